Source: an optimization exercise on an open RTL-to-GDS flow (aim: small area). Production flows keep margins and buffers that such runs may drop.
The RTL was checked by simulation tests, not by an equivalence proof against the original design.
Runs are listed by start time; runs that overlapped did not see each other's results, and the first one shown may already differ from the original design.
Some runs may be left out. An edit can pass the tests and still lose a function that they never use.
No driver is modelled on the clock port, so clocking that relies on it looks cheaper here than on a real chip.
Power and IR drop assume default switching activity.

[flow/run.sh]
#!/bin/bash
# synth_recipe.tcl (not shown) runs the flow's synth.tcl, then flattens the netlist and writes it again
# the make line also repeats each setting of config.mk as NAME=value (left out here)
make -C /OpenROAD-flow-scripts/flow DESIGN_CONFIG=/design/flow/config.mk WORK_HOME=/design/flow/orfs CLKGATE_MAP_FILE= SYNTH_SCRIPT=/design/flow/synth_recipe.tcl finish
[flow/config.mk]
export PLATFORM = sky130hd
export DESIGN_NAME = cae_pers_top
export DESIGN_NICKNAME = cae_pers_top
export VERILOG_FILES = /design/flow/design.v
export SDC_FILE = /design/flow/constraint.sdc
export NUM_CORES = 4
export LEC_CHECK = 0
export CAP_MARGIN = 20
export CORE_MARGIN = 2
export CORE_UTILIZATION = 40
export SLEW_MARGIN = 20
[flow/constraint.sdc]
create_clock -name core_clock -period 5.0 [get_ports {clk_per}]
set_input_delay 1.0000 -clock core_clock [delete_from_list [all_inputs] [get_ports {clk_per}]]
set_output_delay 1.0000 -clock core_clock [all_outputs]
set_load 0.01 [all_outputs]
[flow/design.v]
package cae_pkg;
   localparam int CAE_INST_W = 32;
   localparam int CAE_DATA_W = 64;
   localparam int CAE_EXC_W  = 16;
   localparam int AEG_IDX_W  = 18;
   localparam int CAEP_W     = 5;
   localparam logic [CAEP_W-1:0] CAEP_LAST = 5'd5;
   localparam int EXC_UNIMPL_BIT = 0;
   localparam int EXC_AEGIDX_BIT = 1;
   localparam int CAE_OP_MSB = 31;
   localparam int CAE_OP_LSB = 30;
   localparam int CAEP_MSB   = 29;
   localparam int CAEP_LSB   = 25;
   typedef enum logic [1:0] {
      OP_NONE   = 2'd0,
      OP_AEG_WR = 2'd1,
      OP_AEG_RD = 2'd2,
      OP_CAEP   = 2'd3
   } cae_op_e;
   typedef logic [CAE_DATA_W-1:0] aeg_word_t;
   typedef struct packed {
      logic                 aeg_wr;
      logic                 aeg_rd;
      logic                 err_aegidx;
      logic                 err_unimpl;
      logic                 custom_start;
      logic [AEG_IDX_W-1:0] aeg_idx;
      aeg_word_t            wr_data;
   } dispatch_t;
   localparam int DISPATCH_W = 5 + AEG_IDX_W + CAE_DATA_W;
endpackage
module cae_inst_decoder #(
   parameter int NUM_AEG = 51
) (
   input  logic [cae_pkg::CAE_INST_W-1:0] cae_inst_i,
   input  logic [cae_pkg::CAE_DATA_W-1:0] cae_data_i,
   input  logic                           cae_inst_vld_i,
   input  logic                           busy_i,
   output logic [cae_pkg::DISPATCH_W-1:0] dispatch_o
);
   cae_pkg::dispatch_t dispatch;
   assign dispatch_o = dispatch;
   localparam logic [cae_pkg::AEG_IDX_W-1:0] IDX_LIMIT = NUM_AEG;
   logic                 accept;
   logic [1:0]                    op;
   logic [cae_pkg::CAEP_W-1:0]    caep;
   logic [cae_pkg::AEG_IDX_W-1:0] idx;
   logic                 idx_ok;
   assign accept = cae_inst_vld_i & ~busy_i;
   assign op     = cae_inst_i[cae_pkg::CAE_OP_MSB:cae_pkg::CAE_OP_LSB];
   assign caep   = cae_inst_i[cae_pkg::CAEP_MSB:cae_pkg::CAEP_LSB];
   assign idx    = cae_inst_i[cae_pkg::AEG_IDX_W-1:0];
   assign idx_ok = idx < IDX_LIMIT;
   always_comb begin
      dispatch         = '0;
      dispatch.aeg_idx = idx;
      dispatch.wr_data = cae_data_i;
      if (accept) begin
         case (op)
            cae_pkg::OP_AEG_WR: begin
               dispatch.aeg_wr     = idx_ok;
               dispatch.err_aegidx = ~idx_ok;
            end
            cae_pkg::OP_AEG_RD: begin
               dispatch.aeg_rd     = idx_ok;
               dispatch.err_aegidx = ~idx_ok;
            end
            cae_pkg::OP_CAEP: begin
               if (caep <= cae_pkg::CAEP_LAST) begin
                  dispatch.custom_start = 1'b1;
               end else begin
                  dispatch.err_unimpl = 1'b1;
               end
            end
            default: begin
               dispatch.err_unimpl = 1'b1;
            end
         endcase
      end
   end
endmodule
module aeg_reg_file #(
   parameter int NUM_AEG = 51
) (
   input  logic               clk_per,
   input  logic               rst_n_i,
   input  logic [cae_pkg::DISPATCH_W-1:0] dispatch_i,
   output logic [cae_pkg::CAE_DATA_W-1:0] rd_data_o
);
   cae_pkg::dispatch_t dispatch;
   assign dispatch = dispatch_i;
   localparam int ADDR_W = $clog2(NUM_AEG);
   logic [cae_pkg::CAE_DATA_W-1:0]      aeg_mem [NUM_AEG];
   logic [ADDR_W-1:0] addr;
   assign addr = dispatch.aeg_idx[ADDR_W-1:0];
   always_ff @(posedge clk_per) begin
      if (!rst_n_i) begin
         for (int i = 0; i < NUM_AEG; i++) begin
            aeg_mem[i] <= '0;
         end
      end else if (dispatch.aeg_wr) begin
         aeg_mem[addr] <= dispatch.wr_data;
      end
   end
   assign rd_data_o = aeg_mem[addr];
endmodule
module custom_busy_timer #(
   parameter int BUSY_CYCLES = 4
) (
   input  logic clk_per,
   input  logic rst_n_i,
   input  logic start_i,
   output logic busy_o,
   output logic cae_stall_o,
   output logic cae_idle_o
);
   localparam int CNT_W = $clog2(BUSY_CYCLES + 1);
   logic [CNT_W-1:0] busy_cnt;
   always_ff @(posedge clk_per) begin
      if (!rst_n_i) begin
         busy_cnt <= '0;
      end else if (start_i) begin
         busy_cnt <= CNT_W'(BUSY_CYCLES);
      end else if (busy_cnt != '0) begin
         busy_cnt <= busy_cnt - 1'b1;
      end
   end
   assign busy_o = busy_cnt != '0;
   assign cae_stall_o = start_i | busy_o;
   assign cae_idle_o  = ~cae_stall_o;
endmodule
module cae_response (
   input  logic                          clk_per,
   input  logic                          rst_n_i,
   input  logic [cae_pkg::DISPATCH_W-1:0] dispatch_i,
   input  logic [cae_pkg::CAE_DATA_W-1:0] rd_data_i,
   output logic [cae_pkg::CAE_DATA_W-1:0] cae_ret_data_o,
   output logic                          cae_ret_data_vld_o,
   output logic [cae_pkg::CAE_EXC_W-1:0] cae_exception_o
);
   cae_pkg::dispatch_t dispatch;
   assign dispatch = dispatch_i;
   logic [cae_pkg::CAE_DATA_W-1:0]         ret_data_q;
   logic                 ret_vld_q;
   logic [cae_pkg::CAE_EXC_W-1:0] exc_q;
   always_ff @(posedge clk_per) begin
      if (!rst_n_i) begin
         ret_vld_q <= 1'b0;
         exc_q     <= '0;
      end else begin
         ret_vld_q                 <= dispatch.aeg_rd;
         exc_q                     <= '0;
         exc_q[cae_pkg::EXC_UNIMPL_BIT]     <= dispatch.err_unimpl;
         exc_q[cae_pkg::EXC_AEGIDX_BIT]     <= dispatch.err_aegidx;
      end
   end
   always_ff @(posedge clk_per) begin
      if (dispatch.aeg_rd) begin
         ret_data_q <= rd_data_i;
      end
   end
   assign cae_ret_data_o     = ret_data_q;
   assign cae_ret_data_vld_o = ret_vld_q;
   assign cae_exception_o    = exc_q;
endmodule
module cae_pers_top #(
   parameter int NUM_AEG     = 51,
   parameter int BUSY_CYCLES = 4
) (
   input  logic                          clk_per,
   input  logic                          rst_n_i,
   input  logic [cae_pkg::CAE_INST_W-1:0] cae_inst_i,
   input  logic [cae_pkg::CAE_DATA_W-1:0] cae_data_i,
   input  logic                           cae_inst_vld_i,
   output logic [cae_pkg::CAE_DATA_W-1:0] cae_ret_data_o,
   output logic                           cae_ret_data_vld_o,
   output logic [cae_pkg::CAE_EXC_W-1:0]  cae_exception_o,
   output logic                           cae_stall_o,
   output logic                           cae_idle_o
);
   cae_pkg::dispatch_t dispatch;
   cae_pkg::aeg_word_t rd_data;
   logic      busy;
   cae_inst_decoder #(
      .NUM_AEG (NUM_AEG)
   ) cae_inst_decoder_inst (
      .cae_inst_i     (cae_inst_i),
      .cae_data_i     (cae_data_i),
      .cae_inst_vld_i (cae_inst_vld_i),
      .busy_i         (busy),
      .dispatch_o     (dispatch)
   );
   aeg_reg_file #(
      .NUM_AEG (NUM_AEG)
   ) aeg_reg_file_inst (
      .clk_per    (clk_per),
      .rst_n_i    (rst_n_i),
      .dispatch_i (dispatch),
      .rd_data_o  (rd_data)
   );
   custom_busy_timer #(
      .BUSY_CYCLES (BUSY_CYCLES)
   ) custom_busy_timer_inst (
      .clk_per     (clk_per),
      .rst_n_i     (rst_n_i),
      .start_i     (dispatch.custom_start),
      .busy_o      (busy),
      .cae_stall_o (cae_stall_o),
      .cae_idle_o  (cae_idle_o)
   );
   cae_response cae_response_inst (
      .clk_per            (clk_per),
      .rst_n_i            (rst_n_i),
      .dispatch_i         (dispatch),
      .rd_data_i          (rd_data),
      .cae_ret_data_o     (cae_ret_data_o),
      .cae_ret_data_vld_o (cae_ret_data_vld_o),
      .cae_exception_o    (cae_exception_o)
   );
endmodule
==> results.toml, run 1 <==
[cts]
ctsResizeCount = 0
holdBufCountCts = 0
tritoncts = "built"
numCtsBuffers = 434
numClockSinks = 4166
cts.clk_slew.worst_paths_ns = 0.06
clockBufferDepth = 4
clkLatencyLatePin_ns = 1.05
cts_max_level = 5
cts_setup_buffers = 0
cts-root-buf = "clkbuf_16"

[timing]
max_slew_margin_pct = 16.26
worst_pin_slew_ns = 1.256
worst_clock_skew_ns = 0.07561
post-route-min-period_ns = 3.767
setup_viol = 0
rsz0062_at_grt = "no"
finalMaxSlewViolations = 0
hold_viol_final = 0
max_freq_mhz = 265.4
fin_crit_sh_pct = 75.35

[global_routing]
grt_pass1_vias = 108783
grt_start_max_net_pins = 70
grt_pass1_wl_um = 889200
grt_usage_pct = 27.69
antenna_found_initial = 95
grt_overflow_total = 0

[critical_path]
critPathKind = "flip-flop to output pin"
r2r-start = "custom_busy_timer_inst.busy_cnt[0]$_SDFFE_PP0P_"
r2r_setup_slack_ns = 1.68
critPathMaxFanout = 9
cp_cell_sequence = "inv_1, ha_1, ha_1, nand4_1, nand2_1, clkdlybuf4s50_1"
cp-start-kind = "flip-flop"
end_kind = "output pin"
critPathSlowestCell = "clkdlybuf4s50_1"
ff2ff_path_depth = 7
slowest_delay_ns = 0.55
worstPathRequired_ns = 4.00
reg2reg_to = "aeg_reg_file_inst.aeg_mem[48][37]$_SDFFCE_PN0P_"
cp_top_family = "buffers and inverters"
crit_buf_inv = 2
worst_ep_arrival_time_ns = 2.77
crit_top_cell = "ha_1"

[final_layout]
fin_util_pct = 46.46
syn_to_final_growth_pct = 15.81
final_area_um2 = 209900
drive_gt1_share_pct = 14.69
regArea_um2 = 125000
nFillCells = 39086
multiInputGateArea_um2 = 55320
fin_nets = 12904

[floorplanning]
die_area_um2 = 458500
initial_core_util_pct = 40.12
rows = 247
io_pins = 182
core_area_um2 = 451800
die_h_um = 677.2
die_w_um = 677.2

[synthesis]
yosys.area_share.simple_pct = 12.89
synthesis.area_um2 = 181300
synth_comb_area_leader = "simple AND/OR/NAND/NOR gates"
ys_ff_latch = 4166
synthArstFlopShare_pct = 0
synthCells = 11985
seq_area_frac_synth_pct = 68.99
synth_compound_area_share_pct = 6.444
ys.warnings.count = 4
synth_edf_count = 4160
syn_area_per_cell_um2 = 15.12
synth-xor-area-share_pct = 0.004832
synth_flop_cell = "edfxtp_1"
synth_mux_area_share_pct = 8.794
yosysUniqueCellTypes = 62
yosys.area_share.adder_pct = 0.04142

[routing]
drt_pre_antenna_iters = 6
via_per_inst = 5.898
drc = 0
wl_per_cell_um = 33.87
ant_nets = 0
drt_wl_total_um = 649500
via_count = 113113
drt-initial-drc-count = 17634

[placed_design]
place.gp.congestion = 0.8443
hpwl_um = 363400
port_buffers = 159
dpl_cell_area_um2 = 196500

[worst_hold_path]
hp-start = "custom_busy_timer_inst.busy_cnt[1]$_SDFFE_PP0P_"
hold_path.class = "flip-flop to flip-flop"
whs_path_depth = 2
holdPathEnd = "custom_busy_timer_inst.busy_cnt[1]$_SDFFE_PP0P_"

[run_status]
status = "complete, no violations"

[job]
drv_cap = 0

[pwr]
ir_drop_mv = 0.2839
leakage_nw = 76.24
p_per_area_nw_per_um2 = 366.6
==> layer usage <==
layer | vias to the layer above | global-route usage, % | share of wire [%]
li1 | 45907 | - | -
met1 | 58323 | 36.97 | 37
met2 | 7403 | 43.31 | 46
met3 | 1458 | 6.109 | 11
met4 | 22 | 12.70 | 5.3
met5 | - | 0 | 0.022
==> synthesized netlist by cell type (19+ instances only) <==
cell | instances | area [um2]
nand3_1 | 48 | 240.2
nor2_1 | 267 | 1002
clkbuf_1 | 849 | 3187
mux4_2 | 389 | 8761
mux2i_1 | 482 | 4825
nand2_1 | 184 | 690.7
edfxtp_1 | 4160 | 124900
a31oi_1 | 28 | 175.2
or4_1 | 19 | 142.6
mux2_2 | 209 | 2354
o211ai_1 | 22 | 165.2
nand4_1 | 33 | 206.5
buf_1 | 53 | 198.9
or3_1 | 20 | 125.1
o22ai_1 | 121 | 757.0
a22o_1 | 40 | 350.3
and2_1 | 3272 | 20470
a221oi_1 | 508 | 4449
a21oi_1 | 173 | 865.8
buf_4 | 86 | 645.6
a22oi_1 | 287 | 2155
a221o_1 | 73 | 730.7
buf_2 | 207 | 1036
o21ai_0 | 279 | 1396
==> flip-flops by register name, summed over array words and instances, names as in the netlist <==
register	count
cae_response_inst.ret_data_q	64
aeg_reg_file_inst.aeg_mem	4096
cae_response_inst.ret_vld_q	1
cae_response_inst.exc_q	2
custom_busy_timer_inst.busy_cnt	3
==> metrics by stage <==
stage	std cells	hold WS, ns	TNS [ns]	power [W]	setup slack (ns)
2_1_floorplan	12830	0.4544	-214.13	0.04385	-0.6712
3_3_place_gp	18339	0.4870	0	0.04653	0.5714
3_5_place_dp	18339	0.4875	0	0.04662	0.5571
4_1_cts	19121	0.5005	0	0.07703	1.198
5_1_grt	19130	0.5318	0	0.07878	1.082
6_report	19178	0.5013	0	0.07694	1.233
==> worst min-delay path, delay by kind of cell (launching register included) <==
| kind | cells | cell delay, ns |
|---|---|---|
| DFF | 1 | 0.33 |
| and+or+nand+nor | 1 | 0.07 |
| AOI/OAI and AO/OA | 1 | 0.06 |
==> report_power, final <==
group          internal (W)  switching [W]
clock                0.0171         0.0139
combinational       0.00176        0.00401
sequential           0.0399       0.000362
total                0.0587         0.0182
==> cell type report <==
class	instances	area share (%)
Clock inverter	233	0.8661
Timing Repair Buffer	731	4.120
Inverter	10	0.02861
Sequential cell	4166	59.57
Tap cell	5976	3.562
Multi-Input combinational cell	7456	26.36
Clock buffer	549	5.430
Antenna cell	57	0.06795
==> cells by family (layout without fill, tap and decap cells) <==
kind of cell               Yosys count  after routing
DFF                               4166           4166
and+or+nand+nor                   3918           3918
AOI/OAI and AO/OA                 1605           1605
buffers and inverters             1208           1523
muxes                             1080           1080
adders and majority gates            6              6
other                                1            903
xor gates and xnor gates             1              1
==> cells in the final DEF, fill, tap and decap left out, types with 224 or more instances in the layout <==
| master | n |
|---|---|
| a221oi_1 | 508 |
| edfxtp_1 | 4160 |
| mux2i_1 | 482 |
| conb_1 | 846 |
| buf_12 | 240 |
| buf_4 | 348 |
| nor2_1 | 224 |
| clkbuf_16 | 439 |
| a22oi_1 | 287 |
| mux4_2 | 389 |
| and2_1 | 3267 |
| o21ai_0 | 228 |
==> how the worst max path moves through the flow <==
stage | from | to | slack, ns | cells after the start
3_3_place_gp | cae_inst_i[8] | aeg_reg_file_inst.aeg_mem[48][2]$_SDFFCE_PN0P_ | 0.57 | 7
2_1_floorplan | cae_inst_i[0] | aeg_reg_file_inst.aeg_mem[48][0]$_SDFFCE_PN0P_ | -0.67 | 6
4_1_cts | custom_busy_timer_inst.busy_cnt[0]$_SDFFE_PP0P_ | cae_stall_o | 1.20 | 6
5_1_grt | custom_busy_timer_inst.busy_cnt[0]$_SDFFE_PP0P_ | cae_stall_o | 1.08 | 6
6_report | custom_busy_timer_inst.busy_cnt[0]$_SDFFE_PP0P_ | cae_stall_o | 1.23 | 6
3_5_place_dp | cae_inst_i[8] | aeg_reg_file_inst.aeg_mem[48][2]$_SDFFCE_PN0P_ | 0.56 | 7
==> inputs of run 2 (changes only) <==
==> flow/design.v (replaced) <==
package cae_pkg;
   localparam int CAE_INST_W = 32;
   localparam int CAE_DATA_W = 64;
   localparam int CAE_EXC_W  = 16;
   localparam int AEG_IDX_W  = 18;
   localparam int CAEP_W     = 5;
   localparam int NUM_AEG    = 51;
   localparam int ADDR_W     = 6;
   localparam logic [CAEP_W-1:0] CAEP_LAST = 5'd5;
   localparam int EXC_UNIMPL_BIT = 0;
   localparam int EXC_AEGIDX_BIT = 1;
   localparam int CAE_OP_MSB = 31;
   localparam int CAE_OP_LSB = 30;
   localparam int CAEP_MSB   = 29;
   localparam int CAEP_LSB   = 25;
   localparam logic [1:0] OP_NONE   = 2'd0;
   localparam logic [1:0] OP_AEG_WR = 2'd1;
   localparam logic [1:0] OP_AEG_RD = 2'd2;
   localparam logic [1:0] OP_CAEP   = 2'd3;
endpackage
module cae_inst_decoder (
   input  logic [cae_pkg::CAE_INST_W-1:0] cae_inst_i,
   input  logic                           cae_inst_vld_i,
   input  logic                           busy_i,
   output logic                           aeg_wr_o,
   output logic                           aeg_rd_o,
   output logic                           err_aegidx_o,
   output logic                           err_unimpl_o,
   output logic                           custom_start_o,
   output logic [cae_pkg::ADDR_W-1:0]     addr_o
);
   localparam logic [cae_pkg::AEG_IDX_W-1:0] IDX_LIMIT = cae_pkg::NUM_AEG;
   logic                          accept;
   logic [1:0]                    op;
   logic [cae_pkg::CAEP_W-1:0]    caep;
   logic [cae_pkg::AEG_IDX_W-1:0] idx;
   logic                          idx_ok;
   assign accept = cae_inst_vld_i & ~busy_i;
   assign op     = cae_inst_i[cae_pkg::CAE_OP_MSB:cae_pkg::CAE_OP_LSB];
   assign caep   = cae_inst_i[cae_pkg::CAEP_MSB:cae_pkg::CAEP_LSB];
   assign idx    = cae_inst_i[cae_pkg::AEG_IDX_W-1:0];
   assign addr_o = idx[cae_pkg::ADDR_W-1:0];
   assign idx_ok = idx < IDX_LIMIT;
   assign aeg_wr_o       = accept & (op == cae_pkg::OP_AEG_WR) & idx_ok;
   assign aeg_rd_o       = accept & (op == cae_pkg::OP_AEG_RD) & idx_ok;
   assign err_aegidx_o   = accept & (op[1] ^ op[0]) & ~idx_ok;
   assign custom_start_o = accept & (op == cae_pkg::OP_CAEP) & (caep <= cae_pkg::CAEP_LAST);
   assign err_unimpl_o   = accept & ((op == cae_pkg::OP_NONE) |
                                     ((op == cae_pkg::OP_CAEP) & (caep > cae_pkg::CAEP_LAST)));
endmodule
module aeg_bit (
   input  logic clk_per,
   input  logic set_i,
   input  logic keep_i,
   input  logic d_i,
   output logic q_o
);
   logic q;
   always_ff @(posedge clk_per) begin
      q <= ~((q | set_i) & (d_i | keep_i));
   end
   assign q_o = q;
endmodule
module aeg_phase (
   input  logic clk_per,
   input  logic set_i,
   input  logic keep_i,
   output logic q_o
);
   logic q;
   always_ff @(posedge clk_per) begin
      q <= ~((q | set_i) & keep_i);
   end
   assign q_o = q;
endmodule
module aeg_rd3 (
   input  logic [2:0] d_i,
   input  logic [2:0] sel_i,
   output logic       y_n_o
);
   assign y_n_o = ~((d_i[0] & sel_i[0]) | (d_i[1] & sel_i[1]) | (d_i[2] & sel_i[2]));
endmodule
module aeg_reg_file (
   input  logic                           clk_per,
   input  logic                           rst_n_i,
   input  logic                           wr_i,
   input  logic [cae_pkg::ADDR_W-1:0]     wr_addr_i,
   input  logic [cae_pkg::CAE_DATA_W-1:0] wr_data_i,
   input  logic [cae_pkg::ADDR_W-1:0]     rd_addr_i,
   output logic [cae_pkg::CAE_DATA_W-1:0] rd_data_o
);
   localparam int N  = cae_pkg::NUM_AEG;
   localparam int DW = cae_pkg::CAE_DATA_W;
   localparam int W  = DW + 1;
   localparam int NG = (N + 2) / 3;
   logic [N-1:0]    we, set, keep;
   logic [W-1:0]    q [N];
   logic [3*NG-1:0] rsel;
   logic [NG-1:0]   rd_n [W];
   logic [W-1:0]    rword;
   always_comb begin
      for (int i = 0; i < N; i++) begin
         we[i]   = wr_i & (wr_addr_i == i[cae_pkg::ADDR_W-1:0]);
         set[i]  = ~rst_n_i | we[i];
         keep[i] = ~rst_n_i | ~we[i];
      end
   end
   for (genvar i = 0; i < N; i++) begin : g_word
      for (genvar j = 0; j < DW; j++) begin : g_bit
         aeg_bit u_bit (
            .clk_per (clk_per),
            .set_i   (set[i]),
            .keep_i  (keep[i]),
            .d_i     (wr_data_i[j]),
            .q_o     (q[i][j])
         );
      end
      aeg_phase u_phase (
         .clk_per (clk_per),
         .set_i   (set[i]),
         .keep_i  (keep[i]),
         .q_o     (q[i][DW])
      );
   end
   always_comb begin
      rsel = '0;
      for (int i = 0; i < N; i++) begin
         rsel[i] = (rd_addr_i == i[cae_pkg::ADDR_W-1:0]);
      end
   end
   for (genvar j = 0; j < W; j++) begin : g_col
      for (genvar g = 0; g < NG; g++) begin : g_grp
         logic [2:0] d;
         for (genvar k = 0; k < 3; k++) begin : g_in
            if (3*g + k < N) begin : g_on
               assign d[k] = q[3*g+k][j];
            end else begin : g_off
               assign d[k] = 1'b0;
            end
         end
         aeg_rd3 u_rd3 (
            .d_i   (d),
            .sel_i (rsel[3*g +: 3]),
            .y_n_o (rd_n[j][g])
         );
      end
      assign rword[j] = ~&rd_n[j];
   end
   assign rd_data_o = rword[DW-1:0] ^ {DW{rword[DW]}};
endmodule
module custom_busy_timer #(
   parameter int BUSY_CYCLES = 4
) (
   input  logic clk_per,
   input  logic rst_n_i,
   input  logic start_i,
   output logic busy_o,
   output logic cae_stall_o,
   output logic cae_idle_o
);
   localparam int CNT_W = $clog2(BUSY_CYCLES + 1);
   logic [CNT_W-1:0] busy_cnt;
   always_ff @(posedge clk_per) begin
      if (!rst_n_i) begin
         busy_cnt <= '0;
      end else if (start_i) begin
         busy_cnt <= CNT_W'(BUSY_CYCLES);
      end else if (busy_cnt != '0) begin
         busy_cnt <= busy_cnt - 1'b1;
      end
   end
   assign busy_o      = busy_cnt != '0;
   assign cae_stall_o = start_i | busy_o;
   assign cae_idle_o  = ~cae_stall_o;
endmodule
module cae_response (
   input  logic                          clk_per,
   input  logic                          rst_n_i,
   input  logic                          aeg_rd_i,
   input  logic                          err_aegidx_i,
   input  logic                          err_unimpl_i,
   input  logic [cae_pkg::ADDR_W-1:0]    addr_i,
   output logic [cae_pkg::ADDR_W-1:0]    rd_addr_o,
   output logic                          cae_ret_data_vld_o,
   output logic [cae_pkg::CAE_EXC_W-1:0] cae_exception_o
);
   logic [cae_pkg::ADDR_W-1:0] rd_addr_q;
   logic                       ret_vld_q;
   logic [1:0]                 exc_q;
   always_ff @(posedge clk_per) begin
      if (!rst_n_i) begin
         ret_vld_q <= 1'b0;
         exc_q     <= '0;
      end else begin
         ret_vld_q <= aeg_rd_i;
         exc_q     <= {err_aegidx_i, err_unimpl_i};
      end
   end
   always_ff @(posedge clk_per) begin
      rd_addr_q <= addr_i;
   end
   assign rd_addr_o          = rd_addr_q;
   assign cae_ret_data_vld_o = ret_vld_q;
   assign cae_exception_o    = {{(cae_pkg::CAE_EXC_W-2){1'b0}}, exc_q};
endmodule
module cae_pers_top #(
   parameter int NUM_AEG     = 51,
   parameter int BUSY_CYCLES = 4
) (
   input  logic                          clk_per,
   input  logic                          rst_n_i,
   input  logic [cae_pkg::CAE_INST_W-1:0] cae_inst_i,
   input  logic [cae_pkg::CAE_DATA_W-1:0] cae_data_i,
   input  logic                           cae_inst_vld_i,
   output logic [cae_pkg::CAE_DATA_W-1:0] cae_ret_data_o,
   output logic                           cae_ret_data_vld_o,
   output logic [cae_pkg::CAE_EXC_W-1:0]  cae_exception_o,
   output logic                           cae_stall_o,
   output logic                           cae_idle_o
);
   logic                       busy;
   logic                       aeg_wr, aeg_rd, err_aegidx, err_unimpl, custom_start;
   logic [cae_pkg::ADDR_W-1:0] addr, rd_addr;
   cae_inst_decoder cae_inst_decoder_inst (
      .cae_inst_i     (cae_inst_i),
      .cae_inst_vld_i (cae_inst_vld_i),
      .busy_i         (busy),
      .aeg_wr_o       (aeg_wr),
      .aeg_rd_o       (aeg_rd),
      .err_aegidx_o   (err_aegidx),
      .err_unimpl_o   (err_unimpl),
      .custom_start_o (custom_start),
      .addr_o         (addr)
   );
   aeg_reg_file aeg_reg_file_inst (
      .clk_per   (clk_per),
      .rst_n_i   (rst_n_i),
      .wr_i      (aeg_wr),
      .wr_addr_i (addr),
      .wr_data_i (cae_data_i),
      .rd_addr_i (rd_addr),
      .rd_data_o (cae_ret_data_o)
   );
   custom_busy_timer #(
      .BUSY_CYCLES (BUSY_CYCLES)
   ) custom_busy_timer_inst (
      .clk_per     (clk_per),
      .rst_n_i     (rst_n_i),
      .start_i     (custom_start),
      .busy_o      (busy),
      .cae_stall_o (cae_stall_o),
      .cae_idle_o  (cae_idle_o)
   );
   cae_response cae_response_inst (
      .clk_per            (clk_per),
      .rst_n_i            (rst_n_i),
      .aeg_rd_i           (aeg_rd),
      .err_aegidx_i       (err_aegidx),
      .err_unimpl_i       (err_unimpl),
      .addr_i             (addr),
      .rd_addr_o          (rd_addr),
      .cae_ret_data_vld_o (cae_ret_data_vld_o),
      .cae_exception_o    (cae_exception_o)
   );
endmodule
--- a/flow/config.mk
+++ b/flow/config.mk
@@ -9,3 +9,5 @@
 export CORE_MARGIN = 2
 export CORE_UTILIZATION = 40
 export SLEW_MARGIN = 20
+export SYNTH_HIERARCHICAL = 1
+export SYNTH_MINIMUM_KEEP_SIZE = 0
==> run 2 against run 1 <==
Against the previous run: the layout now fails its checks (negative setup slack); largest power group unchanged; sequential power fell by 27%; global-route usage up 6.2 points; critical path type unchanged; final area decreased by 38%.
==> results.toml, run 2 <==
[cts]
numClockSinks = 3327
cts-root-buf = "clkbuf_16"
tritoncts = "built"
numCtsBuffers = 340
cts_max_level = 5
clkLatencyLatePin_ns = 0.96
holdBufCountCts = 0
clockBufferDepth = 4
cts.clk_slew.worst_paths_ns = 0.06

[run_status]
status = "complete, but fails checks"
so.violations = "negative setup slack"

[placed_design]
dpl_cell_area_um2 = 115200
place.gp.congestion = 0.9281
hpwl_um = 265600
port_buffers = 159

[floorplanning]
io_pins = 182
initial_core_util_pct = 40.15
die_area_um2 = 261300
core_area_um2 = 256200
rows = 186
die_w_um = 511.1
die_h_um = 511.1

[final_layout]
reg_top3 = "aeg_reg_file_inst.g_word.g_bit.u_bit.q: 3264 flops, aeg_reg_file_inst.g_word.u_phase.q: 51 flops, cae_response_inst.rd_addr_q: 6 flops"
final_area_um2 = 129200
syn_to_final_growth_pct = 25.56
nFillCells = 21980
largest_register_ffs = 3264
layout_commonest_cell = "dfxtp_1"
regMostFlops = "aeg_reg_file_inst.g_word.g_bit.u_bit.q"
multiInputGateArea_um2 = 38050
fin_nets = 9773
layout_common_cells = "dfxtp_1, o22ai_1, a222oi_1"
drive_gt1_share_pct = 16.01
regArea_um2 = 66620
fin_util_pct = 50.41

[synthesis]
ys.warnings.count = 13
synth.top_cells.by_count = "dfxtp_1, o22ai_1, a222oi_1"
syn_area_per_cell_um2 = 12.06
yosys.area.top_type = "dfxtp_1"
yosys-top-cells-area = "dfxtp_1, o22ai_1, a222oi_1"
yosysTopAreaCellShare_pct = 64.74
synthCells = 8528
yosysUniqueCellTypes = 37
synth.most_common_cell = "dfxtp_1"
ys_ff_latch = 3327
synth_edf_count = 0
synth_flop_cell = "dfxtp_1"
synthesis.area_um2 = 102900
synthArstFlopShare_pct = 0
seq_area_frac_synth_pct = 64.74

[timing]
post-route-min-period_ns = 5.517
worst_clock_skew_ns = 0.07464
worst_slack_ns = -0.5171
hold_viol_final = 0
rsz0062_at_grt = "yes"
fin_crit_sh_pct = 110.3
worst_pin_slew_ns = 1.237
setup_viol = 64
max_slew_margin_pct = 17.52
finalMaxSlewViolations = 0
max_freq_mhz = 181.3

[pwr]
swShare_pct = 24.41
p_sw_w = 0.01465
internal-power_w = 0.04537
p_clk_share_pct = 42.7
combPwrFrac_pct = 8.2
seqPwrFrac_pct = 49.1
leakage_nw = 48.62
ir_drop_mv = 0.3872
p_per_area_nw_per_um2 = 464.7
report.power.total_w = 0.06002

[critical_path]
reg2reg_to = "aeg_reg_file_inst.g_word[5].g_bit[18].u_bit.q$_DFF_P_"
critPathMaxFanout = 22
critPathSlowestCell = "nand4_1"
ff2ff_path_depth = 13
cp_cell_sequence = "nor2b_4, buf_8, nand2_8, buf_8, nor2_4, buf_4, buf_6, buf_12, a222oi_1, nand4_1, nor4_4, buf_4, nand4_1, buf_6, xor2_1, buf_2"
worst_ep_arrival_time_ns = 4.52
r2r_setup_slack_ns = 1.33
critPathKind = "flip-flop to output pin"
cp-start-kind = "flip-flop"
worstPathRequired_ns = 4.00
end_kind = "output pin"
slowest_delay_ns = 0.53
r2r-start = "custom_busy_timer_inst.busy_cnt[0]$_SDFFE_PP0P_"

[global_routing]
grt_overflow_total = 0
antenna_found_initial = 25
grt_start_max_net_pins = 66
grt_pass1_vias = 95395
grt_usage_pct = 33.90
grt_pass1_wl_um = 665400

[worst_hold_path]
holdPathEnd = "aeg_reg_file_inst.g_word[40].g_bit[54].u_bit.q$_DFF_P_"
whs_path_depth = 2
hp-start = "cae_data_i[54]"
hold_path.class = "primary input to flip-flop"

[routing]
drt-initial-drc-count = 19468
ant_nets = 0
via_count = 99372
drc = 0
drt_pre_antenna_iters = 12
drt_wl_total_um = 469700
wl_per_cell_um = 35.31
via_per_inst = 7.470

[job]
drv_cap = 0
[run 2: through the flow]
stage                     hold WS [ns]  setup WS [ns]   TNS, ns  cells
after floorplan                 0.4033         -1.283  -3407.53   8541
after global placement          0.4125        -0.3891    -5.457  12557
after detailed placement        0.4162        -0.3164    -9.359  12557
after CTS                       0.3826        -0.3439    -14.88  13266
after global routing            0.3796        -0.5356    -26.37  13302
final                           0.3786        -0.5171    -24.39  13303
[run 2: power by group through the flow]
stage,logic (W),clock network [W],registers [W]
4_1_cts,0.00465,0.0256,0.0294
6_report,0.00491,0.0256,0.0295
2_1_floorplan,0.00217,0,0.0298
5_1_grt,0.00505,0.0267,0.0297
3_5_place_dp,0.00461,0,0.0300
3_3_place_gp,0.00447,0,0.0299
[run 2: layer usage]
layer / global-route usage (%) / up-vias / share of wire [%]
met5: 0 / - / 0.033
met4: 17.17 / 24 / 5.5
met3: 11.29 / 1539 / 15
met2: 50.87 / 7830 / 43
met1: 43.35 / 49593 / 37
li1: - / 40386 / -
[run 2: Yosys stat by module (local to each module, per instance), excerpt]
module            flip-flops and latches  cell area (um2)  copies in the design
cae_response                           9            307.8                     1
aeg_reg_file                           0             4074                     1
aeg_bit                                1            26.28                  3264
aeg_phase                              1            25.02                    51
cae_inst_decoder                       0            209.0                     1
aeg_rd3                                0            10.01                  1105
[run 2: cells by family after synthesis]
| kind of cell | count (synthesis) | synth area share (%) |
|---|---|---|
| AO/OA/AOI/OAI | 4478 | 31.15 |
| adder cells (fa/ha/maj) | 7 | 0.08513 |
| buffers and inverters | 59 | 0.3795 |
| flip-flops | 3327 | 64.74 |
| AND/OR/NAND/NOR | 590 | 3.072 |
| multiplexers | 1 | 0.01459 |
| XOR/XNOR | 65 | 0.5534 |
| other | 1 | 0.003645 |
[run 2: worst max-delay path: cells and delay by family (launching register included)]
| family | cells | cell delay [ns] |
|---|---|---|
| DFF | 1 | 0.34 |
| buffers and inverters | 8 | 1.29 |
| AOI/OAI and AO/OA | 1 | 0.38 |
| and+or+nand+nor | 6 | 1.38 |
| xor gates and xnor gates | 1 | 0.14 |
[run 2: final cells by class]
cell class	count	area share, %
multi-input combinational	5159	29.46
tap	3384	3.278
clock buffer	486	7.788
antenna	3	0.005812
sequential	3327	51.58
inverter	9	0.02615
clock inverter	105	0.8572
timing repair buffer	830	7.010
[run 2: how the worst max path moves through the flow]
stage / start / to / slack (ns) / cells after the start
floorplan: cae_inst_i[16] / aeg_reg_file_inst.g_word[7].g_bit[0].u_bit.q$_DFF_P_ / -1.28 / 8
global placement: cae_response_inst.rd_addr_q[2]$_DFF_P_ / cae_ret_data_o[40] / -0.39 / 12
detailed placement: cae_response_inst.rd_addr_q[2]$_DFF_P_ / cae_ret_data_o[40] / -0.32 / 12
CTS: cae_response_inst.rd_addr_q[4]$_DFF_P_ / cae_ret_data_o[31] / -0.34 / 16
global route: cae_response_inst.rd_addr_q[3]$_DFF_P_ / cae_ret_data_o[46] / -0.54 / 16
finish: cae_response_inst.rd_addr_q[3]$_DFF_P_ / cae_ret_data_o[0] / -0.52 / 16
[run 2: timing repair]
| item | 4_1_cts | 5_1_grt |
|---|---|---|
| setup buffers | 100 | 37 |
| resized for setup | 459 | 78 |
| pin swaps | 168 | 105 |
| setup endpoints to repair | 64 | 64 |
| cloned | 20 | 8 |
==> inputs of run 3 (changes only) <==
--- a/flow/design.v
+++ b/flow/design.v
@@ -179,12 +179,12 @@
    input  logic                          aeg_rd_i,
    input  logic                          err_aegidx_i,
    input  logic                          err_unimpl_i,
-   input  logic [cae_pkg::ADDR_W-1:0]    addr_i,
-   output logic [cae_pkg::ADDR_W-1:0]    rd_addr_o,
+   input  logic [cae_pkg::CAE_DATA_W-1:0] rd_data_i,
+   output logic [cae_pkg::CAE_DATA_W-1:0] cae_ret_data_o,
    output logic                          cae_ret_data_vld_o,
    output logic [cae_pkg::CAE_EXC_W-1:0] cae_exception_o
 );
-   logic [cae_pkg::ADDR_W-1:0] rd_addr_q;
+   logic [cae_pkg::CAE_DATA_W-1:0] ret_data_q;
    logic                       ret_vld_q;
    logic [1:0]                 exc_q;
    always_ff @(posedge clk_per) begin
@@ -197,9 +197,9 @@
       end
    end
    always_ff @(posedge clk_per) begin
-      rd_addr_q <= addr_i;
-   end
-   assign rd_addr_o          = rd_addr_q;
+      ret_data_q <= rd_data_i;
+   end
+   assign cae_ret_data_o     = ret_data_q;
    assign cae_ret_data_vld_o = ret_vld_q;
    assign cae_exception_o    = {{(cae_pkg::CAE_EXC_W-2){1'b0}}, exc_q};
 endmodule
@@ -220,7 +220,8 @@
 );
    logic                       busy;
    logic                       aeg_wr, aeg_rd, err_aegidx, err_unimpl, custom_start;
-   logic [cae_pkg::ADDR_W-1:0] addr, rd_addr;
+   logic [cae_pkg::ADDR_W-1:0] addr;
+   logic [cae_pkg::CAE_DATA_W-1:0] rd_data;
    cae_inst_decoder cae_inst_decoder_inst (
       .cae_inst_i     (cae_inst_i),
       .cae_inst_vld_i (cae_inst_vld_i),
@@ -238,8 +239,8 @@
       .wr_i      (aeg_wr),
       .wr_addr_i (addr),
       .wr_data_i (cae_data_i),
-      .rd_addr_i (rd_addr),
-      .rd_data_o (cae_ret_data_o)
+      .rd_addr_i (addr),
+      .rd_data_o (rd_data)
    );
    custom_busy_timer #(
       .BUSY_CYCLES (BUSY_CYCLES)
@@ -257,8 +258,8 @@
       .aeg_rd_i           (aeg_rd),
       .err_aegidx_i       (err_aegidx),
       .err_unimpl_i       (err_unimpl),
-      .addr_i             (addr),
-      .rd_addr_o          (rd_addr),
+      .rd_data_i          (rd_data),
+      .cae_ret_data_o     (cae_ret_data_o),
       .cae_ret_data_vld_o (cae_ret_data_vld_o),
       .cae_exception_o    (cae_exception_o)
    );
--- a/flow/config.mk
+++ b/flow/config.mk
@@ -7,7 +7,10 @@
 export LEC_CHECK = 0
 export CAP_MARGIN = 20
 export CORE_MARGIN = 2
-export CORE_UTILIZATION = 40
+export CORE_UTILIZATION = 60
+export CTS_BUF_LIST = sky130_fd_sc_hd__clkbuf_8 sky130_fd_sc_hd__clkbuf_16
+export CTS_CLUSTER_DIAMETER = 80
+export CTS_CLUSTER_SIZE = 30
 export SLEW_MARGIN = 20
 export SYNTH_HIERARCHICAL = 1
 export SYNTH_MINIMUM_KEEP_SIZE = 0
==> run 3 against run 2 <==
Against the previous run: the run now finishes clean; fmax grew 18%; global-route usage grew 14 points; wire length shrank 6.8%; via count shrank 1.3%; combinational power grew 4.5%; utilization grew 22 points; critical endpoint is now cae_response_inst.ret_data_q[9]$_DFF_P_; highest routed layer unchanged.
==> results.toml, run 3 <==
[critical_path]
crit_top_cell = "buf_4"
cp_top_family = "buffers and inverters"
cp_cell_sequence = "clkdlybuf4s50_1, buf_4, nor2b_1, nand2_1, nor2_4, buf_4, a222oi_1, nand4_1, buf_4, nor4_1, buf_4, nand4_1, xor2_1, buf_4"
cp.depth = 14
critPathMaxFanout = 24
end_kind = "flip-flop"
worst_ep_arrival_time_ns = 5.46
critPathKind = "primary input to flip-flop"
ff2ff_path_depth = 14
crit_buf_inv = 6
worstPathRequired_ns = 5.77
slowest_delay_ns = 0.73
cp-start-kind = "primary input"
critPathSlowestCell = "clkdlybuf4s50_1"

[floorplanning]
initial_core_util_pct = 60.51
rows = 152
die_area_um2 = 176700
die_w_um = 420.4
io_pins = 182
core_area_um2 = 171900
die_h_um = 420.4

[timing]
finalMaxSlewViolations = 0
fin_crit_sh_pct = 93.75
worst_clock_skew_ns = 0.02458
max_slew_margin_pct = 9.053
max_freq_mhz = 213.3
hold_viol_final = 0
worst_slack_ns = 0.3127
rsz0062_at_grt = "no"
setup_viol = 0
worst_pin_slew_ns = 1.352
post-route-min-period_ns = 4.687

[global_routing]
antenna_found_initial = 33
grt_pass1_wl_um = 629400
grt_start_max_net_pins = 66
grt_overflow_total = 0
grt_pass1_vias = 94124
grt_usage_pct = 47.82

[routing]
ant_nets = 0
drt_pre_antenna_iters = 14
drt_wl_total_um = 438000
drc = 0
drt-initial-drc-count = 18489
wl_per_cell_um = 36.33
via_per_inst = 8.138
via_count = 98113

[placed_design]
hpwl_um = 277500
place_inst = 11839
port_buffers = 159
dp_slack_ns = -0.3377
place.gp.congestion = 0.9606

[final_layout]
largest_register_ffs = 3264
fin_nets = 9778
nFillCells = 12292
drive_gt1_share_pct = 13.00
layout_common_cells = "dfxtp_1, o22ai_1, a222oi_1"
syn_to_final_growth_pct = 19.15
fin_cells = 12056
regMostFlops = "aeg_reg_file_inst.g_word.g_bit.u_bit.q"
reg_top3 = "aeg_reg_file_inst.g_word.g_bit.u_bit.q: 3264 flops, cae_response_inst.ret_data_q: 64 flops, aeg_reg_file_inst.g_word.u_phase.q: 51 flops"
layout_commonest_cell = "dfxtp_1"

[synthesis]
synth_edf_count = 0
yosysTopAreaCellShare_pct = 65.14
seq_area_frac_synth_pct = 65.14
synthArstFlopShare_pct = 0
synth.most_common_cell = "dfxtp_1"
ys_ff_latch = 3385
yosysUniqueCellTypes = 37
yosys-top-cells-area = "dfxtp_1, o22ai_1, a222oi_1"
synth.top_cells.by_count = "dfxtp_1, o22ai_1, a222oi_1"
synth_flop_cell = "dfxtp_1"
synthesis.area_um2 = 104000
ys.warnings.count = 13
syn_area_per_cell_um2 = 12.12
synthCells = 8586
yosys.area.top_type = "dfxtp_1"

[job]
drv_cap = 0

[pwr]
p_clk_share_pct = 29.1
p_per_area_nw_per_um2 = 402.0
p_sw_w = 0.01264
internal-power_w = 0.03718
ir_drop_mv = 0.4621
swShare_pct = 25.37
combPwrFrac_pct = 10.3
seqPwrFrac_pct = 60.6
leakage_nw = 46.59

[worst_hold_path]
hold_path.class = "flip-flop to flip-flop"
whs_path_depth = 1

[run_status]
status = "complete, no violations"

[cts]
cts_setup_buffers = 0
cts.clk_slew.worst_paths_ns = 0.11
numClockSinks = 3385
cts-root-buf = "clkbuf_16"
cts_max_level = 4
tritoncts = "built"
holdBufCountCts = 0
numCtsBuffers = 141
clockBufferDepth = 3
ctsResizeCount = 0
clkLatencyLatePin_ns = 0.86
[run 3: cell count changes in the layout (fill, tap and decap cells not counted), moves of 51 or more]
cell             change
buf_2               -51
dfxtp_1             +64
buf_12             +146
clkbuf_1            -57
clkbuf_16          -212
clkbuf_8            -72
buf_4               +93
clkdlybuf4s50_1     +64
clkinv_2            -58
buf_6               -61
[run 3: path summary, 6_finish.rpt]
kind	from	end	slack [ns]
min	aeg_reg_file_inst.g_word[23].u_phase.q$_DFF_P_	aeg_reg_file_inst.g_word[23].u_phase.q$_DFF_P_	0.44
min reg2reg	aeg_reg_file_inst.g_word[23].u_phase.q$_DFF_P_	aeg_reg_file_inst.g_word[23].u_phase.q$_DFF_P_	0.44
max reg2reg	custom_busy_timer_inst.busy_cnt[0]$_SDFFE_PP0P_	aeg_reg_file_inst.g_word[38].g_bit[3].u_bit.q$_DFF_P_	1.67
max	cae_inst_i[1]	cae_response_inst.ret_data_q[9]$_DFF_P_	0.31
[run 3: stage by stage]
| step | instance area (um2) | util [%] | total power, W | hold WS (ns) | TNS [ns] |
|---|---|---|---|---|---|
| floorplan | 104100 | - | 0.03260 | 0.4033 | -3399.59 |
| global placement | 119500 | 69.52 | 0.03538 | 0.4132 | -1.687 |
| detailed placement | 119500 | 69.54 | 0.03566 | 0.4162 | -2.692 |
| CTS | 123900 | 72.07 | 0.04945 | 0.4348 | 0 |
| global route | 123900 | 72.08 | 0.05097 | 0.4427 | 0 |
| finish | 124000 | 72.10 | 0.04982 | 0.4359 | 0 |
[run 3: metal layers]
layer	GRT usage, %	vias to the layer above	wire (um)
li1	-	40278	-
met1	59.09	48268	152800
met2	68.55	7853	181900
met3	18.51	1684	68660
met4	33.13	30	34490
met5	0	-	202
[run 3: kinds of logic after synthesis]
logic type      after synthesis  share of synthesized area (%)
flops                      3385                          65.14
fa+ha+maj                     7                        0.08418
xor+xnor                     65                         0.5472
compound gates             4478                          30.80
mux                           1                        0.01443
buf+inv                      59                         0.3752
simple gates                590                          3.038
other cells                   1                       0.003605
[run 3: Yosys stat by module (local to each module, per instance), a selection]
module	cell area [um2]	cells	flops+latches
aeg_reg_file	4074	716	0
cae_response	1469	85	67
cae_inst_decoder	209.0	30	0
aeg_bit	26.28	2	1
aeg_phase	25.02	2	1
aeg_rd3	10.01	1	0
[run 3: cell type report]
class                   count  area [um2]  area share, %
diodes                     12       30.03        0.02423
clock buffers             152        3725          3.005
clock inverters            53       638.1         0.5148
inverters                   9       33.78        0.02725
multi-input cells        5155       37400          30.18
flip-flops and latches   3385       67770          54.67
well taps                2310        2890          2.332
repair buffers            980       11470          9.252
[run 3: power by group through the flow]
stage          combinational [W]  sequential, W  clock (W)
4_1_cts                  0.00491         0.0301     0.0144
6_report                 0.00513         0.0302     0.0145
2_1_floorplan            0.00206         0.0305          0
3_3_place_gp             0.00476         0.0306          0
3_5_place_dp             0.00491         0.0307          0
5_1_grt                  0.00527         0.0304     0.0153
==> inputs of run 4 (changes only) <==
==> flow/flow/run.sh (new file) <==
#!/bin/bash
# Standard layout, except that clock tree synthesis adds no dummy loads
# and clusters up to 30 flip-flops per leaf buffer.
set -o pipefail
export CTS_ARGS="-sink_clustering_enable -repair_clock_nets -dont_use_dummy_load -sink_clustering_size 30 -sink_clustering_max_diameter 80 -buf_list {sky130_fd_sc_hd__clkbuf_8 sky130_fd_sc_hd__clkbuf_16}"
bash standard.sh 2>&1 | tee standard.log
==> flow/standard.sh (new file) <==
#!/bin/bash
# synth_recipe.tcl (not shown) runs the flow's synth.tcl, then flattens the netlist and writes it again
# the make line also repeats each setting of config.mk as NAME=value (left out here)
make -C /OpenROAD-flow-scripts/flow DESIGN_CONFIG=/design/flow/config.mk WORK_HOME=/design/flow/orfs CLKGATE_MAP_FILE= SYNTH_SCRIPT=/design/flow/synth_recipe.tcl "${@:-finish}"
removed: flow/run.sh
==> run 4 against run 3 <==
Against the previous run: flip-flop and latch count is the same; power shrank 2.6%; fmax grew 0.44%; critical path depth shrank 1; highest routed layer unchanged; non-clock buffer count is the same; die area is the same; wire length shrank 0.11%; still clean on timing, DRC and antenna; largest cell class unchanged; synthesized area is the same; cell count shrank 0.51%.
==> results.toml, run 4 <==
[floorplanning]
die_area_um2 = 176700
die_h_um = 420.4
io_pins = 182
initial_core_util_pct = 60.51
core_area_um2 = 171900
die_w_um = 420.4
rows = 152

[pwr]
p_per_area_nw_per_um2 = 394.0
leakage_nw = 46.16
ir_drop_mv = 0.4294

[routing]
via_count = 98219
via_per_inst = 8.188
drt-initial-drc-count = 19693
wl_per_cell_um = 36.48
ant_nets = 0
drc = 0
drt_pre_antenna_iters = 14
drt_wl_total_um = 437500

[cts]
ctsResizeCount = 0
cts_max_level = 4
cts-root-buf = "clkbuf_16"
numCtsBuffers = 141
cts_setup_buffers = 0
clockBufferDepth = 3
numClockSinks = 3385
tritoncts = "built"
clkLatencyLatePin_ns = 0.86
cts.clk_slew.worst_paths_ns = 0.11
holdBufCountCts = 0

[timing]
max_freq_mhz = 214.3
max_slew_margin_pct = 9.755
worst_pin_slew_ns = 1.341
finalMaxSlewViolations = 0
rsz0062_at_grt = "no"
hold_viol_final = 0
worst_slack_ns = 0.3333
fin_crit_sh_pct = 93.33
setup_viol = 0
worst_clock_skew_ns = 0.05666
post-route-min-period_ns = 4.667

[critical_path]
ff2ff_path_depth = 14
end_kind = "flip-flop"
worst_ep_arrival_time_ns = 5.40
critPathKind = "primary input to flip-flop"
r2r_setup_slack_ns = 1.66
critPathMaxFanout = 23
cp-start-kind = "primary input"
worstPathRequired_ns = 5.73
r2r-start = "custom_busy_timer_inst.busy_cnt[0]$_SDFFE_PP0P_"
reg2reg_to = "aeg_reg_file_inst.g_word[11].g_bit[53].u_bit.q$_DFF_P_"

[placed_design]
place_inst = 11839
port_buffers = 159
dpl_cell_area_um2 = 119500
hpwl_um = 277500
dp_slack_ns = -0.3377
place.gp.congestion = 0.9606

[synthesis]
ys_ff_latch = 3385
ys.warnings.count = 13
synth_flop_cell = "dfxtp_1"
yosysTopAreaCellShare_pct = 65.14
synth.top_cells.by_count = "dfxtp_1, o22ai_1, a222oi_1"
synthCells = 8586
yosys.area.top_type = "dfxtp_1"
synth.most_common_cell = "dfxtp_1"
synthArstFlopShare_pct = 0
yosysUniqueCellTypes = 37
yosys-top-cells-area = "dfxtp_1, o22ai_1, a222oi_1"
seq_area_frac_synth_pct = 65.14
syn_area_per_cell_um2 = 12.12
synthesis.area_um2 = 104000
synth_edf_count = 0

[worst_hold_path]
holdPathEnd = "aeg_reg_file_inst.g_word[23].u_phase.q$_DFF_P_"
hp-start = "aeg_reg_file_inst.g_word[23].u_phase.q$_DFF_P_"
whs_path_depth = 1
hold_path.class = "flip-flop to flip-flop"

[final_layout]
final_area_um2 = 123100
drive_gt1_share_pct = 12.52
fin_cells = 11995
syn_to_final_growth_pct = 18.35
layout_common_cells = "dfxtp_1, o22ai_1, a222oi_1"
regMostFlops = "aeg_reg_file_inst.g_word.g_bit.u_bit.q"
reg_top3 = "aeg_reg_file_inst.g_word.g_bit.u_bit.q: 3264 flops, cae_response_inst.ret_data_q: 64 flops, aeg_reg_file_inst.g_word.u_phase.q: 51 flops"
layout_commonest_cell = "dfxtp_1"
fin_util_pct = 71.62
fin_nets = 9778
largest_register_ffs = 3264

[global_routing]
grt_start_max_net_pins = 66
grt_pass1_vias = 94031
grt_usage_pct = 47.72
grt_overflow_total = 0
antenna_found_initial = 31
grt_pass1_wl_um = 628200

[job]
drv_cap = 0

[run_status]
status = "complete, no violations"
run 4: per-stage QoR:
stage | hold WS, ns | TNS, ns | total power, W
finish | 0.4352 | 0 | 0.04851
global route | 0.4427 | 0 | 0.04965
CTS | 0.4331 | 0 | 0.04817
detailed placement | 0.4162 | -2.692 | 0.03566
global placement | 0.4132 | -1.687 | 0.03538
floorplan | 0.4033 | -3399.59 | 0.03260
run 4: cell families (layout without fill, tap and decap cells):
family | Yosys count | count (layout) | share of synthesized area (%)
other cells | 1 | 29 | 0.003605
buf+inv | 59 | 1130 | 0.3752
flops | 3385 | 3385 | 65.14
compound gates | 4478 | 4478 | 30.80
xor+xnor | 65 | 65 | 0.5472
simple gates | 590 | 590 | 3.038
mux | 1 | 1 | 0.01443
fa+ha+maj | 7 | 7 | 0.08418
run 4: critical path, cell delays in order:
cell and delay, ns:
clkdlybuf4s50_1 0.74, buf_4 0.24, nor2b_1 0.09, nand2_1 0.19, buf_4 0.18, nor2_4 0.15
buf_4 0.29, a222oi_1 0.44, nand4_1 0.43, nor4_1 1.01, buf_4 0.32, nand4_1 0.13
xor2_1 0.17
run 4: layout make-up:
cell class	instances	area, um2
Tap cell	2310	2890
Inverter	9	33.78
Timing Repair Buffer	980	11470
Antenna cell	15	37.54
Multi-Input combinational cell	5155	37400
Sequential cell	3385	67770
Fill cell	12402	48800
Clock buffer	141	3528
run 4: per-layer routing:
| metal | up-vias | part of all wire [%] | GRT usage [%] |
|---|---|---|---|
| li1 | 40227 | - | - |
| met1 | 48335 | 35 | 59.10 |
| met2 | 7918 | 42 | 68.53 |
| met3 | 1705 | 16 | 18.25 |
| met4 | 34 | 7.7 | 32.84 |
| met5 | - | 0.052 | 0 |
run 4: worst max-delay path by stage:
| stage | start | end | depth (start not counted) |
|---|---|---|---|
| after CTS | cae_inst_i[1] | cae_response_inst.ret_data_q[47]$_DFF_P_ | 12 |
| after global routing | cae_inst_i[1] | cae_response_inst.ret_data_q[9]$_DFF_P_ | 14 |
| after floorplan | cae_inst_i[16] | aeg_reg_file_inst.g_word[7].g_bit[0].u_bit.q$_DFF_P_ | 8 |
| after detailed placement | cae_inst_i[1] | cae_response_inst.ret_data_q[47]$_DFF_P_ | 12 |
| after global placement | cae_inst_i[1] | cae_response_inst.ret_data_q[30]$_DFF_P_ | 13 |
| final | cae_inst_i[1] | cae_response_inst.ret_data_q[47]$_DFF_P_ | 13 |
run 4: Yosys stat by module (local to each module, per instance), excerpt:
module / times used / cells
aeg_bit: 3264 / 2
aeg_phase: 51 / 2
aeg_rd3: 1105 / 1
aeg_reg_file: 1 / 716
cae_inst_decoder: 1 / 30
cae_response: 1 / 85
run 4: where the power goes:
group / switching [W] / internal (W)
Sequential: 0.00112 / 0.0291
Combinational: 0.00299 / 0.00214
Clock: 0.00811 / 0.00509
Total: 0.0122 / 0.0363
==> inputs of run 5 (changes only) <==
--- a/flow/design.v
+++ b/flow/design.v
@@ -87,7 +87,7 @@
    input  logic [cae_pkg::ADDR_W-1:0]     wr_addr_i,
    input  logic [cae_pkg::CAE_DATA_W-1:0] wr_data_i,
    input  logic [cae_pkg::ADDR_W-1:0]     rd_addr_i,
-   output logic [cae_pkg::CAE_DATA_W-1:0] rd_data_o
+   output logic [cae_pkg::CAE_DATA_W:0]   rd_word_o
 );
    localparam int N  = cae_pkg::NUM_AEG;
    localparam int DW = cae_pkg::CAE_DATA_W;
@@ -146,7 +146,7 @@
       end
       assign rword[j] = ~&rd_n[j];
    end
-   assign rd_data_o = rword[DW-1:0] ^ {DW{rword[DW]}};
+   assign rd_word_o = rword;
 endmodule
 module custom_busy_timer #(
    parameter int BUSY_CYCLES = 4
@@ -179,12 +179,12 @@
    input  logic                          aeg_rd_i,
    input  logic                          err_aegidx_i,
    input  logic                          err_unimpl_i,
-   input  logic [cae_pkg::CAE_DATA_W-1:0] rd_data_i,
+   input  logic [cae_pkg::CAE_DATA_W:0]   rd_word_i,
    output logic [cae_pkg::CAE_DATA_W-1:0] cae_ret_data_o,
    output logic                          cae_ret_data_vld_o,
    output logic [cae_pkg::CAE_EXC_W-1:0] cae_exception_o
 );
-   logic [cae_pkg::CAE_DATA_W-1:0] ret_data_q;
+   logic [cae_pkg::CAE_DATA_W:0] ret_word_q;
    logic                       ret_vld_q;
    logic [1:0]                 exc_q;
    always_ff @(posedge clk_per) begin
@@ -197,9 +197,10 @@
       end
    end
    always_ff @(posedge clk_per) begin
-      ret_data_q <= rd_data_i;
-   end
-   assign cae_ret_data_o     = ret_data_q;
+      ret_word_q <= rd_word_i;
+   end
+   assign cae_ret_data_o     = ret_word_q[cae_pkg::CAE_DATA_W-1:0] ^
+                               {cae_pkg::CAE_DATA_W{ret_word_q[cae_pkg::CAE_DATA_W]}};
    assign cae_ret_data_vld_o = ret_vld_q;
    assign cae_exception_o    = {{(cae_pkg::CAE_EXC_W-2){1'b0}}, exc_q};
 endmodule
@@ -221,7 +222,7 @@
    logic                       busy;
    logic                       aeg_wr, aeg_rd, err_aegidx, err_unimpl, custom_start;
    logic [cae_pkg::ADDR_W-1:0] addr;
-   logic [cae_pkg::CAE_DATA_W-1:0] rd_data;
+   logic [cae_pkg::CAE_DATA_W:0]   rd_word;
    cae_inst_decoder cae_inst_decoder_inst (
       .cae_inst_i     (cae_inst_i),
       .cae_inst_vld_i (cae_inst_vld_i),
@@ -240,7 +241,7 @@
       .wr_addr_i (addr),
       .wr_data_i (cae_data_i),
       .rd_addr_i (addr),
-      .rd_data_o (rd_data)
+      .rd_word_o (rd_word)
    );
    custom_busy_timer #(
       .BUSY_CYCLES (BUSY_CYCLES)
@@ -258,7 +259,7 @@
       .aeg_rd_i           (aeg_rd),
       .err_aegidx_i       (err_aegidx),
       .err_unimpl_i       (err_unimpl),
-      .rd_data_i          (rd_data),
+      .rd_word_i          (rd_word),
       .cae_ret_data_o     (cae_ret_data_o),
       .cae_ret_data_vld_o (cae_ret_data_vld_o),
       .cae_exception_o    (cae_exception_o)
==> flow/flow/run.sh (replaced) <==
#!/bin/bash
# Standard layout (standard.sh, all steps) with these changes:
#  - ports are buffered with buf_2 instead of the default delay buffer;
#  - placement-stage repair may not use buffers larger than buf_6 or delay
#    cells, post-CTS repair no data buffers larger than buf_6;
#  - clock tree synthesis adds no dummy loads and clusters up to 25
#    flip-flops within 60 um per clkbuf_16 leaf buffer.
# Every ORFS step writes its full log under orfs/logs/; standard.log
# keeps make's own output.
set -o pipefail
F=$(cd "$(dirname "$0")" && pwd)
export BUFFER_PORTS_ARGS="-buffer_cell sky130_fd_sc_hd__buf_2"
export PRE_GLOBAL_PLACE_TCL=$F/dont_use_place.tcl
export PRE_RESIZE_TCL=$F/dont_use_place.tcl
export PRE_CTS_TCL=$F/dont_use_cts.tcl
export CTS_ARGS="-sink_clustering_enable -repair_clock_nets -dont_use_dummy_load -sink_clustering_size 25 -sink_clustering_max_diameter 60 -buf_list {sky130_fd_sc_hd__clkbuf_16}"
bash standard.sh 2>&1 | tee standard.log
==> flow/flow/dont_use_cts.tcl (new file) <==
# Post-CTS repair: keep to data buffers up to buf_6.
set_dont_use {sky130_fd_sc_hd__buf_8 sky130_fd_sc_hd__buf_12 sky130_fd_sc_hd__buf_16 sky130_fd_sc_hd__bufbuf_8 sky130_fd_sc_hd__bufbuf_16}
==> flow/flow/dont_use_place.tcl (new file) <==
# Placement-stage repair: keep to buffers up to buf_6 and no delay cells.
set_dont_use {sky130_fd_sc_hd__buf_8 sky130_fd_sc_hd__buf_12 sky130_fd_sc_hd__buf_16 sky130_fd_sc_hd__bufbuf_8 sky130_fd_sc_hd__bufbuf_16 sky130_fd_sc_hd__clkbuf_16 sky130_fd_sc_hd__clkdlybuf4s50_1 sky130_fd_sc_hd__clkdlybuf4s50_2 sky130_fd_sc_hd__clkdlybuf4s25_1 sky130_fd_sc_hd__clkdlybuf4s25_2 sky130_fd_sc_hd__clkdlybuf4s15_1 sky130_fd_sc_hd__clkdlybuf4s15_2 sky130_fd_sc_hd__clkdlybuf4s18_1 sky130_fd_sc_hd__clkdlybuf4s18_2 sky130_fd_sc_hd__dlygate4sd1_1 sky130_fd_sc_hd__dlygate4sd2_1 sky130_fd_sc_hd__dlygate4sd3_1 sky130_fd_sc_hd__dlymetal6s2s_1 sky130_fd_sc_hd__dlymetal6s4s_1 sky130_fd_sc_hd__dlymetal6s6s_1}
==> flow/config.mk (replaced) <==
export PLATFORM = sky130hd
export DESIGN_NAME = cae_pers_top
export DESIGN_NICKNAME = cae_pers_top
export VERILOG_FILES = /design/flow/design.v
export SDC_FILE = /design/flow/constraint.sdc
export NUM_CORES = 4
export LEC_CHECK = 0
export CAP_MARGIN = 10
export CORE_MARGIN = 2
export CORE_UTILIZATION = 60
export SLEW_MARGIN = 10
export SYNTH_HIERARCHICAL = 1
export SYNTH_MINIMUM_KEEP_SIZE = 0
==> run 5 against run 4 <==
Against the previous run: flip-flop and latch count grew 1; fmax increased by 4.7%; worst hold slack worse by 0.0046 ns; register-to-register slack got worse by 0.79 ns; critical path type unchanged.
==> results.toml, run 5 <==
[final_layout]
syn_to_final_growth_pct = 13.58
reg_top3 = "aeg_reg_file_inst.g_word.g_bit.u_bit.q: 3264 flops, cae_response_inst.ret_word_q: 65 flops, aeg_reg_file_inst.g_word.u_phase.q: 51 flops"
drive_gt1_share_pct = 11.33
layout_common_cells = "dfxtp_1, o22ai_1, a222oi_1"
largest_register_ffs = 3264
regMostFlops = "aeg_reg_file_inst.g_word.g_bit.u_bit.q"
final_area_um2 = 118200
fin_nets = 9743
fin_util_pct = 68.78
layout_commonest_cell = "dfxtp_1"

[floorplanning]
io_pins = 182
die_h_um = 420.5
core_area_um2 = 171900
initial_core_util_pct = 60.55
die_area_um2 = 176900
rows = 152
die_w_um = 420.5

[critical_path]
cp_cell_sequence = "buf_2, buf_4, a211oi_1, o21ai_1, nor3_1, buf_2, nand2_1, or2_1, buf_4, o21ai_4, buf_4, o22ai_1"
crit_top_cell = "buf_4"
critPathSlowestCell = "o21ai_4"
worstPathRequired_ns = 5.69
slowest_delay_ns = 0.71
end_kind = "flip-flop"
worst_ep_arrival_time_ns = 5.14
critPathKind = "primary input to flip-flop"
critPathMaxFanout = 16
cp-start-kind = "primary input"

[global_routing]
antenna_found_initial = 37
grt_pass1_wl_um = 645600
grt_pass1_vias = 93601
grt_start_max_net_pins = 66
grt_usage_pct = 49.70
grt_overflow_total = 0

[cts]
tritoncts = "built"
cts.clk_slew.worst_paths_ns = 0.09
holdBufCountCts = 0
numCtsBuffers = 180
cts_setup_buffers = 0
numClockSinks = 3386
ctsResizeCount = 0
clkLatencyLatePin_ns = 0.87

[synthesis]
synth.top_cells.by_count = "dfxtp_1, o22ai_1, a222oi_1"
yosys.area.top_type = "dfxtp_1"
yosys-top-cells-area = "dfxtp_1, o22ai_1, a222oi_1"
yosysUniqueCellTypes = 35
synthesis.area_um2 = 104100
synth_edf_count = 0
ys.warnings.count = 13
synth_mux_area_share_pct = 0.01442
yosys.area_share.simple_pct = 3.053
synthCells = 8594
seq_area_frac_synth_pct = 65.11
ys_ff_latch = 3386
synthArstFlopShare_pct = 0
synth_comb_area_leader = "compound AO/OA/AOI/OAI gates"
synth.most_common_cell = "dfxtp_1"
yosys.area_share.adder_pct = 0.08413
synth_compound_area_share_pct = 30.78
yosysTopAreaCellShare_pct = 65.11
synth-xor-area-share_pct = 0.5469
syn_area_per_cell_um2 = 12.11
synth_flop_cell = "dfxtp_1"

[worst_hold_path]
hold_path.class = "flip-flop to flip-flop"

[routing]
via_per_inst = 8.219
drt-initial-drc-count = 18781
drt_pre_antenna_iters = 14
ant_nets = 0
drc = 0
via_count = 98331
drt_wl_total_um = 454800
wl_per_cell_um = 38.01

[pwr]
leakage_nw = 44.31
p_per_area_nw_per_um2 = 417.8
report.power.total_w = 0.04940
ir_drop_mv = 0.3836

[job]
drv_cap = 0

[timing]
worst_pin_slew_ns = 1.370
setup_viol = 0
worst_slack_ns = 0.5444
hold_slack_ns = 0.4306
post-route-min-period_ns = 4.456
fin_crit_sh_pct = 89.11
max_slew_margin_pct = 8.659
worst_clock_skew_ns = 0.07086
max_freq_mhz = 224.4
hold_viol_final = 0
rsz0062_at_grt = "no"
finalMaxSlewViolations = 0

[placed_design]
port_buffers = 159
place.gp.congestion = 1.075
hpwl_um = 288100
dp_slack_ns = -0.006970
dpl_cell_area_um2 = 113700

[run_status]
status = "complete, no violations"
## run 5: area by class of cell
cell class,instances,area (um2)
Inverter,8,30.03
Sequential cell,3386,67790
Tap cell,2310,2890
Multi-Input combinational cell,5159,37340
Clock buffer,180,4504
Timing Repair Buffer,902,5642
Fill cell,13038,53680
Antenna cell,19,47.55
## run 5: worst paths after layout
kind,from,endpoint,slack (ns),depth (start not counted)
setup / recovery,cae_inst_i[0],aeg_reg_file_inst.g_word[37].g_bit[60].u_bit.q$_DFF_P_,0.54,12
setup reg to reg,custom_busy_timer_inst.busy_cnt[0]$_SDFFE_PP0P_,aeg_reg_file_inst.g_word[37].g_bit[60].u_bit.q$_DFF_P_,0.87,14
hold reg to reg,aeg_reg_file_inst.g_word[30].u_phase.q$_DFF_P_,aeg_reg_file_inst.g_word[30].u_phase.q$_DFF_P_,0.43,1
hold / removal,aeg_reg_file_inst.g_word[30].u_phase.q$_DFF_P_,aeg_reg_file_inst.g_word[30].u_phase.q$_DFF_P_,0.43,1
## run 5: Yosys stat by module, one instance, submodules excluded, a selection
module            cells  flops+latches  cell area, um2
aeg_reg_file        652              0            3462
aeg_bit               2              1           26.28
aeg_phase             2              1           25.02
cae_inst_decoder     30              0           209.0
cae_response        157             68            2151
aeg_rd3               1              0           10.01
## run 5: cell families after synthesis
logic type / count (synthesis)
compound gates: 4478
buf+inv: 62
simple gates: 594
xor+xnor: 65
fa+ha+maj: 7
flops: 3386
mux: 1
other cells: 1
## run 5: stage by stage
step	TNS, ns	std cells
2_1_floorplan	-1890.49	8607
3_3_place_gp	0	11765
3_5_place_dp	-0.006970	11765
4_1_cts	0	11945
5_1_grt	0	11948
6_report	0	11964
## run 5: report_power, final
part | total (W) | leakage, nW | internal (W) | switching [W]
clock network | 0.0148 | 2.22 | 0.00639 | 0.00845
logic | 0.00445 | 13.7 | 0.00155 | 0.00290
registers | 0.0301 | 28.4 | 0.0290 | 0.00113
## run 5: metal layers
metal  wire length, um  GRT usage [%]  share of wire (%)  vias to the layer above
met2            183400          69.40                 40                     8083
li1                  -              -                  -                    40151
met4             43630          40.84                9.6                       48
met3             72950          20.65                 16                     1797
met5               802          1.695               0.18                        -
met1            154000          59.39                 34                    48252
## run 5: worst max-delay path: cells and delay by family
| family | cells | cell delay (ns) |
|---|---|---|
| simple gates | 3 | 0.89 |
| compound gates | 4 | 1.76 |
| buf+inv | 5 | 1.47 |
==> inputs of run 6 (changes only) <==
==> flow/run.sh (new file) <==
#!/bin/bash
# synth_recipe.tcl (not shown) runs the flow's synth.tcl, then flattens the netlist and writes it again
# the make line also repeats each setting of config.mk as NAME=value (left out here)
make -C /OpenROAD-flow-scripts/flow DESIGN_CONFIG=/design/flow/config.mk WORK_HOME=/design/flow/orfs CLKGATE_MAP_FILE= SYNTH_SCRIPT=/design/flow/synth_recipe.tcl finish
--- a/flow/config.mk
+++ b/flow/config.mk
@@ -8,6 +8,9 @@
 export CAP_MARGIN = 10
 export CORE_MARGIN = 2
 export CORE_UTILIZATION = 60
+export CTS_BUF_LIST = sky130_fd_sc_hd__clkbuf_16
+export CTS_CLUSTER_DIAMETER = 60
+export CTS_CLUSTER_SIZE = 25
 export SLEW_MARGIN = 10
 export SYNTH_HIERARCHICAL = 1
 export SYNTH_MINIMUM_KEEP_SIZE = 0
removed: flow/flow/run.sh
removed: flow/flow/dont_use_cts.tcl
removed: flow/flow/dont_use_place.tcl
removed: flow/standard.sh
==> run 6 against run 5 <==
Against the previous run: count of clock-buffer cells in the layout is 4 higher; power is 4.6% higher; wire length is 0.95% lower; setup slack better by 0.037 ns; combinational power is 7.9% higher; worst hold slack worse by 0.085 ns; sequential power hardly changed; fmax is 0.83% higher; via count hardly changed; register-to-register slack better by 0.12 ns.
==> results.toml, run 6 <==
[critical_path]
cp-start-kind = "primary input"
worst_ep_arrival_time_ns = 5.17
worstPathRequired_ns = 5.75
critPathMaxFanout = 56
critPathKind = "primary input to flip-flop"
end_kind = "flip-flop"

[cts]
holdBufCountCts = 0
cts_max_level = 4
cts.clk_slew.worst_paths_ns = 0.09
ctsResizeCount = 0
clkLatencyLatePin_ns = 0.90
numClockSinks = 3386
numCtsBuffers = 178
cts_setup_buffers = 0
cts-root-buf = "clkbuf_16"
tritoncts = "built"
clockBufferDepth = 3

[synthesis]
yosys.area.top_type = "dfxtp_1"
seq_area_frac_synth_pct = 65.11
ys.warnings.count = 13
yosysTopAreaCellShare_pct = 65.11
synth.top_cells.by_count = "dfxtp_1, o22ai_1, a222oi_1"
ys_ff_latch = 3386
yosys-top-cells-area = "dfxtp_1, o22ai_1, a222oi_1"
synth.most_common_cell = "dfxtp_1"
synthArstFlopShare_pct = 0
synthCells = 8594
synthesis.area_um2 = 104100
synth_edf_count = 0
syn_area_per_cell_um2 = 12.11
synth_flop_cell = "dfxtp_1"
yosysUniqueCellTypes = 35

[placed_design]
place.gp.congestion = 1.023
dp_slack_ns = -0.1799
place_inst = 11630
hpwl_um = 267400
port_buffers = 159

[timing]
worst_clock_skew_ns = 0.04285
post-route-min-period_ns = 4.419
worst_pin_slew_ns = 1.422
finalMaxSlewViolations = 0
rsz0062_at_grt = "no"
hold_viol_final = 0
max_freq_mhz = 226.3
max_slew_margin_pct = 4.313
fin_crit_sh_pct = 88.38
setup_viol = 0
hold_slack_ns = 0.3459
setup_tns_ns = 0
worst_slack_ns = 0.5810

[final_layout]
largest_register_ffs = 3264
fin_cells = 11950
layout_common_cells = "dfxtp_1, o22ai_1, a222oi_1"
fin_nets = 9606
syn_to_final_growth_pct = 16.64
drive_gt1_share_pct = 11.56
regMostFlops = "aeg_reg_file_inst.g_word.g_bit.u_bit.q"
reg_top3 = "aeg_reg_file_inst.g_word.g_bit.u_bit.q: 3264 flops, cae_response_inst.ret_word_q: 65 flops, aeg_reg_file_inst.g_word.u_phase.q: 51 flops"
layout_commonest_cell = "dfxtp_1"

[global_routing]
top_usage_layer = "met2"
met3_usage_pct = 20.21
grt_use_met2_pct = 69.21
grtUsageMet1_pct = 57.65
grt_usage_pct = 49.01
grt_pass1_wl_um = 640200
grt_start_max_net_pins = 66
grt_overflow_total = 0
antenna_found_initial = 52
grt_pass1_vias = 93886

[floorplanning]
initial_core_util_pct = 60.55
rows = 152
die_w_um = 420.5
core_area_um2 = 171900
die_h_um = 420.5
io_pins = 182
die_area_um2 = 176900

[routing]
drt_pre_antenna_iters = 15
drt_wl_total_um = 450400
wl_per_cell_um = 37.69
drc = 0
via_count = 98314
via_per_inst = 8.227
drt-initial-drc-count = 19152
ant_nets = 0

[pwr]
leakage_nw = 45.39
p_sw_w = 0.01336
internal-power_w = 0.03833
ir_drop_mv = 0.4426
swShare_pct = 25.85
seqPwrFrac_pct = 58.3
combPwrFrac_pct = 9.3
p_per_area_nw_per_um2 = 425.7
p_clk_share_pct = 32.5

[run_status]
status = "complete, no violations"

[worst_hold_path]
hold_path.class = "primary input to flip-flop"

[job]
drv_cap = 0
run 6: modules after synthesis, one instance, submodules excluded, excerpt:
module	cells inside	times used
aeg_reg_file	652	1
aeg_bit	2	3264
aeg_phase	2	51
cae_inst_decoder	30	1
aeg_rd3	1	1105
cae_response	157	1
run 6: cells by family (layout without fill, tap and decap cells):
kind of cell | count (synthesis) | count (layout) | synth area share (%)
adders and majority gates | 7 | 7 | 0.08413
buffers and inverters | 62 | 1072 | 0.4062
muxes | 1 | 1 | 0.01442
and+or+nand+nor | 594 | 594 | 3.053
xor gates and xnor gates | 65 | 65 | 0.5469
DFF | 3386 | 3386 | 65.11
other | 1 | 37 | 0.003602
AOI/OAI and AO/OA | 4478 | 4478 | 30.78
run 6: through the flow:
step / cell area [um2] / utilization, % / power [W]
after CTS: 121400 / 70.60 / 0.05131
after global routing: 121400 / 70.60 / 0.05284
final: 121400 / 70.63 / 0.05169
after global placement: 115600 / 67.25 / 0.03497
after detailed placement: 115600 / 67.25 / 0.03526
after floorplan: 104200 / - / 0.03250
run 6: layout make-up:
type	count	area, um2
Timing Repair Buffer	767	7585
Inverter	8	30.03
Clock inverter	113	1149
Sequential cell	3386	67790
Clock buffer	184	4604
Antenna cell	23	57.56
Tap cell	2310	2890
Multi-Input combinational cell	5159	37330
Fill cell	12441	50490
run 6: worst max-delay path: stages:
cell             delay (ns)
clkdlybuf4s50_1        0.81
or2_2                  0.33
buf_12                 0.24
nor4_4                 0.09
buf_12                 0.24
buf_4                  0.24
a222oi_1               0.48
nand4_1                0.37
nor4_1                 0.96
buf_4                  0.24
nand4_1                0.09
run 6: path summary, 6_finish.rpt:
kind	from	end	slack (ns)	depth (start not counted)
max	cae_inst_i[5]	cae_response_inst.ret_word_q[48]$_DFF_P_	0.58	11
min	cae_data_i[59]	aeg_reg_file_inst.g_word[45].g_bit[59].u_bit.q$_DFF_P_	0.35	2
max reg2reg	custom_busy_timer_inst.busy_cnt[0]$_SDFFE_PP0P_	aeg_reg_file_inst.g_word[36].g_bit[9].u_bit.q$_DFF_P_	0.99	13
min reg2reg	aeg_reg_file_inst.g_word[5].u_phase.q$_DFF_P_	aeg_reg_file_inst.g_word[5].u_phase.q$_DFF_P_	0.43	1
run 6: per-layer routing:
layer | vias up | part of all wire, %
met5 | - | 0.095
met4 | 34 | 9.8
met2 | 7978 | 41
met1 | 48467 | 34
met3 | 1799 | 16
li1 | 40036 | -
run 6: power groups by stage:
stage | clock (W) | sequential [W] | combinational [W]
2_1_floorplan | 0 | 0.0304 | 0.00214
3_3_place_gp | 0 | 0.0306 | 0.00442
3_5_place_dp | 0 | 0.0307 | 0.00457
4_1_cts | 0.0167 | 0.0301 | 0.00458
5_1_grt | 0.0176 | 0.0303 | 0.00489
6_report | 0.0168 | 0.0301 | 0.00480

==> static timing again, ports no longer ideal <==
How much do the figures lean on ideal ports? The routed layouts below were timed once more, with nothing changed but the port constraints. Step 1 (the two cells are an assumption about what drives the block):
set clk [get_ports {clk_per}]
set_driving_cell -lib_cell sky130_fd_sc_hd__clkbuf_16 $clk
set_driving_cell -lib_cell sky130_fd_sc_hd__buf_2 [delete_from_list [all_inputs] $clk]
Step 2, shift: input delay + t, output delay - t, t = (earliest + latest rising clock arrival at the registers) / 2. This alone moves slack from input paths to output paths. Three values: no drivers, after step 1, after step 2; two values: the first two.
| run | shift t [ns] | setup WS [ns] | worst slew at a driven data input, ns |
|---|---|---|---|
| run 1 | 1.119 | 1.233 / 1.105 / 0.416 | 0.41 |
| run 2 | 1.030 | -0.517 / -0.615 / 0.415 | 0.11 |
| run 3 | 0.942 | 0.313 / 0.374 / -0.568 | 0.05 |
| run 4 | 0.923 | 0.333 / 0.397 / -0.526 | 0.05 |
| run 5 | 0.946 | 0.544 / 0.622 / -0.323 | 0.08 |
| run 6 | 0.974 | 0.581 / 0.648 / -0.326 | 0.17 |
With both steps, setup timing fails in run 3, run 4, run 5 and run 6, where it was met with ideal ports. For run 6, which loses most, drivers alone change the setup slack by +0.067 ns; drivers and shift together by -0.907 ns.
